Context: an optimization exercise on an open-source flow, tuned for small area. The choices shown serve that exercise and are no tape-out recipe.
RTL that was checked went through simulation tests only; none was proved equivalent to the original.
Order is by start time. A run may have started before the one above it ended, and the first run may already hold edits.
The series may have gaps, and a smaller design here may also do less where the tests do not look.
No functional check of the RTL was part of runs 1, 2 and 9.
Power is estimated from default activity; no workload was simulated.

[flow/config.mk]
export PLATFORM = sky130hd
export DESIGN_NAME = cqt_decoder
export DESIGN_NICKNAME = cqt_decoder
export VERILOG_FILES = /design/flow/design.v
export SDC_FILE = /design/flow/constraint.sdc
export NUM_CORES = 4
export LEC_CHECK = 0
export CAP_MARGIN = 20
export CORE_MARGIN = 2
export CORE_UTILIZATION = 40
export SLEW_MARGIN = 20
[flow/constraint.sdc]
create_clock -name core_clock -period 6.0 [get_ports {clk}]
set_input_delay 1.2000 -clock core_clock [delete_from_list [all_inputs] [get_ports {clk}]]
set_output_delay 1.2000 -clock core_clock [all_outputs]
set_load 0.01 [all_outputs]
[flow/design.v]
`timescale 1ns/1ps
package cqt_state_pkg;
    typedef enum logic [2:0] {
        IDLE        = 3'd0,   
        CALC        = 3'd1,   
        SPLIT_FLAG  = 3'd2,   
        FORCE_SPLIT = 3'd3,   
        LEAF_CU     = 3'd4,   
        NEXT        = 3'd5,   
        ENDING      = 3'd6    
    } cqt_state_t;
endpackage
`timescale 1ns/1ps
package cqt_syntax_pkg;
    typedef logic [1:0] cqt_depth_t;
    typedef enum logic [1:0] {
        CTX_NONE = 2'd0,
        CTX_ONE  = 2'd1,
        CTX_BOTH = 2'd2
    } split_ctx_t;
endpackage
`timescale 1ns/1ps
module cqt_decoder (
    input  logic                        clk,
    input  logic                        rst_n,
    input  logic                        cqt_start,
    input  logic [6-1:0]     ctb_x,
    input  logic [5-1:0]     ctb_y,
    input  logic [12-1:0]     pic_width,
    input  logic [11-1:0]     pic_height,
    input  logic                        bin,
    input  logic                        bin_vld,
    input  logic                        cu_done,
    output logic                        dec_run,
    output logic                        ctx_addr_vld,
    output logic [10-1:0]  ctx_addr,
    output logic                        cu_start,
    output logic [12-1:0]     cu_x,
    output logic [11-1:0]     cu_y,
    output logic [2:0]                  cu_log2_size,
    output logic                        cqt_done
);
localparam logic [2:0] S_IDLE = 3'd0;   
localparam logic [2:0] S_LOAD = 3'd1;   
localparam logic [2:0] S_CALC = 3'd2;   
localparam logic [2:0] S_WBIN = 3'd3;   
localparam logic [2:0] S_WCU  = 3'd4;   
localparam logic [2:0] S_NEXT = 3'd5;   
localparam logic [2:0] S_END  = 3'd6;   
logic [2:0]   st;
logic [2:0]   col, row;      
logic [1:0]   dep;           
logic [5:0]   ph;            
logic [319:0] ring;
logic [1:0]   a0, a4, l0, l4;
logic         a2, a6, l2, l6;
logic [2:0]   msk;           
logic         at_tap;
logic [4:0]   tap, enc;
logic         tap_z;
logic [1:0]   d_a0, d_a4;
logic         d_a2, d_a6;
assign msk    = ~(3'b111 >> dep);
assign at_tap = (ph == ctb_x);
assign tap    = ring[319:315];
logic       x_gt, x_eq, y_gt, y_eq;
logic       outside, crossing;
assign x_gt = ctb_x > pic_width[11:6];
assign x_eq = ctb_x == pic_width[11:6];
assign y_gt = ctb_y > pic_height[10:6];
assign y_eq = ctb_y == pic_height[10:6];
assign outside  = x_gt || (x_eq && col >= pic_width[5:3]) ||
                  y_gt || (y_eq && row >= pic_height[5:3]);
assign crossing = x_eq && ((col | ~msk) >= pic_width[5:3]) ||
                  y_eq && ((row | ~msk) >= pic_height[5:3]);
logic cond_l, cond_a;
function automatic logic deeper(input logic [1:0] d, input logic [1:0] u,
                                input logic [1:0] p0, input logic p2,
                                input logic [1:0] p4, input logic p6);
    case (d)
        2'd0:    deeper = (p0 != 2'd0);
        2'd1:    deeper = u[1] ? p4[1] : p0[1];
        default: case (u)
            2'd0:    deeper = (p0 == 2'd3);
            2'd1:    deeper = p2;
            2'd2:    deeper = (p4 == 2'd3);
            default: deeper = p6;
        endcase
    endcase
endfunction
assign cond_l = (ctb_x != '0 || col != '0) && deeper(dep, row[2:1], l0, l2, l4, l6);
assign cond_a = (ctb_y != '0 || row != '0) && deeper(dep, col[2:1], a0, a2, a4, a6);
assign ctx_addr     = {7'd0, cond_l & cond_a, ~(cond_l & cond_a), cond_l ^ cond_a};
assign dec_run      = (st == S_CALC) && !outside && dep != 2'd3 && !crossing;
assign ctx_addr_vld = dec_run;
assign cu_start     = ((st == S_CALC) && !outside && dep == 2'd3) ||
                      ((st == S_WBIN) && bin_vld && !bin);
assign cqt_done     = (st == S_END) && at_tap;
assign cu_x         = {ctb_x, col, 3'd0};
assign cu_y         = {ctb_y, row, 3'd0};
assign cu_log2_size = 3'd6 - {1'b0, dep};
always_comb begin
    case ({a0[1], a4[1]})
        2'b11:   enc = {1'b1, a0[0], a2, a4[0], a6};
        2'b10:   enc = {3'b010, a0[0], a2};
        2'b01:   enc = {3'b001, a4[0], a6};
        default: enc = {4'b0000, a0 == 2'd0};
    endcase
end
assign tap_z = (tap == 5'b00001);
always_comb begin
    if (tap[4]) begin
        d_a0 = {1'b1, tap[3]};
        d_a2 = tap[2];
        d_a4 = {1'b1, tap[1]};
        d_a6 = tap[0];
    end else begin
        d_a0 = tap[3] ? {1'b1, tap[1]} : {1'b0, !tap_z};
        d_a2 = tap[3] & tap[0];
        d_a4 = tap[2] ? {1'b1, tap[1]} : {1'b0, !tap_z};
        d_a6 = tap[2] & tap[0];
    end
end
always_ff @(posedge clk)
    ring <= {ring[314:0], cqt_done ? enc : tap};
always_ff @(posedge clk) begin
    if (!rst_n) ph <= '0;
    else        ph <= ph + 6'd1;
end
always_ff @(posedge clk) begin
    if (st == S_LOAD && at_tap) begin
        a0 <= d_a0;
        a2 <= d_a2;
        a4 <= d_a4;
        a6 <= d_a6;
    end else if (cu_start) begin
        if ((col & msk) == 3'd0)           a0 <= dep;
        if (((col ^ 3'd2) & msk) == 3'd0)  a2 <= (dep == 2'd3);
        if (((col ^ 3'd4) & msk) == 3'd0)  a4 <= dep;
        if (((col ^ 3'd6) & msk) == 3'd0)  a6 <= (dep == 2'd3);
    end
end
always_ff @(posedge clk) begin
    if (cu_start) begin
        if ((row & msk) == 3'd0)           l0 <= dep;
        if (((row ^ 3'd2) & msk) == 3'd0)  l2 <= (dep == 2'd3);
        if (((row ^ 3'd4) & msk) == 3'd0)  l4 <= dep;
        if (((row ^ 3'd6) & msk) == 3'd0)  l6 <= (dep == 2'd3);
    end
end
always_ff @(posedge clk) begin
    if (!rst_n) begin
        st <= S_IDLE;
    end else begin
        case (st)
            S_IDLE: if (cqt_start) st <= S_LOAD;
            S_LOAD: if (at_tap) st <= S_CALC;
            S_CALC: begin
                if (outside)          st <= S_NEXT;
                else if (cu_start)    st <= S_WCU;
                else if (dec_run)     st <= S_WBIN;
            end
            S_WBIN: if (bin_vld) st <= bin ? S_CALC : S_WCU;
            S_WCU:  if (cu_done) st <= S_NEXT;
            S_NEXT: begin
                if (dep == 2'd0)
                    st <= S_END;
                else if (!(col[3'd3 - dep] & row[3'd3 - dep]))
                    st <= S_CALC;   
            end
            S_END:  if (at_tap) st <= S_IDLE;
            default: st <= S_IDLE;
        endcase
    end
end
always_ff @(posedge clk) begin
    if (st == S_IDLE) begin
        col <= '0;
        row <= '0;
        dep <= '0;
    end else if ((st == S_CALC && !outside && dep != 2'd3 && crossing) ||
                 (st == S_WBIN && bin_vld && bin)) begin
        dep <= dep + 2'd1;   
    end else if (st == S_NEXT && dep != 2'd0) begin
        col[3'd3 - dep] <= !col[3'd3 - dep];
        row[3'd3 - dep] <= row[3'd3 - dep] ^ col[3'd3 - dep];
        if (col[3'd3 - dep] & row[3'd3 - dep])
            dep <= dep - 2'd1;   
    end
end
endmodule
[flow/run.sh]
#!/bin/bash
# synth_recipe.tcl (not shown) runs the flow's synth.tcl, then flattens the netlist and writes it again
# the make line also repeats each setting of config.mk as NAME=value (left out here)
make -C /OpenROAD-flow-scripts/flow DESIGN_CONFIG=/design/flow/config.mk WORK_HOME=/design/flow/orfs CLKGATE_MAP_FILE= SYNTH_SCRIPT=/design/flow/synth_recipe.tcl finish
==> results of run 1 <==
==> how the worst max path moves through the flow <==
stage	from	cells after the start	endpoint
2_1_floorplan	pic_width[11]	8	cu_start
3_3_place_gp	ctb_x[5]	9	cu_start
3_5_place_dp	ctb_x[5]	9	cu_start
4_1_cts	ctb_x[5]	9	cu_start
5_1_grt	ctb_x[5]	9	cu_start
6_report	ctb_x[5]	9	cu_start
==> Yosys cell counts (all sizes together) (2+ instances only) <==
cell type,n
and3,3
a2111oi,2
nand3,15
and2,3
mux2i,4
a211oi,3
buf,28
nor4,9
dfxtp,337
ha,31
xnor2,2
a21oi,21
xor2,8
o2bb2ai,2
a22oi,2
clkbuf,7
nand3b,2
or3,2
inv,32
nand2b,9
a31oi,3
edfxtp,12
o21ai,22
a41oi,3
o211ai,3
nand4,3
nor2,40
nor3b,2
a32oi,2
a221oi,3
o31ai,2
nand2,25
nor3,10
o22ai,2
a21o,3
nor2b,5
==> state kept, by name, summed over array words and instances (netlist names) <==
name,flops
ring,320
ph,6
col,3
row,3
st,3
a0,2
a4,2
dep,2
l0,2
l4,2
a2,1
a6,1
l2,1
l6,1
==> per-layer routing <==
metal	routed length [um]	vias to the layer above	track usage [%]
met1	6630	2256	15.7
li1	-	2377	-
met5	0	-	0
met4	408	0	4.89
met3	650	36	2.71
met2	6430	127	18.8
==> cells by family after synthesis <==
| logic type | Yosys count |
|---|---|
| compound gates | 84 |
| xor+xnor | 10 |
| fa+ha+maj | 31 |
| buf+inv | 67 |
| flops | 349 |
| mux | 5 |
| other cells | 1 |
| simple gates | 133 |
==> critical path, cell delays in order <==
cell and delay (ns):
sky130_fd_sc_hd__clkdlybuf4s50_1 0.47, sky130_fd_sc_hd__ha_1 0.34, sky130_fd_sc_hd__and4_1 0.26, sky130_fd_sc_hd__nand3_1 0.16, sky130_fd_sc_hd__a41oi_1 0.42, sky130_fd_sc_hd__a21oi_4 0.08, sky130_fd_sc_hd__a41oi_4 0.47, sky130_fd_sc_hd__inv_1 0.12
sky130_fd_sc_hd__clkdlybuf4s50_1 0.50
==> cell type report <==
class / instances / area (um2)
clock buffers: 42 / 877
multi-input cells: 276 / 1870
repair buffers: 60 / 601
clock inverters: 11 / 156
flip-flops and latches: 349 / 7110
well taps: 285 / 357
fillers: 1958 / 11600
inverters: 32 / 120
==> power breakdown <==
group	internal, mW	switching (mW)	leakage, nW
logic	0.0585	0.0664	1.08
clock network	1.15	0.788	0.512
registers	2.33	0.0126	2.83
total	3.54	0.867	4.43
==> impl_metrics.yaml, run 1 <==
detailed_routing:
  drt-initial-drc-count: 250
  antenna_violating_nets_post_route: 0
  totalWireLength_mm: 14.1
  vias_per_cell: 4.55
  detailroute.via_count: 4796
  routed_wire_length_per_instance_um: 13.4
  remaining_drc_errors: 0
  detailedRoute.firstPassIterationCount: 5
global_route:
  grt_start_max_net_pins: 17
  via_count_of_the_first_global_routing_pass: 4930
  antenna_violations_before_repair: 0
  grt_pass1_wl_mm: 23.8
  overall_track_demand_over_capacity_in_global_routing_pct: 11.9
  grt_overflow_total: 0
layout:
  finish.instance_area_mm2: 0.0111
  layout.cells.most_common: "sky130_fd_sc_hd__dfxtp_1"
  num_antenna_cells: 0
  final_core_util_pct: 48.8
  final-instance-count-excl-fill: 1055
  finish.net_count: 821
  post_route_cells_drive_above_1_share_pct: 7.92
  most-common-layout-cells: "sky130_fd_sc_hd__dfxtp_1, sky130_fd_sc_hd__clkdlybuf4s50_1, sky130_fd_sc_hd__nor2_1"
  area_growth_pct: 19.4
clock_tree:
  cts_num_sinks: 349
  clock_latency_ns: 0.56
  clock_path_buffers: 3
  cts-root-buf: "sky130_fd_sc_hd__clkbuf_16"
  post_cts.resized_instances: 0
  htree_num_levels: 1
  cts_setup_buffers: 0
  tritoncts: "done"
  tritoncts_buffer_count: 31
  cts.reportedPaths.clkPinSlew_ns: 0.06
  cts_hold_repair.buffers: 0
hold_path:
  whs_endpoint: "ring[215]$_DFF_P_"
  worstHoldPathType: "register to register"
  whs_path_depth: 0
  min_from: "ring[210]$_DFF_P_"
logic_synthesis:
  synth_async_sr_flop_share_pct: 0
  netlist.top_cell.by_area: "sky130_fd_sc_hd__dfxtp_1"
  syn_avg_cell_area_um2: 13.7
  synth_sequential_area_ratio_pct: 76.5
  yosys.area_share.xor_xnor_pct: 0.943
  synth_flop_cell: "sky130_fd_sc_hd__dfxtp_1"
  yosys.area_share.adder_pct: 4.18
  synth_cell_type_count: 66
  netlist.area_leader.share_pct: 72.7
  synth_simple_gate_area_share_pct: 7.48
  ys_top_cells_by_area: "sky130_fd_sc_hd__dfxtp_1, sky130_fd_sc_hd__ha_1, sky130_fd_sc_hd__edfxtp_1"
  synth_enable_flop_cells: 12
  synth_warnings: 1
  ys_seq_elements: 349
  fraction_of_the_mapped_netlist_area_in_compound_gates_pct: 6.50
  synth_comb_area_leader: "simple AND/OR/NAND/NOR gates"
  mux_cell_area_share_after_synthesis_pct: 0.552
  postSynthCellCount: 680
  syn_area_mm2: 0.00929
worst_setup_path:
  worst_setup_path_start_kind: "input port"
  reg2reg_depth: 9
  crit_type: "input port to primary output"
  crit-reg2reg-launch: "dep[1]$_SDFFE_PN0P_"
  crit-reg2reg-capture: "dep[0]$_SDFFE_PN0P_"
  worst-r2r-setup-slack_ns: 2.94
  critPathMaxFanout: 9
  setup.worst_path.end_class: "primary output"
  cp_data_arrival_time_ns: 4.04
  cp_data_required_time_ns: 4.80
timing:
  report.final.slew_viol_count: 0
  worst_hold_slack_ns: 0.312
  report.final.hold_viol_count: 0
  rsz_0062_raised_after_global_routing: "false"
  timing.clock.skew_ns: 0.0240
  layout_worst_path_cycle_share_pct: 87.3
  setup_viol_count_final: 0
  final.setup.worst_slack_ns: 0.763
  worst_pin_slew_ns: 0.648
  finalWorstPathRequiredPeriod_ns: 5.24
  fin_tns_setup_ns: 0
  max_clock_freq_mhz: 191
  slew_headroom_pct: 56.5
placed_design:
  post_dp_cell_area_mm2: 0.0101
  place_inst: 1002
  gp_routability_congestion: 0.790
  detailedPlacementHpwl_mm: 9.04
  detailedPlace.worstSlack_ns: 0.773
  placement.io_buffers: 60
floorplanning:
  core_area_mm2: 0.0227
  placementRows: 55
  start_util_pct: 40.9
  io_pins: 80
  floorplan.die.height_um: 156
  die_x_um: 156
  floorplan.die_area_mm2: 0.0244
power:
  vdd_ir_drop_max_uv: 277
  leakage_power_total_nw: 4.43
  report.power.total_mw: 4.41
  power_per_cell_area_mw_per_mm2: 398
status:
  status: "no timing/DRC/antenna violations"
run:
  maxCapViolations: 0
==> run 2: changes to the inputs <==
--- a/flow/config.mk
+++ b/flow/config.mk
@@ -7,2 +7,3 @@
 export LEC_CHECK = 0
+export ABC_AREA = 1
 export CAP_MARGIN = 20
==> run 2 against run 1 <==
Against the previous run: still clean; synthesized area shrank 0.63%; clock-buffer cell count shrank 1; critical path depth grew 2; sequential share of layout area is essentially flat; die area shrank 0.61%; final area is essentially flat; worst hold slack gained 0.0085 ns; sequential cell count is the same; clock skew shrank 0.0096 ns; via count shrank 1.2%; first-iteration DRC count shrank 16%; critical endpoint is now ctx_addr_vld; highest routed layer unchanged.
==> impl_metrics.yaml, run 2 <==
global_route:
  grt_util_met2_pct: 16.3
  antenna_violations_before_repair: 0
  grt_busiest_layer: "met2"
  grt_util_met1_pct: 15.8
  grt_start_max_net_pins: 17
  grt_overflow_total: 0
  overall_track_demand_over_capacity_in_global_routing_pct: 10.9
  globalRouteMet3Util_pct: 2.58
  via_count_of_the_first_global_routing_pass: 4533
  grt_pass1_wl_mm: 21.6
timing:
  worst_pin_slew_ns: 0.536
  setup_viol_count_final: 0
  report.final.hold_viol_count: 0
  layout_worst_path_cycle_share_pct: 82.3
  rsz_0062_raised_after_global_routing: "false"
  max_clock_freq_mhz: 203
  fin_tns_setup_ns: 0
  worst_hold_slack_ns: 0.320
  timing.clock.skew_ns: 0.0145
  slew_headroom_pct: 64.2
  report.final.slew_viol_count: 0
  finalWorstPathRequiredPeriod_ns: 4.94
floorplanning:
  start_util_pct: 40.8
  die_x_um: 156
  floorplan.die.height_um: 156
  placementRows: 55
  core_area_mm2: 0.0226
  io_pins: 80
  floorplan.die_area_mm2: 0.0243
layout:
  finish.net_count: 876
  final-seq-area_mm2: 0.00711
  final_core_util_pct: 49.0
  filler_cell_count: 1973
  area_growth_pct: 20.3
  post_route_cells_drive_above_1_share_pct: 9.16
  multiInputGateArea_mm2: 0.00167
  regMostFlops: "ring"
  most-common-layout-cells: "sky130_fd_sc_hd__dfxtp_1, sky130_fd_sc_hd__nand2_1, sky130_fd_sc_hd__inv_1"
  largestRegisters: "ring x320, ph x6"
  layout.cells.most_common: "sky130_fd_sc_hd__dfxtp_1"
  num_antenna_cells: 0
  largest_reg_flops: 320
logic_synthesis:
  syn_area_mm2: 0.00923
  synth_warnings: 1
  yosysMostFrequentCell: "sky130_fd_sc_hd__dfxtp_1"
  synth_enable_flop_cells: 12
  synth_sequential_area_ratio_pct: 77.0
  netlist.area_leader.share_pct: 73.1
  synth_async_sr_flop_share_pct: 0
  synth_cell_type_count: 44
  syn_avg_cell_area_um2: 12.7
  post_synth_most_frequent_cells: "sky130_fd_sc_hd__dfxtp_1, sky130_fd_sc_hd__nand2_1, sky130_fd_sc_hd__inv_1"
  synth_flop_cell: "sky130_fd_sc_hd__dfxtp_1"
  postSynthCellCount: 728
  ys_seq_elements: 349
  ys_top_cells_by_area: "sky130_fd_sc_hd__dfxtp_1, sky130_fd_sc_hd__ha_1, sky130_fd_sc_hd__edfxtp_1"
  netlist.top_cell.by_area: "sky130_fd_sc_hd__dfxtp_1"
hold_path:
  worstHoldPathType: "register to register"
worst_setup_path:
  cp_data_required_time_ns: 4.80
  critPathMaxFanout: 9
  setup.worst_path.end_class: "primary output"
  cp_data_arrival_time_ns: 3.74
  worst_setup_path_start_kind: "register"
  crit_type: "register to primary output"
clock_tree:
  cts_hold_repair.buffers: 0
  clock_path_buffers: 3
  htree_num_levels: 1
  tritoncts: "done"
  post_cts.resized_instances: 0
  cts-root-buf: "sky130_fd_sc_hd__clkbuf_16"
  tritoncts_buffer_count: 31
  cts_setup_buffers: 0
  clock_latency_ns: 0.54
  cts_num_sinks: 349
  cts.reportedPaths.clkPinSlew_ns: 0.07
detailed_routing:
  totalWireLength_mm: 12.9
  detailroute.via_count: 4738
  vias_per_cell: 4.25
  antenna_violating_nets_post_route: 0
  routed_wire_length_per_instance_um: 11.6
  remaining_drc_errors: 0
  detailedRoute.firstPassIterationCount: 4
  drt-initial-drc-count: 210
run:
  maxCapViolations: 0
status:
  status: "no timing/DRC/antenna violations"
placed_design:
  gp_routability_congestion: 0.859
  detailedPlacementHpwl_mm: 8.32
  placement.io_buffers: 60
power:
  leakage_power_total_nw: 4.63
  power_per_cell_area_mw_per_mm2: 411
  vdd_ir_drop_max_uv: 277
-- run 2: final timing paths --
check | from | slack (ns) | depth (start not counted) | end
max | dep[1]$_SDFFE_PN0P_ | 1.06 | 11 | ctx_addr_vld
min | ring[61]$_DFF_P_ | 0.32 | 0 | ring[66]$_DFF_P_
min reg2reg | ring[61]$_DFF_P_ | 0.32 | 0 | ring[66]$_DFF_P_
max reg2reg | dep[1]$_SDFFE_PN0P_ | 2.92 | 14 | st[1]$_SDFFE_PN0P_
-- run 2: worst max-delay path, cell delays in order, from the launching register on --
cell                              delay, ns
sky130_fd_sc_hd__dfxtp_1               0.53
sky130_fd_sc_hd__clkinv_1              0.37
sky130_fd_sc_hd__ha_1                  0.45
sky130_fd_sc_hd__nor2_1                0.25
sky130_fd_sc_hd__inv_1                 0.07
sky130_fd_sc_hd__ha_1                  0.27
sky130_fd_sc_hd__inv_1                 0.05
sky130_fd_sc_hd__nor2_1                0.03
sky130_fd_sc_hd__o21ai_0               0.26
sky130_fd_sc_hd__nand2_1               0.17
sky130_fd_sc_hd__nor2_1                0.18
sky130_fd_sc_hd__clkdlybuf4s50_1       0.56
-- run 2: cell families after synthesis --
| logic type | Yosys count | synth area share (%) |
|---|---|---|
| other | 1 | 0.0406 |
| adder cells (fa/ha/maj) | 31 | 4.20 |
| AND/OR/NAND/NOR | 151 | 7.66 |
| flip-flops | 349 | 77.0 |
| AO/OA/AOI/OAI | 90 | 5.56 |
| XOR/XNOR | 2 | 0.190 |
| buffers and inverters | 104 | 5.32 |
-- run 2: stage by stage --
stage	area, um2	instances	total power [mW]	setup WS (ns)
3_5_place_dp	10000	1057	2.61	1.22
4_1_cts	11100	1115	4.62	1.00
2_1_floorplan	9270	740	2.55	2.28
5_1_grt	11100	1115	4.74	0.744
3_3_place_gp	10000	1057	2.61	1.20
6_report	11100	1115	4.56	1.06
-- run 2: cell type report --
class | count | area share (%)
Sequential cell | 349 | 64.0
Multi-Input combinational cell | 287 | 15.1
Clock buffer | 41 | 7.78
Timing Repair Buffer | 60 | 5.41
Tap cell | 285 | 3.21
Inverter | 76 | 2.59
Clock inverter | 17 | 1.87
-- run 2: power breakdown --
part / internal, mW / switching [mW]
sequential: 2.34 / 0.0154
combinational: 0.0828 / 0.121
clock: 1.19 / 0.806
-- run 2: per-layer routing --
layer  share of wire, %  vias to the layer above  routed length (um)
li1                   -                     2471                   -
met1                 52                     2159                6730
met2                 41                       85                5320
met3                4.3                       23                 559
met4                2.1                        0                 277
met5                  0                        -                   0
==> run 3: changes to the inputs <==
--- a/flow/design.v
+++ b/flow/design.v
@@ -65,12 +65,14 @@
 assign tap    = ring[319:315];
-logic       x_gt, x_eq, y_gt, y_eq;
+logic       x_eq, y_eq;
 logic       outside, crossing;
-assign x_gt = ctb_x > pic_width[11:6];
+function automatic logic ge3(input logic [2:0] a, input logic [2:0] b);
+    ge3 = (a[2] & !b[2]) |
+          ((a[2] ~^ b[2]) & ((a[1] & !b[1]) | ((a[1] ~^ b[1]) & (a[0] | !b[0]))));
+endfunction
 assign x_eq = ctb_x == pic_width[11:6];
-assign y_gt = ctb_y > pic_height[10:6];
 assign y_eq = ctb_y == pic_height[10:6];
-assign outside  = x_gt || (x_eq && col >= pic_width[5:3]) ||
-                  y_gt || (y_eq && row >= pic_height[5:3]);
-assign crossing = x_eq && ((col | ~msk) >= pic_width[5:3]) ||
-                  y_eq && ((row | ~msk) >= pic_height[5:3]);
+assign outside  = (x_eq && ge3(col, pic_width[5:3])) ||
+                  (y_eq && ge3(row, pic_height[5:3]));
+assign crossing = (x_eq && ge3(col | ~msk, pic_width[5:3])) ||
+                  (y_eq && ge3(row | ~msk, pic_height[5:3]));
 logic cond_l, cond_a;
@@ -127,3 +129,3 @@
     if (!rst_n) ph <= '0;
-    else        ph <= ph + 6'd1;
+    else        ph <= {ph[4:0], ph[5] ^ ph[4] ^ (ph[4:0] == 5'd0)};
 end
--- a/flow/config.mk
+++ b/flow/config.mk
@@ -7,3 +7,2 @@
 export LEC_CHECK = 0
-export ABC_AREA = 1
 export CAP_MARGIN = 20
@@ -11,2 +10,5 @@
 export CORE_UTILIZATION = 40
+export CTS_BUF_LIST = sky130_fd_sc_hd__clkbuf_8
+export CTS_CLUSTER_DIAMETER = 60
+export CTS_CLUSTER_SIZE = 20
 export SLEW_MARGIN = 20
==> run 3 against run 2 <==
Against the previous run: still clean; cell count shrank 11%; sequential power about the same; non-clock buffer count is the same; fmax decreased by 1.2%; synthesized area shrank 2.8%; total power decreased by 19%; clock power shrank 46%; clock skew grew 0.0097 ns; combinational power up about 10%; critical path depth down 1; clock-buffer cell count down 18.
==> impl_metrics.yaml, run 3 <==
layout:
  finish.net_count: 757
  most-common-layout-cells: "sky130_fd_sc_hd__dfxtp_1, sky130_fd_sc_hd__clkdlybuf4s50_1, sky130_fd_sc_hd__nand2_1"
  filler_cell_count: 1978
  largestRegisters: "ring x320, ph x6"
  area_growth_pct: 13.2
  largest_reg_flops: 320
  post_route_cells_drive_above_1_share_pct: 5.93
  num_antenna_cells: 0
  layout.cells.most_common: "sky130_fd_sc_hd__dfxtp_1"
  regMostFlops: "ring"
  final_core_util_pct: 46.4
  finish.instance_area_mm2: 0.0101
timing:
  layout_worst_path_cycle_share_pct: 83.3
  timing.clock.skew_ns: 0.0242
  slew_headroom_pct: 53.5
  worst_hold_slack_ns: 0.317
  report.final.hold_viol_count: 0
  worst_pin_slew_ns: 0.692
  setup_viol_count_final: 0
  fin_tns_setup_ns: 0
  max_clock_freq_mhz: 200
  report.final.slew_viol_count: 0
  rsz_0062_raised_after_global_routing: "false"
  finalWorstPathRequiredPeriod_ns: 5.00
global_route:
  grt_start_max_net_pins: 22
  grt_busiest_layer: "met2"
  grt_util_met2_pct: 16.2
  grt_overflow_total: 0
  overall_track_demand_over_capacity_in_global_routing_pct: 10.5
  via_count_of_the_first_global_routing_pass: 4317
  grt_util_met1_pct: 15.0
  globalRouteMet3Util_pct: 2.09
  antenna_violations_before_repair: 0
  grt_pass1_wl_mm: 20.8
run:
  maxCapViolations: 0
logic_synthesis:
  syn_avg_cell_area_um2: 14.0
  synth_cell_type_count: 57
  netlist.top_cell.by_area: "sky130_fd_sc_hd__dfxtp_1"
  netlist.area_leader.share_pct: 75.2
  synth_async_sr_flop_share_pct: 0
  yosysMostFrequentCell: "sky130_fd_sc_hd__dfxtp_1"
  post_synth_most_frequent_cells: "sky130_fd_sc_hd__dfxtp_1, sky130_fd_sc_hd__nand2_1, sky130_fd_sc_hd__nor2_1"
  ys_seq_elements: 349
  ys_top_cells_by_area: "sky130_fd_sc_hd__dfxtp_1, sky130_fd_sc_hd__edfxtp_1, sky130_fd_sc_hd__buf_4"
  synth_sequential_area_ratio_pct: 79.2
  synth_flop_cell: "sky130_fd_sc_hd__dfxtp_1"
  postSynthCellCount: 641
  synth_enable_flop_cells: 12
  syn_area_mm2: 0.00897
  synth_warnings: 1
clock_tree:
  tritoncts_buffer_count: 23
  cts_hold_repair.buffers: 0
  clock_path_buffers: 3
  htree_num_levels: 1
  cts.reportedPaths.clkPinSlew_ns: 0.11
  cts_setup_buffers: 0
  cts_num_sinks: 349
  clock_latency_ns: 0.55
  post_cts.resized_instances: 0
  cts-root-buf: "sky130_fd_sc_hd__clkbuf_8"
  tritoncts: "done"
detailed_routing:
  detailroute.via_count: 4355
  vias_per_cell: 4.41
  drt-initial-drc-count: 192
  remaining_drc_errors: 0
  totalWireLength_mm: 12.6
  antenna_violating_nets_post_route: 0
  routed_wire_length_per_instance_um: 12.8
  detailedRoute.firstPassIterationCount: 5
placed_design:
  gp_routability_congestion: 0.803
  post_dp_cell_area_mm2: 0.00973
  detailedPlacementHpwl_mm: 8.08
  placement.io_buffers: 60
hold_path:
  whs_path_depth: 0
  whs_endpoint: "ring[315]$_DFF_P_"
  min_from: "ring[310]$_DFF_P_"
  worstHoldPathType: "register to register"
power:
  power_per_cell_area_mw_per_mm2: 363
  leakage_power_total_nw: 3.99
  vdd_ir_drop_max_uv: 205
  report.power.total_mw: 3.69
worst_setup_path:
  critPathMaxStageDelay_ns: 0.70
  crit-reg2reg-launch: "dep[0]$_SDFFE_PN0P_"
  setup.worst_path.end_class: "primary output"
  crit-reg2reg-capture: "dep[0]$_SDFFE_PN0P_"
  crit_type: "register to primary output"
  reg2reg_depth: 11
  cp_cell_sequence: "inv_1 > ha_1 > nor2_1 > inv_1 > ha_1 > o21ai_0 > a31oi_1 > o2111a_1 > nor3_1 > clkdlybuf4s50_1"
  worst_setup_path_start_kind: "register"
  cp_data_arrival_time_ns: 3.80
  worst-r2r-setup-slack_ns: 2.88
  critPathMaxFanout: 15
  timing.critical_path.slowest_stage_cell: "sky130_fd_sc_hd__dfxtp_1"
  cp_data_required_time_ns: 4.80
floorplanning:
  floorplan.die_area_mm2: 0.0236
  die_x_um: 154
  start_util_pct: 41.0
  floorplan.die.height_um: 154
  placementRows: 54
  io_pins: 80
  core_area_mm2: 0.0219
status:
  status: "no timing/DRC/antenna violations"
-- run 3: cell count changes after synthesis, sizes merged, moves of 10 or more --
cell / change
o21ai: -20
ha: -16
xor2: +10
nor2: -11
nand2: -43
inv: -53
-- run 3: how the worst max path moves through the flow --
stage | from | endpoint | slack, ns | cells after the start
finish | dep[0]$_SDFFE_PN0P_ | ctx_addr_vld | 1.00 | 10
detailed placement | ctb_x[3] | ctx_addr[1] | 1.20 | 7
floorplan | pic_width[5] | dec_run | 2.21 | 8
CTS | dep[0]$_SDFFE_PN0P_ | ctx_addr_vld | 0.94 | 10
global route | dep[0]$_SDFFE_PN0P_ | dec_run | 0.76 | 10
global placement | ctb_x[3] | ctx_addr[0] | 1.19 | 6
-- run 3: area by class of cell --
cell class	count	area, um2	area share [%]
Clock buffer	23	317	3.12
Multi-Input combinational cell	247	1590	15.7
Sequential cell	349	7110	70.0
Tap cell	280	350	3.45
Inverter	21	83.8	0.826
Clock inverter	8	103	1.01
Timing Repair Buffer	60	601	5.92
-- run 3: routing by layer --
metal / share of wire [%] / wire length (um)
met1: 50 / 6290
met3: 3.5 / 440
met4: 2.7 / 344
met5: 0 / 0
met2: 44 / 5570
-- run 3: worst max-delay path, delay by kind of cell (launching register included) --
family	cells	cell delay, ns
AO/OA/AOI/OAI	3	0.41
flip-flops	1	0.70
adder cells (fa/ha/maj)	2	0.68
AND/OR/NAND/NOR	2	0.49
buffers and inverters	3	0.97
-- run 3: logic make-up after synthesis --
group,Yosys count,share of synthesized area [%]
buffers and inverters,57,3.56
AO/OA/AOI/OAI,66,4.94
multiplexers,9,1.07
AND/OR/NAND/NOR,126,7.31
adder cells (fa/ha/maj),15,2.09
flip-flops,349,79.2
other,1,0.0418
XOR/XNOR,18,1.76
-- run 3: where the power goes --
part	internal [mW]	total, mW	switching [mW]
clock network	0.415	1.09	0.675
logic	0.109	0.225	0.117
registers	2.34	2.37	0.0308
total	2.86	3.69	0.823
-- run 3: through the flow --
| stage | std cells | worst slack, ns |
|---|---|---|
| global placement | 957 | 1.19 |
| detailed placement | 957 | 1.20 |
| CTS | 988 | 0.943 |
| floorplan | 653 | 2.21 |
| global route | 988 | 0.755 |
| finish | 988 | 1.00 |
==> run 4: changes to the inputs <==
--- a/flow/config.mk
+++ b/flow/config.mk
@@ -10,5 +10,2 @@
 export CORE_UTILIZATION = 40
-export CTS_BUF_LIST = sky130_fd_sc_hd__clkbuf_8
-export CTS_CLUSTER_DIAMETER = 60
-export CTS_CLUSTER_SIZE = 20
 export SLEW_MARGIN = 20
==> run 4 against run 3 <==
Against the previous run: routed wire length rose by 4.1%; sequential share of layout area fell by 4.1 points; cell count rose by 2.5%; global-route usage rose by 0.63 points; largest cell class unchanged; combinational power barely moved; critical path depth did not move; highest routed layer unchanged; still clean; non-clock buffer count did not move; die area did not move.
==> impl_metrics.yaml, run 4 <==
status:
  status: "no timing/DRC/antenna violations"
timing:
  fin_tns_setup_ns: 0
  report.final.slew_viol_count: 0
  setup_viol_count_final: 0
  timing.clock.skew_ns: 0.0107
  layout_worst_path_cycle_share_pct: 83.1
  report.final.hold_viol_count: 0
  finalWorstPathRequiredPeriod_ns: 4.98
  worst_hold_slack_ns: 0.321
  rsz_0062_raised_after_global_routing: "false"
  max_clock_freq_mhz: 201
  slew_headroom_pct: 55.8
  worst_pin_slew_ns: 0.658
detailed_routing:
  remaining_drc_errors: 0
  vias_per_cell: 4.36
  drt-initial-drc-count: 154
  routed_wire_length_per_instance_um: 13.0
  detailroute.via_count: 4421
  detailedRoute.firstPassIterationCount: 4
  totalWireLength_mm: 13.2
  antenna_violating_nets_post_route: 0
run:
  maxCapViolations: 0
worst_setup_path:
  worst_setup_path_start_kind: "register"
  cp_data_required_time_ns: 4.80
  setup.worst_path.end_class: "primary output"
  crit_type: "register to primary output"
  cp_data_arrival_time_ns: 3.78
  cpLargestDelayFamily: "buffers and inverters"
  critPathBufInv: 3
  critPathMaxFanout: 15
  cp_cell_sequence: "inv_1 > ha_1 > nor2_1 > inv_1 > ha_1 > o21ai_0 > a31oi_1 > o2111a_1 > nor3_1 > clkdlybuf4s50_1"
  critPathMaxStageDelay_ns: 0.69
  timing.critical_path.slowest_stage_cell: "sky130_fd_sc_hd__dfxtp_1"
layout:
  final-instance-count-excl-fill: 1013
  post_route_cells_drive_above_1_share_pct: 8.59
  area_growth_pct: 20.3
  filler_cell_count: 1915
  num_antenna_cells: 0
  most-common-layout-cells: "sky130_fd_sc_hd__dfxtp_1, sky130_fd_sc_hd__clkdlybuf4s50_1, sky130_fd_sc_hd__nand2_1"
  largestRegisters: "ring x320, ph x6"
  finish.net_count: 765
  regMostFlops: "ring"
  final-seq-area_mm2: 0.00711
  layout.cells.most_common: "sky130_fd_sc_hd__dfxtp_1"
  largest_reg_flops: 320
  multiInputGateArea_mm2: 0.00159
  final_core_util_pct: 49.3
logic_synthesis:
  yosys.area_share.adder_pct: 2.09
  synth_enable_flop_cells: 12
  ys_seq_elements: 349
  netlist.top_cell.by_area: "sky130_fd_sc_hd__dfxtp_1"
  synth_comb_area_leader: "simple AND/OR/NAND/NOR gates"
  syn_area_mm2: 0.00897
  synth_flop_cell: "sky130_fd_sc_hd__dfxtp_1"
  ys_top_cells_by_area: "sky130_fd_sc_hd__dfxtp_1, sky130_fd_sc_hd__edfxtp_1, sky130_fd_sc_hd__buf_4"
  syn_avg_cell_area_um2: 14.0
  yosys.area_share.xor_xnor_pct: 1.76
  synth_async_sr_flop_share_pct: 0
  post_synth_most_frequent_cells: "sky130_fd_sc_hd__dfxtp_1, sky130_fd_sc_hd__nand2_1, sky130_fd_sc_hd__nor2_1"
  mux_cell_area_share_after_synthesis_pct: 1.07
  synth_simple_gate_area_share_pct: 7.31
  netlist.area_leader.share_pct: 75.2
  synth_sequential_area_ratio_pct: 79.2
  fraction_of_the_mapped_netlist_area_in_compound_gates_pct: 4.94
  postSynthCellCount: 641
  yosysMostFrequentCell: "sky130_fd_sc_hd__dfxtp_1"
  synth_warnings: 1
  synth_cell_type_count: 57
clock_tree:
  tritoncts_buffer_count: 31
  cts_setup_buffers: 0
  cts.reportedPaths.clkPinSlew_ns: 0.06
  clock_latency_ns: 0.54
  cts_num_sinks: 349
  tritoncts: "done"
  cts_hold_repair.buffers: 0
  clock_path_buffers: 3
  htree_num_levels: 1
  post_cts.resized_instances: 0
  cts-root-buf: "sky130_fd_sc_hd__clkbuf_16"
power:
  power_per_cell_area_mw_per_mm2: 425
  netSwitchingPower_uw: 949
  power.share.switching_pct: 20.7
  combPwrFrac_pct: 4.9
  p_seq_share_pct: 51.8
  report.power.total_mw: 4.58
  cell_internal_power_dissipation_mw: 3.63
  clockPowerShare_pct: 43.3
  leakage_power_total_nw: 4.29
  vdd_ir_drop_max_uv: 277
global_route:
  grt_start_max_net_pins: 17
  antenna_violations_before_repair: 0
  grt_pass1_wl_mm: 21.9
  overall_track_demand_over_capacity_in_global_routing_pct: 11.2
  grt_overflow_total: 0
  via_count_of_the_first_global_routing_pass: 4442
floorplanning:
  die_x_um: 154
  core_area_mm2: 0.0219
  floorplan.die.height_um: 154
  floorplan.die_area_mm2: 0.0236
  placementRows: 54
  io_pins: 80
  start_util_pct: 41.0
placed_design:
  detailedPlacementHpwl_mm: 8.08
  gp_routability_congestion: 0.803
  place_inst: 957
  placement.io_buffers: 60
hold_path:
  worstHoldPathType: "register to register"
==> run 4: cell counts after synthesis <==
Identical to the previous run, type by type.
==> run 4: worst register-to-register path: cells and delay by family (launching register included) <==
kind	cells	cell delay, ns
muxes	1	0.14
DFF	1	0.69
adders and majority gates	2	0.67
and+or+nand+nor	1	0.27
AOI/OAI and AO/OA	5	0.81
buffers and inverters	2	0.38
==> run 4: power by group through the flow <==
stage | logic [mW] | clock network (mW) | registers (mW)
floorplan | 0.173 | 0 | 2.40
global placement | 0.221 | 0 | 2.42
detailed placement | 0.226 | 0 | 2.42
CTS | 0.227 | 2.04 | 2.37
global route | 0.249 | 2.14 | 2.37
finish | 0.225 | 1.98 | 2.37
==> run 4: kinds of logic (layout without fill, tap and decap cells) <==
kind of cell,after synthesis,after routing
xor+xnor,18,18
fa+ha+maj,15,15
other cells,1,13
flops,349,349
simple gates,126,126
buf+inv,57,137
mux,9,9
compound gates,66,66
==> run 4: final cells by class <==
type                            instances  area share, %
Timing Repair Buffer                   60           5.57
Clock buffer                           45           8.42
Tap cell                              280           3.25
Clock inverter                         11           1.37
Inverter                               21          0.777
Sequential cell                       349           65.9
Multi-Input combinational cell        247           14.7
==> run 4: routing by layer <==
| layer | vias up | share of wire (%) | wire [um] | global-route usage, % |
|---|---|---|---|---|
| met5 | - | 0 | 0 | 0 |
| met1 | 2091 | 49 | 6460 | 15.6 |
| met3 | 31 | 3.6 | 477 | 2.40 |
| li1 | 2227 | - | - | - |
| met2 | 72 | 45 | 5920 | 17.0 |
| met4 | 0 | 2.3 | 304 | 4.41 |
==> run 4: path summary, 6_finish.rpt <==
kind	startpoint	endpoint	slack [ns]	cells past startpoint
max	dep[0]$_SDFFE_PN0P_	ctx_addr_vld	1.02	10
min reg2reg	ring[191]$_DFF_P_	ring[196]$_DFF_P_	0.32	0
max reg2reg	dep[0]$_SDFFE_PN0P_	dep[0]$_SDFFE_PN0P_	2.89	11
min	ring[191]$_DFF_P_	ring[196]$_DFF_P_	0.32	0
==> run 4: metrics by stage <==
step	worst slack, ns	cell area [um2]
2_1_floorplan	2.21	9010
3_3_place_gp	1.19	9730
3_5_place_dp	1.20	9730
4_1_cts	0.969	10800
5_1_grt	0.787	10800
6_report	1.02	10800
==> run 5: changes to the inputs <==
==> flow/flow/run.sh (new file) <==
#!/bin/bash
# The standard layout, with smaller port buffers and a leaner clock tree
set -euo pipefail
export BUFFER_PORTS_ARGS="-buffer_cell sky130_fd_sc_hd__buf_1"
export CTS_ARGS="-sink_clustering_enable -repair_clock_nets -dont_use_dummy_load -buf_list sky130_fd_sc_hd__clkbuf_8 -sink_clustering_size 20 -sink_clustering_max_diameter 60"
bash standard.sh > standard_flow.log 2>&1
==> flow/standard.sh (new file) <==
#!/bin/bash
# synth_recipe.tcl (not shown) runs the flow's synth.tcl, then flattens the netlist and writes it again
# the make line also repeats each setting of config.mk as NAME=value (left out here)
make -C /OpenROAD-flow-scripts/flow DESIGN_CONFIG=/design/flow/config.mk WORK_HOME=/design/flow/orfs CLKGATE_MAP_FILE= SYNTH_SCRIPT=/design/flow/synth_recipe.tcl "${@:-finish}"
removed: flow/run.sh
==> run 5 against run 4 <==
Against the previous run: still clean on timing, DRC and antenna; global-route usage decreased by 0.89 points; total power fell by 24%; first-iteration DRC count rose by 63%; fmax is 10% higher; worst setup slack improved by 0.47 ns; cell count down 3.4%; die area unchanged; sequential share of layout area up 7.7 points; non-clock buffer count stayed put; worst hold slack got worse by 0.032 ns; synthesized cell count did not move; critical path type unchanged.
==> impl_metrics.yaml, run 5 <==
status:
  status: "no timing/DRC/antenna violations"
detailed_routing:
  remaining_drc_errors: 0
  drt-initial-drc-count: 251
  detailedRoute.firstPassIterationCount: 4
  detailroute.via_count: 4297
  antenna_violating_nets_post_route: 0
  vias_per_cell: 4.39
  routed_wire_length_per_instance_um: 12.3
  totalWireLength_mm: 12.1
worst_setup_path:
  setup.worst_path.end_class: "primary output"
  cp_cell_sequence: "inv_1 > ha_1 > nor2_1 > inv_1 > ha_1 > o21ai_0 > a31oi_1 > o2111a_1 > nor3_1 > buf_1"
  critPathMaxFanout: 15
  critPathMaxStageDelay_ns: 0.69
  worst_setup_path_start_kind: "register"
  cp_data_required_time_ns: 4.80
  timing.critical_path.slowest_stage_cell: "sky130_fd_sc_hd__dfxtp_1"
  cp_data_arrival_time_ns: 3.32
  crit_type: "register to primary output"
global_route:
  overall_track_demand_over_capacity_in_global_routing_pct: 10.3
  grt_pass1_wl_mm: 20.3
  via_count_of_the_first_global_routing_pass: 4213
  grt_overflow_total: 0
  grt_start_max_net_pins: 21
  antenna_violations_before_repair: 0
timing:
  worst_pin_slew_ns: 0.679
  finalWorstPathRequiredPeriod_ns: 4.52
  timing.clock.skew_ns: 0.0362
  worst_hold_slack_ns: 0.289
  rsz_0062_raised_after_global_routing: "false"
  report.final.hold_viol_count: 0
  slew_headroom_pct: 54.4
  setup_viol_count_final: 0
  fin_tns_setup_ns: 0
  max_clock_freq_mhz: 221
  layout_worst_path_cycle_share_pct: 75.3
  report.final.slew_viol_count: 0
layout:
  regMostFlops: "ring"
  most-common-layout-cells: "sky130_fd_sc_hd__dfxtp_1, sky130_fd_sc_hd__buf_1, sky130_fd_sc_hd__nand2_1"
  largestRegisters: "ring x320, ph x6"
  post_route_cells_drive_above_1_share_pct: 5.01
  num_antenna_cells: 0
  area_growth_pct: 7.67
  finish.net_count: 756
  layout.cells.most_common: "sky130_fd_sc_hd__dfxtp_1"
  largest_reg_flops: 320
  finish.instance_area_mm2: 0.00966
placed_design:
  post_dp_cell_area_mm2: 0.00936
  gp_routability_congestion: 0.792
  detailedPlacementHpwl_mm: 7.67
  placement.io_buffers: 60
logic_synthesis:
  post_synth_most_frequent_cells: "sky130_fd_sc_hd__dfxtp_1, sky130_fd_sc_hd__nand2_1, sky130_fd_sc_hd__nor2_1"
  ys_top_cells_by_area: "sky130_fd_sc_hd__dfxtp_1, sky130_fd_sc_hd__edfxtp_1, sky130_fd_sc_hd__buf_4"
  synth_warnings: 1
  yosysMostFrequentCell: "sky130_fd_sc_hd__dfxtp_1"
  synth_async_sr_flop_share_pct: 0
  netlist.area_leader.share_pct: 75.2
  synth_flop_cell: "sky130_fd_sc_hd__dfxtp_1"
  postSynthCellCount: 641
  syn_avg_cell_area_um2: 14.0
  netlist.top_cell.by_area: "sky130_fd_sc_hd__dfxtp_1"
  synth_sequential_area_ratio_pct: 79.2
  synth_cell_type_count: 57
  synth_enable_flop_cells: 12
  syn_area_mm2: 0.00897
  ys_seq_elements: 349
clock_tree:
  tritoncts: "done"
  cts_hold_repair.buffers: 0
  clock_path_buffers: 3
  cts_setup_buffers: 0
  post_cts.resized_instances: 0
  htree_num_levels: 1
  cts_num_sinks: 349
  tritoncts_buffer_count: 22
  cts.reportedPaths.clkPinSlew_ns: 0.10
  cts-root-buf: "sky130_fd_sc_hd__clkbuf_8"
  clock_latency_ns: 0.53
power:
  p_seq_share_pct: 67.7
  clockPowerShare_pct: 26.9
  netSwitchingPower_uw: 755
  power.share.switching_pct: 21.6
  leakage_power_total_nw: 3.77
  cell_internal_power_dissipation_mw: 2.74
  vdd_ir_drop_max_uv: 247
  combPwrFrac_pct: 5.4
  power_per_cell_area_mw_per_mm2: 362
floorplanning:
  core_area_mm2: 0.0219
  die_x_um: 154
  start_util_pct: 41.0
  floorplan.die_area_mm2: 0.0236
  floorplan.die.height_um: 154
  placementRows: 54
  io_pins: 80
hold_path:
  worstHoldPathType: "register to register"
run:
  maxCapViolations: 0
## run 5: cell types whose count changed in the layout (fill, tap and decap cells not counted), sizes merged
cell / previous run / this run
buf: 0 / 60
bufinv: 3 / 0
clkbuf: 45 / 22
clkdlybuf4s50: 60 / 0
clkinv: 3 / 0
clkinvlp: 1 / 0
inv: 25 / 21
## run 5: metrics by stage
step	setup WS [ns]	util [%]	power (mW)	instances
2_1_floorplan	2.21	-	2.57	653
6_report	1.48	44.1	3.50	979
5_1_grt	1.22	44.1	3.66	979
3_5_place_dp	1.93	42.7	2.61	957
4_1_cts	1.39	44.1	3.55	979
3_3_place_gp	1.96	42.7	2.61	957
## run 5: cell families (layout without fill, tap and decap cells)
logic type | count (synthesis) | count (layout) | share of synthesized area (%)
flops | 349 | 349 | 79.2
simple gates | 126 | 126 | 7.31
compound gates | 66 | 66 | 4.94
buf+inv | 57 | 103 | 3.56
xor+xnor | 18 | 18 | 1.76
fa+ha+maj | 15 | 15 | 2.09
mux | 9 | 9 | 1.07
other cells | 1 | 13 | 0.0418
## run 5: area by class of cell
| class | count | area (um2) |
|---|---|---|
| timing repair buffer | 60 | 225 |
| fill | 2001 | 12200 |
| sequential | 349 | 7110 |
| multi-input combinational | 247 | 1590 |
| inverter | 21 | 83.8 |
| tap | 280 | 350 |
| clock buffer | 22 | 303 |
## run 5: layer usage
metal  global-route usage, %  routed length [um]  up-vias
met5                       0                   0        -
li1                        -                   -     2178
met2                    15.4                5200       68
met3                    2.20                 516       29
met4                    3.89                 354        0
met1                    14.6                6010     2022
## run 5: worst paths after layout
check             slack, ns                   to  cells past startpoint                start
hold reg to reg        0.29      ring[5]$_DFF_P_                      0      ring[0]$_DFF_P_
setup reg to reg       2.92  dep[0]$_SDFFE_PN0P_                     11  dep[0]$_SDFFE_PN0P_
hold / removal         0.29      ring[5]$_DFF_P_                      0      ring[0]$_DFF_P_
setup / recovery       1.48              dec_run                     10  dep[0]$_SDFFE_PN0P_
## run 5: power by group through the flow
| stage | registers, mW | clock network, mW | logic (mW) |
|---|---|---|---|
| 6_report | 2.37 | 0.940 | 0.189 |
| 4_1_cts | 2.37 | 0.991 | 0.190 |
| 5_1_grt | 2.38 | 1.07 | 0.213 |
| 3_3_place_gp | 2.42 | 0 | 0.183 |
| 2_1_floorplan | 2.40 | 0 | 0.173 |
| 3_5_place_dp | 2.42 | 0 | 0.189 |
## run 5: critical path, delay by kind of cell (launching register included)
family          cells  cell delay [ns]
buf+inv             3             0.54
simple gates        2             0.47
flops               1             0.69
fa+ha+maj           2             0.67
compound gates      3             0.43
==> run 6: changes to the inputs <==
==> flow/flow/run.sh (replaced) <==
#!/bin/bash
# The standard layout, with smaller port buffers and a leaner clock tree
set -euo pipefail
export BUFFER_PORTS_ARGS="-buffer_cell sky130_fd_sc_hd__buf_1"
export CTS_ARGS="-sink_clustering_enable -repair_clock_nets -dont_use_dummy_load -buf_list sky130_fd_sc_hd__clkbuf_16 -sink_clustering_size 36 -sink_clustering_max_diameter 80"
bash standard.sh > standard_flow.log 2>&1
==> run 6 against run 5 <==
Against the previous run: total power is 2.8% higher; sequential share of layout area is 0.36 points lower; register-to-register slack worse by 0.04 ns; via count is 0.86% lower; sequential cell count stayed put; final area is 0.49% higher.
==> impl_metrics.yaml, run 6 <==
layout:
  finish.net_count: 748
  largest_reg_flops: 320
  multiInputGateArea_mm2: 0.00159
  most-common-layout-cells: "sky130_fd_sc_hd__dfxtp_1, sky130_fd_sc_hd__buf_1, sky130_fd_sc_hd__nand2_1"
  post_route_cells_drive_above_1_share_pct: 3.91
  num_antenna_cells: 0
  final-seq-area_mm2: 0.00711
  regMostFlops: "ring"
  layout.cells.most_common: "sky130_fd_sc_hd__dfxtp_1"
  area_growth_pct: 8.20
  largestRegisters: "ring x320, ph x6"
  filler_cell_count: 1990
floorplanning:
  die_x_um: 154
  placementRows: 54
  start_util_pct: 41.0
  io_pins: 80
  floorplan.die_area_mm2: 0.0236
  core_area_mm2: 0.0219
  floorplan.die.height_um: 154
power:
  vdd_ir_drop_max_uv: 251
  report.power.total_mw: 3.60
  leakage_power_total_nw: 3.78
  power_per_cell_area_mw_per_mm2: 371
detailed_routing:
  vias_per_cell: 4.39
  totalWireLength_mm: 12.1
  routed_wire_length_per_instance_um: 12.4
  drt-initial-drc-count: 302
  antenna_violating_nets_post_route: 0
  detailroute.via_count: 4260
  detailedRoute.firstPassIterationCount: 4
  remaining_drc_errors: 0
logic_synthesis:
  yosysMostFrequentCell: "sky130_fd_sc_hd__dfxtp_1"
  syn_area_mm2: 0.00897
  synth_enable_flop_cells: 12
  netlist.top_cell.by_area: "sky130_fd_sc_hd__dfxtp_1"
  netlist.area_leader.share_pct: 75.2
  ys_top_cells_by_area: "sky130_fd_sc_hd__dfxtp_1, sky130_fd_sc_hd__edfxtp_1, sky130_fd_sc_hd__buf_4"
  synth_flop_cell: "sky130_fd_sc_hd__dfxtp_1"
  ys_seq_elements: 349
  synth_sequential_area_ratio_pct: 79.2
  syn_avg_cell_area_um2: 14.0
  postSynthCellCount: 641
  post_synth_most_frequent_cells: "sky130_fd_sc_hd__dfxtp_1, sky130_fd_sc_hd__nand2_1, sky130_fd_sc_hd__nor2_1"
  synth_warnings: 1
  synth_cell_type_count: 57
  synth_async_sr_flop_share_pct: 0
worst_setup_path:
  critPathBufInv: 3
  critPathMaxStageDelay_ns: 0.71
  crit-reg2reg-capture: "st[1]$_SDFFE_PN0P_"
  cpLargestDelayFamily: "flip-flops"
  worst_setup_path_start_kind: "register"
  timing.critical_path.slowest_stage_cell: "sky130_fd_sc_hd__dfxtp_1"
  critPathMaxFanout: 15
  setup.worst_path.end_class: "primary output"
  cp_data_arrival_time_ns: 3.32
  critical_path.startpoint: "dep[0]$_SDFFE_PN0P_"
  crit-reg2reg-launch: "dep[0]$_SDFFE_PN0P_"
  cp_data_required_time_ns: 4.80
  worst-r2r-setup-slack_ns: 2.88
  cp_cell_sequence: "inv_1 > ha_1 > nor2_1 > inv_1 > ha_1 > o21ai_0 > a31oi_1 > o2111a_1 > nor3_1 > buf_1"
  reg2reg_depth: 11
  crit_type: "register to primary output"
timing:
  rsz_0062_raised_after_global_routing: "false"
  fin_tns_setup_ns: 0
  worst_hold_slack_ns: 0.278
  max_clock_freq_mhz: 221
  worst_pin_slew_ns: 0.679
  setup_viol_count_final: 0
  slew_headroom_pct: 54.4
  report.final.hold_viol_count: 0
  timing.clock.skew_ns: 0.0519
  finalWorstPathRequiredPeriod_ns: 4.52
  layout_worst_path_cycle_share_pct: 75.4
  report.final.slew_viol_count: 0
clock_tree:
  cts-root-buf: "sky130_fd_sc_hd__clkbuf_16"
  clock_latency_ns: 0.50
  cts_hold_repair.buffers: 0
  post_cts.resized_instances: 0
  tritoncts_buffer_count: 14
  cts_setup_buffers: 0
  clock_path_buffers: 3
  tritoncts: "done"
  htree_num_levels: 1
  cts.reportedPaths.clkPinSlew_ns: 0.12
  cts_num_sinks: 349
global_route:
  antenna_violations_before_repair: 0
  grt_overflow_total: 0
  overall_track_demand_over_capacity_in_global_routing_pct: 10.1
  grt_start_max_net_pins: 37
  via_count_of_the_first_global_routing_pass: 4130
  grt_pass1_wl_mm: 20.0
placed_design:
  detailedPlacementHpwl_mm: 7.67
  gp_routability_congestion: 0.792
  placement.io_buffers: 60
hold_path:
  min_from: "ring[21]$_DFF_P_"
  whs_endpoint: "ring[26]$_DFF_P_"
  whs_path_depth: 0
  worstHoldPathType: "register to register"
status:
  status: "no timing/DRC/antenna violations"
run:
  maxCapViolations: 0
-- run 6: cell counts after synthesis --
Identical to the previous run, type by type.
-- run 6: power breakdown --
group	leakage, nW	internal (mW)	switching [mW]
combinational	0.782	0.0729	0.116
sequential	2.83	2.34	0.0311
clock	0.173	0.424	0.610
total	3.78	2.84	0.757
-- run 6: metrics by stage --
step	instances	util (%)	setup WS (ns)	instance area [um2]
floorplan	653	-	2.21	9010
global placement	957	42.7	1.96	9360
detailed placement	957	42.7	1.93	9360
CTS	971	44.3	1.41	9710
global route	971	44.3	1.24	9710
finish	971	44.3	1.48	9710
-- run 6: cells by family after synthesis --
| group | count (synthesis) | synth area share (%) |
|---|---|---|
| flip-flops | 349 | 79.2 |
| other | 1 | 0.0418 |
| buffers and inverters | 57 | 3.56 |
| adder cells (fa/ha/maj) | 15 | 2.09 |
| AO/OA/AOI/OAI | 66 | 4.94 |
| XOR/XNOR | 18 | 1.76 |
| multiplexers | 9 | 1.07 |
| AND/OR/NAND/NOR | 126 | 7.31 |
-- run 6: worst register-to-register path, delay by kind of cell (launching register included) --
family / cells / cell delay (ns)
flip-flops: 1 / 0.71
AO/OA/AOI/OAI: 5 / 0.90
buffers and inverters: 2 / 0.37
AND/OR/NAND/NOR: 2 / 0.36
adder cells (fa/ha/maj): 2 / 0.67
-- run 6: worst max path at each step --
stage	end	cells past startpoint	slack (ns)
after floorplan	dec_run	8	2.21
after global placement	ctx_addr[0]	6	1.96
after detailed placement	ctx_addr[0]	6	1.93
after CTS	dec_run	10	1.41
after global routing	dec_run	10	1.24
final	dec_run	10	1.48
-- run 6: area by class of cell --
class,instances,area share (%)
Sequential cell,349,73.2
Inverter,21,0.864
Timing Repair Buffer,60,2.32
Tap cell,280,3.61
Multi-Input combinational cell,247,16.4
Clock buffer,14,3.61
-- run 6: metal layers --
metal | up-vias | global-route usage, % | routed length [um] | share of wire (%)
met5 | - | 0 | 0 | 0
met4 | 0 | 3.19 | 334 | 2.8
met3 | 20 | 1.92 | 368 | 3.1
met2 | 64 | 15.4 | 5220 | 43
li1 | 2161 | - | - | -
met1 | 2015 | 14.4 | 6130 | 51
==> run 7: changes to the inputs <==
==> flow/flow/run.sh (replaced) <==
#!/bin/bash
# The standard layout, with smaller port buffers and a leaner clock tree
set -euo pipefail
export BUFFER_PORTS_ARGS="-buffer_cell sky130_fd_sc_hd__buf_1"
export RECOVER_POWER=100
export CTS_ARGS="-sink_clustering_enable -repair_clock_nets -dont_use_dummy_load -buf_list sky130_fd_sc_hd__clkbuf_8 -sink_clustering_size 20 -sink_clustering_max_diameter 60"
bash standard.sh > standard_flow.log 2>&1
==> run 7 against run 6 <==
Against the previous run: now fails the layout checks on max-capacitance violations, max-slew violations; final area down 1.0%; clock-buffer cell count up 8; synthesized cell count unchanged; utilization down 0.45 points; sequential power about the same; combinational power down 4%; register-to-register slack worse by 0.23 ns; clock skew down 0.015 ns; critical path type is now input port to primary output; highest routed layer unchanged.
==> impl_metrics.yaml, run 7 <==
timing:
  worst_pin_slew_ns: 1.76
  slew_headroom_pct: -18.4
  report.final.hold_viol_count: 0
  fin_tns_setup_ns: 0
  setup_viol_count_final: 0
  layout_worst_path_cycle_share_pct: 78.2
  report.final.slew_viol_count: 10
  rsz_0062_raised_after_global_routing: "false"
  max_clock_freq_mhz: 213
  final.setup.worst_slack_ns: 1.31
  finalWorstPathRequiredPeriod_ns: 4.69
  timing.clock.skew_ns: 0.0365
placed_design:
  placement.io_buffers: 60
  detailedPlace.worstSlack_ns: 1.93
  detailedPlacementHpwl_mm: 7.67
  gp_routability_congestion: 0.792
  place_inst: 957
logic_synthesis:
  ys_top_cells_by_area: "sky130_fd_sc_hd__dfxtp_1, sky130_fd_sc_hd__edfxtp_1, sky130_fd_sc_hd__buf_4"
  synth_flop_cell: "sky130_fd_sc_hd__dfxtp_1"
  postSynthCellCount: 641
  post_synth_most_frequent_cells: "sky130_fd_sc_hd__dfxtp_1, sky130_fd_sc_hd__nand2_1, sky130_fd_sc_hd__nor2_1"
  synth_enable_flop_cells: 12
  netlist.top_cell.by_area: "sky130_fd_sc_hd__dfxtp_1"
  synth_warnings: 1
  netlist.area_leader.share_pct: 75.2
  ys_seq_elements: 349
  synth_async_sr_flop_share_pct: 0
  yosysMostFrequentCell: "sky130_fd_sc_hd__dfxtp_1"
  synth_cell_type_count: 57
  syn_area_mm2: 0.00897
  syn_avg_cell_area_um2: 14.0
  synth_sequential_area_ratio_pct: 79.2
global_route:
  via_count_of_the_first_global_routing_pass: 4213
  grt_util_met2_pct: 15.4
  globalRouteMet3Util_pct: 2.20
  antenna_violations_before_repair: 0
  grt_overflow_total: 0
  grt_start_max_net_pins: 21
  overall_track_demand_over_capacity_in_global_routing_pct: 10.3
  grt_pass1_wl_mm: 20.3
  grt_busiest_layer: "met2"
  grt_util_met1_pct: 14.6
layout:
  regMostFlops: "ring"
  filler_cell_count: 2009
  most-common-layout-cells: "sky130_fd_sc_hd__dfxtp_1, sky130_fd_sc_hd__buf_1, sky130_fd_sc_hd__nand2_1"
  finish.net_count: 756
  final-instance-count-excl-fill: 979
  largest_reg_flops: 320
  num_antenna_cells: 0
  area_growth_pct: 7.10
  final_core_util_pct: 43.9
  post_route_cells_drive_above_1_share_pct: 4.15
  layout.cells.most_common: "sky130_fd_sc_hd__dfxtp_1"
  largestRegisters: "ring x320, ph x6"
clock_tree:
  cts.reportedPaths.clkPinSlew_ns: 0.10
  clock_path_buffers: 3
  cts_num_sinks: 349
  clock_latency_ns: 0.53
  tritoncts_buffer_count: 22
  htree_num_levels: 1
  cts_hold_repair.buffers: 0
  cts-root-buf: "sky130_fd_sc_hd__clkbuf_8"
  post_cts.resized_instances: 0
  cts_setup_buffers: 0
  tritoncts: "done"
hold_path:
  whs_endpoint: "ring[5]$_DFF_P_"
  whs_path_depth: 0
  worstHoldPathType: "register to register"
  min_from: "ring[0]$_DFF_P_"
detailed_routing:
  antenna_violating_nets_post_route: 0
  detailedRoute.firstPassIterationCount: 4
  drt-initial-drc-count: 234
  remaining_drc_errors: 0
  routed_wire_length_per_instance_um: 12.4
  detailroute.via_count: 4337
  totalWireLength_mm: 12.2
  vias_per_cell: 4.43
worst_setup_path:
  cp_data_arrival_time_ns: 3.49
  worst-r2r-setup-slack_ns: 2.65
  worst_setup_path_start_kind: "input port"
  crit-reg2reg-launch: "dep[0]$_SDFFE_PN0P_"
  timing.critical_path.slowest_stage_cell: "sky130_fd_sc_hd__nor4_1"
  cp_data_required_time_ns: 4.80
  reg2reg_depth: 11
  crit_top_cell: "sky130_fd_sc_hd__buf_1"
  crit_type: "input port to primary output"
  critPathMaxFanout: 9
  critPathMaxStageDelay_ns: 1.45
  setup.worst_path.end_class: "primary output"
  cp_cell_sequence: "buf_1 > xnor2_1 > nand4_1 > nor4_1 > buf_1"
  crit-reg2reg-capture: "st[1]$_SDFFE_PN0P_"
floorplanning:
  die_x_um: 154
  core_area_mm2: 0.0219
  placementRows: 54
  floorplan.die.height_um: 154
  start_util_pct: 41.0
  floorplan.die_area_mm2: 0.0236
  io_pins: 80
status:
  status: "finished with violations"
  so.violations: "max-capacitance violations, max-slew violations"
run:
  maxCapViolations: 1
power:
  report.power.total_mw: 3.49
  power_per_cell_area_mw_per_mm2: 363
  vdd_ir_drop_max_uv: 247
  leakage_power_total_nw: 3.75
-- run 7: cell counts after synthesis --
No cell type changed its count.
-- run 7: layout make-up --
class | instances | area, um2 | share of cell area (%)
Multi-Input combinational cell | 247 | 1540 | 16.0
Timing Repair Buffer | 60 | 225 | 2.34
Sequential cell | 349 | 7110 | 74.0
Tap cell | 280 | 350 | 3.65
Clock buffer | 22 | 303 | 3.15
Inverter | 21 | 83.8 | 0.873
-- run 7: worst max-delay path by stage --
stage	from	to	slack, ns	depth (start not counted)
finish	ctb_x[4]	cqt_done	1.31	5
global route	ctb_x[4]	cqt_done	1.02	5
CTS	dep[0]$_SDFFE_PN0P_	dec_run	1.39	10
detailed placement	ctb_x[3]	ctx_addr[0]	1.93	6
global placement	ctb_x[3]	ctx_addr[0]	1.96	6
floorplan	pic_width[5]	dec_run	2.21	8
-- run 7: metrics by stage --
stage | hold WS, ns | area [um2]
2_1_floorplan | 0.310 | 9010
3_3_place_gp | 0.312 | 9360
3_5_place_dp | 0.312 | 9360
4_1_cts | 0.285 | 9660
5_1_grt | 0.291 | 9610
6_report | 0.289 | 9610
-- run 7: report_power, final --
| part | total, mW | switching (mW) | internal, mW | leakage [nW] |
|---|---|---|---|---|
| logic | 0.182 | 0.112 | 0.0697 | 0.765 |
| clock network | 0.939 | 0.608 | 0.332 | 0.158 |
| registers | 2.37 | 0.0293 | 2.34 | 2.83 |
-- run 7: routing by layer --
layer  share of wire, %  wire length [um]  up-vias
met5                  0                 0        -
met4                2.9               354        0
met3                4.7               576       29
met2                 43              5190       91
met1                 50              6030     2037
li1                   -                 -     2180
-- run 7: worst max-delay path: cells and delay by family --
kind	cells	cell delay, ns
XOR/XNOR	1	0.15
AND/OR/NAND/NOR	2	1.71
buffers and inverters	2	0.43
-- run 7: logic make-up after synthesis --
logic type      synth area share, %
fa+ha+maj                      2.09
xor+xnor                       1.76
compound gates                 4.94
other cells                  0.0418
simple gates                   7.31
flops                          79.2
mux                            1.07
buf+inv                        3.56
==> run 8: changes to the inputs <==
==> flow/flow/run.sh (replaced) <==
#!/bin/bash
# The standard layout (standard.sh) with these changes:
# - synthesis maps logic with an area-oriented abc script and without the
#   adder extraction step; registers are mapped as in the standard synthesis
# - ports are buffered with buf_1
# - a leaner clock tree: clkbuf_8 clusters of 20, no dummy loads
set -euo pipefail
here=$(pwd)
rm -rf "$here/scripts_local"
cp -r "$FLOW_HOME/scripts" "$here/scripts_local"
cp "$here/flow/abc.script" "$here/scripts_local/abc_speed.script"
cp "$here/flow/abc.script" "$here/scripts_local/abc_area.script"
export BUFFER_PORTS_ARGS="-buffer_cell sky130_fd_sc_hd__buf_1"
export CTS_ARGS="-sink_clustering_enable -repair_clock_nets -dont_use_dummy_load -buf_list sky130_fd_sc_hd__clkbuf_8 -sink_clustering_size 20 -sink_clustering_max_diameter 60"
bash standard.sh SCRIPTS_DIR="$here/scripts_local" ADDER_MAP_FILE= finish > "$here/standard_flow.log" 2>&1
==> flow/flow/abc.script (new file) <==
strash
&get -n
&fraig -x
&put
scorr
dc2
dretime
strash
&get -n
&dch -f
&nf -R 1000
&put
==> run 8 against run 7 <==
Against the previous run: now clean on timing, DRC and antenna; total power is 0.67% higher; sequential share of layout area increased by 2.8 points; die area down 4.7%; synthesized cell count down 6.9%; sequential power hardly changed; non-clock buffer count unchanged; sequential cell count unchanged; clock-buffer cell count unchanged; critical endpoint is now cu_start; largest power group unchanged.
==> impl_metrics.yaml, run 8 <==
status:
  status: "no timing/DRC/antenna violations"
logic_synthesis:
  netlist.area_leader.share_pct: 79.0
  synth_sequential_area_ratio_pct: 83.3
  synth_cell_type_count: 43
  syn_area_mm2: 0.00854
  syn_avg_cell_area_um2: 14.3
  synth_warnings: 1
  synth_async_sr_flop_share_pct: 0
  postSynthCellCount: 597
  synth_flop_cell: "sky130_fd_sc_hd__dfxtp_1"
  yosysMostFrequentCell: "sky130_fd_sc_hd__dfxtp_1"
  post_synth_most_frequent_cells: "sky130_fd_sc_hd__dfxtp_1, sky130_fd_sc_hd__nor2_1, sky130_fd_sc_hd__buf_4"
  ys_top_cells_by_area: "sky130_fd_sc_hd__dfxtp_1, sky130_fd_sc_hd__edfxtp_1, sky130_fd_sc_hd__buf_4"
  synth_enable_flop_cells: 12
  netlist.top_cell.by_area: "sky130_fd_sc_hd__dfxtp_1"
  ys_seq_elements: 349
timing:
  max_clock_freq_mhz: 220
  finalWorstPathRequiredPeriod_ns: 4.55
  slew_headroom_pct: 45.8
  fin_tns_setup_ns: 0
  rsz_0062_raised_after_global_routing: "false"
  worst_pin_slew_ns: 0.810
  worst_hold_slack_ns: 0.291
  timing.clock.skew_ns: 0.0418
  final.setup.worst_slack_ns: 1.45
  layout_worst_path_cycle_share_pct: 75.8
  report.final.slew_viol_count: 0
  setup_viol_count_final: 0
  report.final.hold_viol_count: 0
hold_path:
  worstHoldPathType: "register to register"
layout:
  final-instance-count-excl-fill: 940
  filler_cell_count: 1891
  most-common-layout-cells: "sky130_fd_sc_hd__dfxtp_1, sky130_fd_sc_hd__buf_1, sky130_fd_sc_hd__nor2_1"
  area_growth_pct: 8.46
  largestRegisters: "ring x320, ph x6"
  post_route_cells_drive_above_1_share_pct: 3.31
  largest_reg_flops: 320
  final_core_util_pct: 44.2
  num_antenna_cells: 0
  finish.instance_area_mm2: 0.00926
  finish.net_count: 707
  regMostFlops: "ring"
  layout.cells.most_common: "sky130_fd_sc_hd__dfxtp_1"
clock_tree:
  tritoncts_buffer_count: 22
  cts-root-buf: "sky130_fd_sc_hd__clkbuf_8"
  clock_latency_ns: 0.53
  cts_num_sinks: 349
  htree_num_levels: 1
  cts.reportedPaths.clkPinSlew_ns: 0.10
  cts_setup_buffers: 0
  cts_hold_repair.buffers: 0
  post_cts.resized_instances: 0
  clock_path_buffers: 3
  tritoncts: "done"
worst_setup_path:
  crit_top_cell: "sky130_fd_sc_hd__buf_1"
  cp_data_arrival_time_ns: 3.35
  cp_cell_sequence: "buf_1 > xnor2_1 > nand3_1 > nor3_1 > o21ai_0 > o22ai_1 > nor2b_1 > a21oi_1 > clkinv_1 > buf_1"
  setup.worst_path.end_class: "primary output"
  worst_setup_path_start_kind: "input port"
  cpLargestDelayFamily: "compound AO/OA/AOI/OAI gates"
  critPathMaxFanout: 4
  critPathMaxStageDelay_ns: 0.38
  timing.critical_path.slowest_stage_cell: "sky130_fd_sc_hd__nor3_1"
  critPathBufInv: 3
  cp_data_required_time_ns: 4.80
  crit_type: "input port to primary output"
floorplanning:
  core_area_mm2: 0.0210
  floorplan.die.height_um: 150
  die_x_um: 150
  placementRows: 53
  floorplan.die_area_mm2: 0.0225
  io_pins: 80
  start_util_pct: 40.7
detailed_routing:
  vias_per_cell: 4.34
  detailroute.via_count: 4081
  routed_wire_length_per_instance_um: 13.1
  detailedRoute.firstPassIterationCount: 4
  remaining_drc_errors: 0
  drt-initial-drc-count: 189
  antenna_violating_nets_post_route: 0
  totalWireLength_mm: 12.3
global_route:
  via_count_of_the_first_global_routing_pass: 4079
  grt_start_max_net_pins: 21
  grt_pass1_wl_mm: 20.2
  overall_track_demand_over_capacity_in_global_routing_pct: 11.2
  antenna_violations_before_repair: 0
  grt_overflow_total: 0
placed_design:
  post_dp_cell_area_mm2: 0.00895
  gp_routability_congestion: 0.825
  place_inst: 918
  placement.io_buffers: 60
  detailedPlacementHpwl_mm: 7.99
  detailedPlace.worstSlack_ns: 1.41
run:
  maxCapViolations: 0
power:
  vdd_ir_drop_max_uv: 139
  report.power.total_mw: 3.51
  power_per_cell_area_mw_per_mm2: 380
  leakage_power_total_nw: 3.51
-- run 8: per-layer routing --
metal  wire length [um]  track usage, %
met1               6290            15.8
met2               5200            16.5
met3                545            2.65
met4                301            4.48
met5                  0               0
-- run 8: cell families after synthesis --
kind of cell / count (synthesis) / synth area share, %
fa+ha+maj: 3 / 0.352
xor+xnor: 17 / 1.74
compound gates: 76 / 5.41
flops: 349 / 83.3
simple gates: 106 / 5.91
mux: 2 / 0.249
buf+inv: 43 / 3.03
other cells: 1 / 0.0439
-- run 8: worst paths after layout --
check                                    startpoint                  to  cells past startpoint  slack [ns]
worst max-delay path                       ctb_y[2]            cu_start                     10        1.45
worst min-delay path                ring[2]$_DFF_P_     ring[7]$_DFF_P_                      0        0.29
worst max register to register  dep[0]$_SDFFE_PN0P_  st[1]$_SDFFE_PN0P_                     10        2.71
worst min register to register      ring[2]$_DFF_P_     ring[7]$_DFF_P_                      0        0.29
-- run 8: final cells by class --
class / instances / area, um2 / area share [%]
Clock buffer: 22 / 303 / 3.27
Sequential cell: 349 / 7110 / 76.8
Multi-Input combinational cell: 217 / 1210 / 13.1
Tap cell: 275 / 344 / 3.72
Timing Repair Buffer: 60 / 225 / 2.43
Inverter: 17 / 63.8 / 0.689
-- run 8: power by group --
part / switching [mW] / total [mW] / internal (mW)
logic: 0.129 / 0.197 / 0.0679
registers: 0.0290 / 2.38 / 2.35
clock network: 0.607 / 0.939 / 0.332
total: 0.765 / 3.51 / 2.75
==> run 9: changes to the inputs <==
==> flow/design.v (replaced) <==
`timescale 1ns/1ps
package cqt_state_pkg;
    typedef enum logic [2:0] {
        IDLE        = 3'd0,   
        CALC        = 3'd1,   
        SPLIT_FLAG  = 3'd2,   
        FORCE_SPLIT = 3'd3,   
        LEAF_CU     = 3'd4,   
        NEXT        = 3'd5,   
        ENDING      = 3'd6    
    } cqt_state_t;
endpackage
`timescale 1ns/1ps
package cqt_syntax_pkg;
    typedef logic [1:0] cqt_depth_t;
    typedef enum logic [1:0] {
        CTX_NONE = 2'd0,
        CTX_ONE  = 2'd1,
        CTX_BOTH = 2'd2
    } split_ctx_t;
endpackage
`timescale 1ns/1ps
module cqt_decoder (
    input  logic                        clk,
    input  logic                        rst_n,
    input  logic                        cqt_start,
    input  logic [6-1:0]     ctb_x,
    input  logic [5-1:0]     ctb_y,
    input  logic [12-1:0]     pic_width,
    input  logic [11-1:0]     pic_height,
    input  logic                        bin,
    input  logic                        bin_vld,
    input  logic                        cu_done,
    output logic                        dec_run,
    output logic                        ctx_addr_vld,
    output logic [10-1:0]  ctx_addr,
    output logic                        cu_start,
    output logic [12-1:0]     cu_x,
    output logic [11-1:0]     cu_y,
    output logic [2:0]                  cu_log2_size,
    output logic                        cqt_done
);
localparam logic [2:0] S_IDLE = 3'd0;   
localparam logic [2:0] S_CALC = 3'd1;   
localparam logic [2:0] S_WBIN = 3'd2;   
localparam logic [2:0] S_LEAF = 3'd3;   
localparam logic [2:0] S_WCU  = 3'd4;   
localparam logic [2:0] S_NEXT = 3'd5;   
logic [2:0]   st;
logic [2:0]   col, row;      
logic [1:0]   dep;           
logic [5:0]   ph;            
logic [319:0] ring;
logic [2:0]   msk;           
logic         at_tap;
logic [4:0]   tap, upd;
assign msk    = ~(3'b111 >> dep);
assign at_tap = (ph == ctb_x);
assign tap    = ring[319:315];
logic       x_eq, y_eq;
logic       outside, crossing;
function automatic logic ge3(input logic [2:0] a, input logic [2:0] b);
    ge3 = (a[2] & !b[2]) |
          ((a[2] ~^ b[2]) & ((a[1] & !b[1]) | ((a[1] ~^ b[1]) & (a[0] | !b[0]))));
endfunction
assign x_eq = ctb_x == pic_width[11:6];
assign y_eq = ctb_y == pic_height[10:6];
assign outside  = (x_eq && ge3(col, pic_width[5:3])) ||
                  (y_eq && ge3(row, pic_height[5:3]));
assign crossing = (x_eq && ge3(col | ~msk, pic_width[5:3])) ||
                  (y_eq && ge3(row | ~msk, pic_height[5:3]));
function automatic logic [6:0] dec(input logic [4:0] k);
    dec[6] = (k == 5'b00001);
    if (k[4]) begin
        dec[5:3] = {1'b1, k[3:2]};
        dec[2:0] = {1'b1, k[1:0]};
    end else begin
        dec[5:3] = k[3] ? {1'b1, k[1:0] & {2{!k[2]}}} : 3'b000;
        dec[2:0] = k[2] ? {1'b1, k[1:0] & {2{!k[3]}}} : 3'b000;
    end
endfunction
function automatic logic [4:0] enc(input logic [6:0] c);
    case ({c[5], c[2]})
        2'b11:   enc = {1'b1, c[4:3], c[1:0]};
        2'b10:   enc = {3'b010, c[4:3]};
        2'b01:   enc = {3'b001, c[1:0]};
        default: enc = {4'b0000, c[6]};
    endcase
endfunction
function automatic logic [2:0] put(input logic [2:0] h, input logic [1:0] u,
                                   input logic [1:0] d);
    case (d)
        2'd1:    put = 3'b000;
        2'd2:    put = u[1] ? {1'b1, h[1], 1'b0} : {2'b10, h[0]};
        default: case (u)
            2'd0:    put = {2'b11, h[0]};
            2'd2:    put = {1'b1, h[1], 1'b1};
            default: put = h;            
        endcase
    endcase
endfunction
function automatic logic deeper(input logic [6:0] c, input logic [2:0] u,
                                input logic [1:0] d);
    case (d)
        2'd0:    deeper = !c[6];
        2'd1:    deeper = u[2] ? c[2] : c[5];
        default: deeper = u[2] ? (u[1] ? c[0] : c[1]) : (u[1] ? c[3] : c[4]);
    endcase
endfunction
logic [6:0] above, above_upd;
always_comb begin
    above     = dec(tap);
    above_upd = {1'b0, above[5:0]};
    if (dep == 2'd0)
        above_upd = 7'b1000000;
    else if (col[2])
        above_upd[2:0] = put(above[2:0], col[1:0], dep);
    else
        above_upd[5:3] = put(above[5:3], col[1:0], dep);
    upd = enc(above_upd);
end
logic [5:0] lreg;
logic [6:0] left, left_upd;
always_comb begin
    left = {lreg[5:4] == 2'b00, lreg[5], lreg[5] & lreg[4], lreg[5] & lreg[3],
            lreg[2], lreg[2] & lreg[1], lreg[2] & lreg[0]};
    left_upd = {1'b0, left[5:0]};
    if (dep == 2'd0)
        left_upd = 7'b1000000;
    else if (row[2])
        left_upd[2:0] = put(left[2:0], row[1:0], dep);
    else
        left_upd[5:3] = put(left[5:3], row[1:0], dep);
end
always_ff @(posedge clk)
    if (cu_start)
        lreg <= {left_upd[5], left_upd[5] ? left_upd[4] : !left_upd[6],
                 left_upd[3], left_upd[2:0]};
logic cond_l, cond_a, req, leaf;
assign cond_l = (ctb_x != '0 || col != '0) && deeper(left, row, dep);
assign cond_a = (ctb_y != '0 || row != '0) && deeper(above, col, dep);
assign req  = (st == S_CALC) && !outside && !crossing && dep != 2'd3;
assign leaf = (st == S_LEAF) || ((st == S_CALC) && !outside && dep == 2'd3);
assign dec_run      = req && at_tap;
assign ctx_addr_vld = dec_run;
assign ctx_addr     = {7'd0, cond_l & cond_a, ~(cond_l & cond_a), cond_l ^ cond_a};
assign cu_start     = leaf && at_tap;
assign cqt_done     = (st == S_NEXT) && dep == 2'd0;
assign cu_x         = {ctb_x, col, 3'd0};
assign cu_y         = {ctb_y, row, 3'd0};
assign cu_log2_size = 3'd6 - {1'b0, dep};
always_ff @(posedge clk)
    ring <= {ring[314:0], cu_start ? upd : tap};
always_ff @(posedge clk) begin
    if (!rst_n) ph <= '0;
    else        ph <= {ph[4:0], ph[5] ^ ph[4] ^ (ph[4:0] == 5'd0)};
end
always_ff @(posedge clk) begin
    if (!rst_n) begin
        st <= S_IDLE;
    end else begin
        case (st)
            S_IDLE: if (cqt_start) st <= S_CALC;
            S_CALC: begin
                if (outside)      st <= S_NEXT;
                else if (cu_start) st <= S_WCU;
                else if (dec_run)  st <= S_WBIN;
            end
            S_WBIN: if (bin_vld) st <= bin ? S_CALC : S_LEAF;
            S_LEAF: if (at_tap) st <= S_WCU;
            S_WCU:  if (cu_done) st <= S_NEXT;
            S_NEXT: begin
                if (dep == 2'd0)
                    st <= S_IDLE;
                else if (!(col[3'd3 - dep] & row[3'd3 - dep]))
                    st <= S_CALC;   
            end
            default: st <= S_IDLE;
        endcase
    end
end
always_ff @(posedge clk) begin
    if (st == S_IDLE) begin
        col <= '0;
        row <= '0;
        dep <= '0;
    end else if ((st == S_CALC && !outside && dep != 2'd3 && crossing) ||
                 (st == S_WBIN && bin_vld && bin)) begin
        dep <= dep + 2'd1;   
    end else if (st == S_NEXT && dep != 2'd0) begin
        col[3'd3 - dep] <= !col[3'd3 - dep];
        row[3'd3 - dep] <= row[3'd3 - dep] ^ col[3'd3 - dep];
        if (col[3'd3 - dep] & row[3'd3 - dep])
            dep <= dep - 2'd1;   
    end
end
endmodule
--- a/flow/flow/run.sh
+++ b/flow/flow/run.sh
@@ -13,3 +13,3 @@
 export BUFFER_PORTS_ARGS="-buffer_cell sky130_fd_sc_hd__buf_1"
-export CTS_ARGS="-sink_clustering_enable -repair_clock_nets -dont_use_dummy_load -buf_list sky130_fd_sc_hd__clkbuf_8 -sink_clustering_size 20 -sink_clustering_max_diameter 60"
+export CTS_ARGS="-sink_clustering_enable -repair_clock_nets -dont_use_dummy_load -buf_list sky130_fd_sc_hd__clkbuf_4 -sink_clustering_size 12 -sink_clustering_max_diameter 40"
 bash standard.sh SCRIPTS_DIR="$here/scripts_local" ADDER_MAP_FILE= finish > "$here/standard_flow.log" 2>&1
==> run 9 against run 8 <==
Against the previous run: critical path type unchanged; largest cell class unchanged; synthesized cell count is 0.17% lower; combinational power is 32% higher; clock skew is 0.012 ns higher; routed wire length is 0.70% lower; sequential power is 2% lower; register-to-register slack better by 0.15 ns; highest routed layer unchanged; final area is 0.74% lower; clock power is 2% lower; worst hold slack worse by 0.026 ns; fmax is 5.8% higher.
==> impl_metrics.yaml, run 9 <==
detailed_routing:
  detailroute.via_count: 4277
  routed_wire_length_per_instance_um: 12.8
  drt-initial-drc-count: 212
  remaining_drc_errors: 0
  antenna_violating_nets_post_route: 0
  totalWireLength_mm: 12.3
  detailedRoute.firstPassIterationCount: 4
  vias_per_cell: 4.46
logic_synthesis:
  syn_avg_cell_area_um2: 14.2
  synth_sequential_area_ratio_pct: 81.8
  ys_seq_elements: 343
  synth_warnings: 1
  synth_flop_cell: "sky130_fd_sc_hd__dfxtp_1"
  post_synth_most_frequent_cells: "sky130_fd_sc_hd__dfxtp_1, sky130_fd_sc_hd__nor2_1, sky130_fd_sc_hd__buf_4, sky130_fd_sc_hd__nand2_1, sky130_fd_sc_hd__nor3_1"
  netlist.top_cell.by_area: "sky130_fd_sc_hd__dfxtp_1"
  synth_cell_type_count: 52
  ys_top_cells_by_area: "sky130_fd_sc_hd__dfxtp_1, sky130_fd_sc_hd__buf_4, sky130_fd_sc_hd__edfxtp_1"
  syn_area_mm2: 0.00847
  netlist.area_leader.share_pct: 79.7
  synth_async_sr_flop_share_pct: 0
  postSynthCellCount: 596
  synth_enable_flop_cells: 6
  yosysMostFrequentCell: "sky130_fd_sc_hd__dfxtp_1"
global_route:
  grt_overflow_total: 0
  overall_track_demand_over_capacity_in_global_routing_pct: 11.5
  grt_start_max_net_pins: 17
  grt_pass1_wl_mm: 20.6
  via_count_of_the_first_global_routing_pass: 4310
  antenna_violations_before_repair: 1
layout:
  largest_reg_flops: 320
  largestRegisters: "ring x320, lreg x6, ph x6"
  regMostFlops: "ring"
  post_route_cells_drive_above_1_share_pct: 6.01
  multiInputGateArea_mm2: 0.00133
  most-common-layout-cells: "sky130_fd_sc_hd__dfxtp_1, sky130_fd_sc_hd__buf_1, sky130_fd_sc_hd__clkbuf_4"
  final-seq-area_mm2: 0.00693
  filler_cell_count: 1905
  finish.net_count: 724
  area_growth_pct: 8.53
  finish.instance_area_mm2: 0.00919
  layout.cells.most_common: "sky130_fd_sc_hd__dfxtp_1"
worst_setup_path:
  setup.worst_path.end_class: "primary output"
  critPathMaxFanout: 9
  worst_setup_path_start_kind: "input port"
  cp_data_arrival_time_ns: 3.10
  cp_data_required_time_ns: 4.80
  crit_type: "input port to primary output"
placed_design:
  detailedPlace.worstSlack_ns: 1.69
  gp_routability_congestion: 0.890
  detailedPlacementHpwl_mm: 7.43
  placement.io_buffers: 60
  post_dp_cell_area_mm2: 0.00889
clock_tree:
  post_cts.resized_instances: 0
  clock_latency_ns: 0.61
  cts-root-buf: "sky130_fd_sc_hd__clkbuf_4"
  cts.reportedPaths.clkPinSlew_ns: 0.11
  htree_num_levels: 2
  cts_hold_repair.buffers: 0
  tritoncts: "done"
  cts_setup_buffers: 0
  cts_num_sinks: 343
  clock_path_buffers: 3
  tritoncts_buffer_count: 39
timing:
  report.final.hold_viol_count: 0
  max_clock_freq_mhz: 232
  rsz_0062_raised_after_global_routing: "false"
  layout_worst_path_cycle_share_pct: 71.7
  fin_tns_setup_ns: 0
  worst_pin_slew_ns: 1.10
  worst_hold_slack_ns: 0.265
  report.final.slew_viol_count: 0
  final.setup.worst_slack_ns: 1.70
  setup_viol_count_final: 0
  timing.clock.skew_ns: 0.0541
  finalWorstPathRequiredPeriod_ns: 4.30
  slew_headroom_pct: 26.4
power:
  power_per_cell_area_mw_per_mm2: 383
  leakage_power_total_nw: 3.48
  vdd_ir_drop_max_uv: 126
floorplanning:
  floorplan.die.height_um: 149
  io_pins: 80
  die_x_um: 149
  core_area_mm2: 0.0209
  floorplan.die_area_mm2: 0.0223
  placementRows: 53
  start_util_pct: 40.5
status:
  status: "no timing/DRC/antenna violations"
hold_path:
  worstHoldPathType: "register to register"
run:
  maxCapViolations: 0
[run 9: cell count changes in the layout (fill, tap and decap cells not counted), sizes merged, moves of 4 or more]
cell | before | now
clkbuf | 22 | 39
nor3 | 10 | 21
nor2 | 34 | 30
o21ai | 23 | 12
edfxtp | 12 | 6
a21oi | 25 | 14
xnor2 | 10 | 6
[run 9: final timing paths]
path / start / endpoint / slack (ns) / cells after the start
min: ring[146]$_DFF_P_ / ring[151]$_DFF_P_ / 0.27 / 0
min reg2reg: ring[146]$_DFF_P_ / ring[151]$_DFF_P_ / 0.27 / 0
max: ctb_x[4] / cu_start / 1.70 / 7
max reg2reg: dep[1]$_SDFFE_PP0P_ / ring[1]$_DFF_P_ / 2.86 / 8
[run 9: power breakdown]
group          total [mW]  internal (mW)  leakage [nW]  switching (mW)
logic               0.260         0.0925         0.524           0.167
registers            2.33           2.30          2.78          0.0311
clock network       0.923          0.302         0.179           0.621
total                3.52           2.70          3.48           0.820
[run 9: final cells by class]
class | count | area share, %
Inverter | 16 | 0.654
Antenna cell | 1 | 0.0272
Clock buffer | 39 | 3.19
Sequential cell | 343 | 75.4
Multi-Input combinational cell | 223 | 14.5
Tap cell | 275 | 3.74
Timing Repair Buffer | 61 | 2.53
[run 9: through the flow]
| step | utilization [%] | cells | power [mW] |
|---|---|---|---|
| 4_1_cts | 44.0 | 957 | 3.57 |
| 3_3_place_gp | 42.5 | 917 | 2.63 |
| 2_1_floorplan | - | 608 | 2.57 |
| 5_1_grt | 44.0 | 958 | 3.71 |
| 6_report | 44.0 | 958 | 3.52 |
| 3_5_place_dp | 42.6 | 918 | 2.64 |
[run 9: cell families after synthesis]
kind of cell	count (synthesis)	share of synthesized area, %
and+or+nand+nor	119	6.89
adders and majority gates	5	0.591
DFF	343	81.8
xor gates and xnor gates	15	1.55
AOI/OAI and AO/OA	66	5.34
muxes	5	0.768
buffers and inverters	42	3.01
other	1	0.0443
[run 9: per-layer routing]
| layer | routed length (um) | track usage (%) |
|---|---|---|
| met1 | 5970 | 15.9 |
| met2 | 5230 | 16.3 |
| met3 | 724 | 3.35 |
| met5 | 0 | 0 |
| met4 | 327 | 5.81 |
[run 9: worst max-delay path, stage by stage]
cell	delay (ns)
sky130_fd_sc_hd__buf_1	0.19
sky130_fd_sc_hd__xnor2_1	0.16
sky130_fd_sc_hd__o221ai_1	0.13
sky130_fd_sc_hd__a2111oi_0	0.38
sky130_fd_sc_hd__nand2_1	0.18
sky130_fd_sc_hd__nor2_1	0.63
sky130_fd_sc_hd__buf_1	0.23
==> run 10: changes to the inputs <==
==> flow/design.v: back to that of run 3 <==
--- a/flow/flow/run.sh
+++ b/flow/flow/run.sh
@@ -5,3 +5,3 @@
 # - ports are buffered with buf_1
-# - a leaner clock tree: clkbuf_8 clusters of 20, no dummy loads
+# - a leaner clock tree: clkbuf_4 clusters of 12, no dummy loads
 set -euo pipefail
==> flow/flow/abc.script (replaced) <==
strash
&get -n
&fraig -x
&put
scorr
dc2
strash
&get -n
&deepsyn -T 30
&dch -f
&nf -R 1000
&put
==> run 10 against run 9 <==
Against the previous run: still clean on timing, DRC and antenna; via count shrank 3.3%; die area grew 0.41%; worst setup slack gained 0.040 ns; sequential share of layout area grew 1.8 points; global-route usage shrank 0.92 points; fmax grew 0.94%; critical endpoint unchanged; clock-buffer cell count shrank 3.
==> impl_metrics.yaml, run 10 <==
global_route:
  antenna_violations_before_repair: 1
  grt_overflow_total: 0
  overall_track_demand_over_capacity_in_global_routing_pct: 10.6
  grt_pass1_wl_mm: 19.3
  via_count_of_the_first_global_routing_pass: 4114
  grt_start_max_net_pins: 23
timing:
  setup_viol_count_final: 0
  timing.clock.skew_ns: 0.0570
  worst_pin_slew_ns: 0.670
  final.setup.worst_slack_ns: 1.74
  max_clock_freq_mhz: 235
  worst_hold_slack_ns: 0.273
  report.final.hold_viol_count: 0
  fin_tns_setup_ns: 0
  slew_headroom_pct: 55.3
  layout_worst_path_cycle_share_pct: 71.0
  rsz_0062_raised_after_global_routing: "false"
  finalWorstPathRequiredPeriod_ns: 4.26
  report.final.slew_viol_count: 0
layout:
  largestRegisters: "ring x320, ph x6"
  final_core_util_pct: 43.9
  finish.instance_area_mm2: 0.00920
  layout.cells.most_common: "sky130_fd_sc_hd__dfxtp_1"
  regMostFlops: "ring"
  finish.net_count: 721
  most-common-layout-cells: "sky130_fd_sc_hd__dfxtp_1, sky130_fd_sc_hd__buf_1, sky130_fd_sc_hd__clkbuf_4"
  post_route_cells_drive_above_1_share_pct: 5.45
  final-instance-count-excl-fill: 955
  largest_reg_flops: 320
  area_growth_pct: 8.23
placed_design:
  detailedPlacementHpwl_mm: 7.29
  post_dp_cell_area_mm2: 0.00893
  detailedPlace.worstSlack_ns: 1.75
  place_inst: 918
  gp_routability_congestion: 0.823
  placement.io_buffers: 60
worst_setup_path:
  cp_data_arrival_time_ns: 3.06
  cp_data_required_time_ns: 4.80
  worst-r2r-setup-slack_ns: 3.31
  worst_setup_path_start_kind: "input port"
  critPathMaxFanout: 5
  crit_type: "input port to primary output"
  setup.worst_path.end_class: "primary output"
floorplanning:
  floorplan.die_area_mm2: 0.0224
  io_pins: 80
  floorplan.die.height_um: 150
  die_x_um: 150
  start_util_pct: 40.6
  placementRows: 53
  core_area_mm2: 0.0210
power:
  power_per_cell_area_mw_per_mm2: 385
  report.power.total_mw: 3.54
  vdd_ir_drop_max_uv: 172
  p_seq_share_pct: 67.9
  clockPowerShare_pct: 25.3
  combPwrFrac_pct: 6.7
  power.share.switching_pct: 22.9
  cell_internal_power_dissipation_mw: 2.73
  leakage_power_total_nw: 3.52
  netSwitchingPower_uw: 810
logic_synthesis:
  synth_flop_cell: "sky130_fd_sc_hd__dfxtp_1"
  synth_simple_gate_area_share_pct: 5.80
  yosysMostFrequentCell: "sky130_fd_sc_hd__dfxtp_1"
  postSynthCellCount: 596
  post_synth_most_frequent_cells: "sky130_fd_sc_hd__dfxtp_1, sky130_fd_sc_hd__nand2_1, sky130_fd_sc_hd__buf_4, sky130_fd_sc_hd__clkinv_1, sky130_fd_sc_hd__nor2_1"
  synth_async_sr_flop_share_pct: 0
  synth_enable_flop_cells: 12
  mux_cell_area_share_after_synthesis_pct: 0.250
  yosys.area_share.adder_pct: 0
  yosys.area_share.xor_xnor_pct: 1.13
  netlist.area_leader.share_pct: 79.3
  synth_comb_area_leader: "simple AND/OR/NAND/NOR gates"
  ys_seq_elements: 349
  synth_cell_type_count: 44
  ys_top_cells_by_area: "sky130_fd_sc_hd__dfxtp_1, sky130_fd_sc_hd__edfxtp_1, sky130_fd_sc_hd__buf_4"
  synth_sequential_area_ratio_pct: 83.6
  syn_avg_cell_area_um2: 14.3
  netlist.top_cell.by_area: "sky130_fd_sc_hd__dfxtp_1"
  synth_warnings: 1
  fraction_of_the_mapped_netlist_area_in_compound_gates_pct: 5.75
  syn_area_mm2: 0.00850
clock_tree:
  cts-root-buf: "sky130_fd_sc_hd__clkbuf_4"
  clock_latency_ns: 0.57
  post_cts.resized_instances: 0
  clock_path_buffers: 3
  cts_num_sinks: 349
  cts_hold_repair.buffers: 0
  tritoncts: "done"
  cts.reportedPaths.clkPinSlew_ns: 0.11
  tritoncts_buffer_count: 36
  cts_setup_buffers: 0
  htree_num_levels: 2
status:
  status: "no timing/DRC/antenna violations"
detailed_routing:
  antenna_violating_nets_post_route: 0
  remaining_drc_errors: 0
  detailroute.via_count: 4136
  vias_per_cell: 4.33
  totalWireLength_mm: 11.6
  routed_wire_length_per_instance_um: 12.2
  drt-initial-drc-count: 252
  detailedRoute.firstPassIterationCount: 4
hold_path:
  worstHoldPathType: "register to register"
run:
  maxCapViolations: 0
[run 10: final timing paths]
kind,endpoint,startpoint,cells after the start
setup / recovery,cu_start,ctb_x[4],10
hold reg to reg,ring[35]$_DFF_P_,ring[30]$_DFF_P_,0
setup reg to reg,a4[0]$_DFFE_PP_,dep[1]$_SDFFE_PN0P_,5
hold / removal,ring[35]$_DFF_P_,ring[30]$_DFF_P_,0
[run 10: layout make-up]
cell class                      instances  area (um2)
Antenna cell                            1        2.50
Timing Repair Buffer                   61         233
Inverter                               26        97.6
Fill cell                            1974       11800
Tap cell                              275         344
Clock buffer                           36         270
Multi-Input combinational cell        207        1150
Sequential cell                       349        7110
[run 10: cell families (layout without fill, tap and decap cells)]
| group | after synthesis | count (layout) |
|---|---|---|
| simple gates | 102 | 102 |
| flops | 349 | 349 |
| buf+inv | 52 | 123 |
| xor+xnor | 11 | 11 |
| compound gates | 79 | 79 |
| other cells | 1 | 14 |
| mux | 2 | 2 |
[run 10: metal layers]
layer	wire [um]	global-route usage, %	up-vias	part of all wire, %
li1	-	-	2104	-
met2	5070	15.5	77	44
met1	5760	14.6	1930	50
met3	558	3.23	25	4.8
met5	0	0	-	0
met4	227	4.34	0	2.0
[run 10: power groups by stage]
stage / logic (mW) / registers (mW) / clock network [mW]
final: 0.238 / 2.40 / 0.897
after global routing: 0.269 / 2.41 / 1.04
after CTS: 0.239 / 2.40 / 0.942
after detailed placement: 0.238 / 2.46 / 0
after global placement: 0.229 / 2.45 / 0
after floorplan: 0.187 / 2.44 / 0
[run 10: worst max-delay path, stage by stage]
cell,delay (ns)
sky130_fd_sc_hd__buf_1,0.11
sky130_fd_sc_hd__clkinv_1,0.13
sky130_fd_sc_hd__o22ai_1,0.14
sky130_fd_sc_hd__a221oi_1,0.06
sky130_fd_sc_hd__and4_1,0.24
sky130_fd_sc_hd__o21ai_0,0.10
sky130_fd_sc_hd__nor2_1,0.10
sky130_fd_sc_hd__nor4_1,0.41
sky130_fd_sc_hd__or2_0,0.35
sky130_fd_sc_hd__buf_1,0.22
==> run 11: changes to the inputs <==
--- a/flow/flow/run.sh
+++ b/flow/flow/run.sh
@@ -13,2 +13,3 @@
 export BUFFER_PORTS_ARGS="-buffer_cell sky130_fd_sc_hd__buf_1"
+export SKIP_REPAIR_TIE_FANOUT=1
 export CTS_ARGS="-sink_clustering_enable -repair_clock_nets -dont_use_dummy_load -buf_list sky130_fd_sc_hd__clkbuf_4 -sink_clustering_size 12 -sink_clustering_max_diameter 40"
==> run 11 against run 10 <==
Against the previous run: still clean on timing, DRC and antenna; synthesized cell count unchanged; sequential power about the same; synthesized area unchanged; die area unchanged; sequential share of layout area increased by 0.40 points; cell count decreased by 1.4%; utilization decreased by 0.23 points.
==> impl_metrics.yaml, run 11 <==
clock_tree:
  htree_num_levels: 2
  post_cts.resized_instances: 0
  cts.reportedPaths.clkPinSlew_ns: 0.11
  cts_setup_buffers: 0
  clock_latency_ns: 0.58
  cts-root-buf: "sky130_fd_sc_hd__clkbuf_4"
  tritoncts_buffer_count: 36
  cts_hold_repair.buffers: 0
  tritoncts: "done"
  clock_path_buffers: 3
  cts_num_sinks: 349
layout:
  num_antenna_cells: 0
  area_growth_pct: 7.67
  largestRegisters: "ring x320, ph x6"
  filler_cell_count: 1956
  regMostFlops: "ring"
  post_route_cells_drive_above_1_share_pct: 5.55
  multiInputGateArea_mm2: 0.00110
  finish.instance_area_mm2: 0.00916
  finish.net_count: 709
  largest_reg_flops: 320
  final-seq-area_mm2: 0.00711
  most-common-layout-cells: "sky130_fd_sc_hd__dfxtp_1, sky130_fd_sc_hd__buf_1, sky130_fd_sc_hd__clkbuf_4"
  final_core_util_pct: 43.7
  layout.cells.most_common: "sky130_fd_sc_hd__dfxtp_1"
power:
  vdd_ir_drop_max_uv: 182
  p_seq_share_pct: 68.0
  netSwitchingPower_uw: 806
  combPwrFrac_pct: 6.7
  power.share.switching_pct: 22.8
  cell_internal_power_dissipation_mw: 2.73
  power_per_cell_area_mw_per_mm2: 386
  clockPowerShare_pct: 25.2
  leakage_power_total_nw: 3.48
timing:
  setup_viol_count_final: 0
  slew_headroom_pct: 53.2
  fin_tns_setup_ns: 0
  timing.clock.skew_ns: 0.0591
  worst_hold_slack_ns: 0.306
  report.final.slew_viol_count: 0
  finalWorstPathRequiredPeriod_ns: 4.30
  layout_worst_path_cycle_share_pct: 71.6
  worst_pin_slew_ns: 0.701
  max_clock_freq_mhz: 233
  report.final.hold_viol_count: 0
  rsz_0062_raised_after_global_routing: "false"
logic_synthesis:
  synth_async_sr_flop_share_pct: 0
  fraction_of_the_mapped_netlist_area_in_compound_gates_pct: 5.75
  synth_flop_cell: "sky130_fd_sc_hd__dfxtp_1"
  syn_avg_cell_area_um2: 14.3
  synth_comb_area_leader: "simple AND/OR/NAND/NOR gates"
  ys_top_cells_by_area: "sky130_fd_sc_hd__dfxtp_1, sky130_fd_sc_hd__edfxtp_1, sky130_fd_sc_hd__buf_4"
  synth_cell_type_count: 44
  yosysMostFrequentCell: "sky130_fd_sc_hd__dfxtp_1"
  synth_simple_gate_area_share_pct: 5.80
  mux_cell_area_share_after_synthesis_pct: 0.250
  synth_sequential_area_ratio_pct: 83.6
  yosys.area_share.xor_xnor_pct: 1.13
  syn_area_mm2: 0.00850
  ys_seq_elements: 349
  yosys.area_share.adder_pct: 0
  post_synth_most_frequent_cells: "sky130_fd_sc_hd__dfxtp_1, sky130_fd_sc_hd__nand2_1, sky130_fd_sc_hd__buf_4, sky130_fd_sc_hd__clkinv_1, sky130_fd_sc_hd__nor2_1"
  postSynthCellCount: 596
  synth_enable_flop_cells: 12
  netlist.area_leader.share_pct: 79.3
  synth_warnings: 1
  netlist.top_cell.by_area: "sky130_fd_sc_hd__dfxtp_1"
hold_path:
  worstHoldPathType: "register to register"
  whs_path_depth: 0
detailed_routing:
  routed_wire_length_per_instance_um: 12.2
  met1Wirelength_mm: 5.81
  dr.max_layer_used: "met4"
  detailroute.wirelength.met3_um: 541
  detailedRoute.firstPassIterationCount: 4
  remaining_drc_errors: 0
  antenna_violating_nets_post_route: 0
  totalWireLength_mm: 11.5
  vias_per_cell: 4.35
  detailroute.via_count: 4098
  dr_wl_met2_mm: 4.94
  drt-initial-drc-count: 213
floorplanning:
  placementRows: 53
  core_area_mm2: 0.0210
  floorplan.die_area_mm2: 0.0224
  io_pins: 80
  die_x_um: 150
  start_util_pct: 40.6
  floorplan.die.height_um: 150
worst_setup_path:
  crit_type: "input port to primary output"
  setup.worst_path.end_class: "primary output"
  cp_data_required_time_ns: 4.80
  reg2reg_depth: 5
  worst_setup_path_start_kind: "input port"
  critPathMaxFanout: 5
  cp_data_arrival_time_ns: 3.10
status:
  status: "no timing/DRC/antenna violations"
global_route:
  grt_pass1_wl_mm: 19.5
  grt_start_max_net_pins: 23
  antenna_violations_before_repair: 0
  grt_overflow_total: 0
  overall_track_demand_over_capacity_in_global_routing_pct: 10.6
  via_count_of_the_first_global_routing_pass: 4187
placed_design:
  detailedPlacementHpwl_mm: 7.18
  placement.io_buffers: 60
  gp_routability_congestion: 0.851
  post_dp_cell_area_mm2: 0.00888
run:
  maxCapViolations: 0
-- run 11: worst max-delay path, cell delays in order --
cell and delay [ns]:
sky130_fd_sc_hd__buf_1 0.15, sky130_fd_sc_hd__clkinv_1 0.11, sky130_fd_sc_hd__a221oi_1 0.30, sky130_fd_sc_hd__nor3b_1 0.32, sky130_fd_sc_hd__o21ai_0 0.19, sky130_fd_sc_hd__nor2_1 0.19, sky130_fd_sc_hd__nor4_1 0.10, sky130_fd_sc_hd__or2_0 0.34
sky130_fd_sc_hd__buf_1 0.19
-- run 11: cell type report --
cell class                 count  share of cell area, %
clock buffer                  36                   2.95
inverter                      26                   1.07
multi-input combinational    195                   12.1
sequential                   349                   77.6
tap                          275                   3.76
timing repair buffer          61                   2.54
-- run 11: path summary, 6_finish.rpt --
check / from / end / slack (ns)
max reg2reg: dep[1]$_SDFFE_PN0P_ / l0[1]$_DFFE_PP_ / 3.35
min: ring[293]$_DFF_P_ / ring[298]$_DFF_P_ / 0.31
max: ctb_y[0] / cu_start / 1.70
min reg2reg: ring[293]$_DFF_P_ / ring[298]$_DFF_P_ / 0.31
-- run 11: metrics by stage --
step	power [mW]	setup slack (ns)	instances
4_1_cts	3.58	1.72	942
2_1_floorplan	2.63	2.20	596
3_3_place_gp	2.68	1.80	906
3_5_place_dp	2.70	1.73	906
6_report	3.53	1.70	942
5_1_grt	3.72	1.48	942
-- run 11: kinds of logic after synthesis --
kind of cell              count (synthesis)
DFF                                     349
and+or+nand+nor                         102
AOI/OAI and AO/OA                        79
buffers and inverters                    52
xor gates and xnor gates                 11
muxes                                     2
other                                     1
-- run 11: routing by layer --
layer  track usage (%)  vias to the layer above
met5                 0                        -
met4              4.48                        0
met3              3.14                       23
met2              15.2                       89
met1              14.9                     1896
li1                  -                     2090
-- run 11: power by group through the flow --
| stage | combinational, mW | clock, mW | sequential (mW) |
|---|---|---|---|
| 2_1_floorplan | 0.187 | 0 | 2.44 |
| 3_3_place_gp | 0.229 | 0 | 2.45 |
| 3_5_place_dp | 0.238 | 0 | 2.46 |
| 4_1_cts | 0.239 | 0.939 | 2.40 |
| 5_1_grt | 0.270 | 1.04 | 2.41 |
| 6_report | 0.238 | 0.891 | 2.41 |
==> run 12: changes to the inputs <==
--- a/flow/design.v
+++ b/flow/design.v
@@ -129,3 +129,3 @@
     if (!rst_n) ph <= '0;
-    else        ph <= {ph[4:0], ph[5] ^ ph[4] ^ (ph[4:0] == 5'd0)};
+    else        ph <= ph + 6'd1;
 end
--- a/flow/flow/run.sh
+++ b/flow/flow/run.sh
@@ -5,2 +5,3 @@
 # - ports are buffered with buf_1
+# - one tie cell drives all constant outputs
 # - a leaner clock tree: clkbuf_4 clusters of 12, no dummy loads
==> run 12 against run 11 <==
Against the previous run: highest routed layer unchanged; still clean on timing, DRC and antenna; clock-buffer cell count up 2; critical endpoint unchanged; first-iteration DRC count is 12% lower; fmax down 5.2%; die area barely moved; worst setup slack got worse by 0.24 ns.
==> impl_metrics.yaml, run 12 <==
detailed_routing:
  remaining_drc_errors: 0
  detailroute.via_count: 4119
  totalWireLength_mm: 11.8
  drt-initial-drc-count: 188
  routed_wire_length_per_instance_um: 12.6
  antenna_violating_nets_post_route: 0
  vias_per_cell: 4.37
  detailedRoute.firstPassIterationCount: 4
worst_setup_path:
  worst_setup_path_start_kind: "input port"
  critPathMaxStageDelay_ns: 0.31
  cp_data_arrival_time_ns: 3.33
  timing.critical_path.slowest_stage_cell: "sky130_fd_sc_hd__nor2_1"
  crit_type: "input port to primary output"
  crit-reg2reg-launch: "col[2]$_SDFFE_PN0P_"
  cp_data_required_time_ns: 4.80
  cp_cell_sequence: "buf_1 > xnor2_1 > o221ai_1 > a2111oi_0 > o2111ai_1 > a21o_1 > a21oi_1 > nor3_1 > nand2_1 > nor2_1 > nor2_1 > clkinv_1 > buf_1"
  cpLargestDelayFamily: "compound AO/OA/AOI/OAI gates"
  setup.worst_path.end_class: "primary output"
  critPathBufInv: 3
  critical_path.startpoint: "ctb_x[1]"
  critPathMaxFanout: 4
global_route:
  via_count_of_the_first_global_routing_pass: 4281
  grt_pass1_wl_mm: 20.5
  grt_start_max_net_pins: 17
  grt_overflow_total: 0
  overall_track_demand_over_capacity_in_global_routing_pct: 11.3
  antenna_violations_before_repair: 1
timing:
  max_clock_freq_mhz: 221
  report.final.hold_viol_count: 0
  layout_worst_path_cycle_share_pct: 75.5
  final.setup.worst_slack_ns: 1.47
  rsz_0062_raised_after_global_routing: "false"
  fin_tns_setup_ns: 0
  slew_headroom_pct: 54.5
  finalWorstPathRequiredPeriod_ns: 4.53
  worst_pin_slew_ns: 0.676
  timing.clock.skew_ns: 0.0696
  worst_hold_slack_ns: 0.293
  setup_viol_count_final: 0
  report.final.slew_viol_count: 0
placed_design:
  post_dp_cell_area_mm2: 0.00888
  gp_routability_congestion: 0.864
  placement.io_buffers: 60
  detailedPlacementHpwl_mm: 7.26
  place_inst: 903
  detailedPlace.worstSlack_ns: 1.48
status:
  status: "no timing/DRC/antenna violations"
clock_tree:
  tritoncts: "done"
  cts-root-buf: "sky130_fd_sc_hd__clkbuf_4"
  cts_hold_repair.buffers: 0
  clock_path_buffers: 3
  tritoncts_buffer_count: 38
  post_cts.resized_instances: 0
  cts_setup_buffers: 0
  htree_num_levels: 2
  cts_num_sinks: 349
  clock_latency_ns: 0.61
  cts.reportedPaths.clkPinSlew_ns: 0.09
layout:
  largest_reg_flops: 320
  layout.cells.most_common: "sky130_fd_sc_hd__dfxtp_1"
  most-common-layout-cells: "sky130_fd_sc_hd__dfxtp_1, sky130_fd_sc_hd__buf_1, sky130_fd_sc_hd__clkbuf_4"
  regMostFlops: "ring"
  post_route_cells_drive_above_1_share_pct: 5.86
  final-instance-count-excl-fill: 942
  finish.instance_area_mm2: 0.00916
  largestRegisters: "ring x320, ph x6"
  finish.net_count: 708
  area_growth_pct: 7.88
floorplanning:
  floorplan.die_area_mm2: 0.0224
  core_area_mm2: 0.0210
  placementRows: 53
  die_x_um: 150
  floorplan.die.height_um: 150
  start_util_pct: 40.5
  io_pins: 80
logic_synthesis:
  syn_area_mm2: 0.00849
  ys_seq_elements: 349
  synth_flop_cell: "sky130_fd_sc_hd__dfxtp_1"
  synth_cell_type_count: 42
  syn_avg_cell_area_um2: 14.3
  synth_async_sr_flop_share_pct: 0
  synth_sequential_area_ratio_pct: 83.7
  ys_top_cells_by_area: "sky130_fd_sc_hd__dfxtp_1, sky130_fd_sc_hd__edfxtp_1, sky130_fd_sc_hd__buf_4"
  synth_warnings: 1
  postSynthCellCount: 593
  netlist.area_leader.share_pct: 79.4
  post_synth_most_frequent_cells: "sky130_fd_sc_hd__dfxtp_1, sky130_fd_sc_hd__nand2_1, sky130_fd_sc_hd__buf_4, sky130_fd_sc_hd__nor2_1"
  netlist.top_cell.by_area: "sky130_fd_sc_hd__dfxtp_1"
  synth_enable_flop_cells: 12
  yosysMostFrequentCell: "sky130_fd_sc_hd__dfxtp_1"
hold_path:
  worstHoldPathType: "register to register"
  min_from: "ring[2]$_DFF_P_"
run:
  maxCapViolations: 0
power:
  vdd_ir_drop_max_uv: 103
  leakage_power_total_nw: 3.48
  netSwitchingPower_uw: 746
  power.share.switching_pct: 21.7
  p_seq_share_pct: 69.0
  clockPowerShare_pct: 26.7
  power_per_cell_area_mw_per_mm2: 375
  cell_internal_power_dissipation_mw: 2.69
  combPwrFrac_pct: 4.3
==> run 12: changes by cell type after synthesis, sizes merged, moves of 3 or more <==
cell    before  now
clkinv      26   22
xor2         5    9
a221oi       5    2
and2         7    4
nand4        0    3
nor2b        5    8
==> run 12: cell type report <==
| type | instances | area (um2) |
|---|---|---|
| diodes | 1 | 2.50 |
| fillers | 1916 | 11800 |
| flip-flops and latches | 349 | 7110 |
| multi-input cells | 196 | 1110 |
| inverters | 22 | 82.6 |
| clock buffers | 38 | 285 |
| well taps | 275 | 344 |
| repair buffers | 61 | 233 |
==> run 12: power by group through the flow <==
stage / combinational, mW / clock [mW] / sequential [mW]
after floorplan: 0.117 / 0 / 2.42
after global placement: 0.144 / 0 / 2.42
after detailed placement: 0.147 / 0 / 2.42
after CTS: 0.148 / 0.971 / 2.37
after global routing: 0.169 / 1.06 / 2.38
final: 0.149 / 0.919 / 2.37
==> run 12: logic make-up (layout without fill, tap and decap cells) <==
kind of cell           count (synthesis)  in the layout  share of synthesized area, %
XOR/XNOR                              14             14                          1.44
flip-flops                           349            349                          83.7
buffers and inverters                 48            121                          3.27
AO/OA/AOI/OAI                         73             73                          5.21
AND/OR/NAND/NOR                      104            104                          5.88
multiplexers                           4              4                         0.486
other                                  1              2                        0.0441
==> run 12: worst reg2reg max path: stages (launching register included) <==
cell and delay [ns]:
sky130_fd_sc_hd__dfxtp_1 0.60, sky130_fd_sc_hd__clkinv_1 0.30, sky130_fd_sc_hd__a2bb2oi_1 0.21, sky130_fd_sc_hd__a21oi_1 0.17, sky130_fd_sc_hd__nor3_1 0.07, sky130_fd_sc_hd__nand2_1 0.11
sky130_fd_sc_hd__nor2_1 0.06, sky130_fd_sc_hd__nor2_1 0.31, sky130_fd_sc_hd__a21oi_1 0.10, sky130_fd_sc_hd__nand2_1 0.11, sky130_fd_sc_hd__o21ai_0 0.19
==> run 12: layer usage <==
layer / routed length [um] / global-route usage, % / vias up
met2: 5270 / 16.7 / 77
met1: 5720 / 15.1 / 1930
met5: 0 / 0 / -
met3: 450 / 2.77 / 35
li1: - / - / 2077
met4: 401 / 6.56 / 0
==> run 12: worst paths after layout <==
| path | to | slack (ns) | cells after the start |
|---|---|---|---|
| hold / removal | ring[7]$_DFF_P_ | 0.29 | 0 |
| hold reg to reg | ring[7]$_DFF_P_ | 0.29 | 0 |
| setup reg to reg | a0[1]$_DFFE_PP_ | 3.49 | 10 |
| setup / recovery | cu_start | 1.47 | 13 |
==> run 12: per-stage QoR <==
step / util [%] / power, mW
final: 43.7 / 3.44
after CTS: 43.7 / 3.49
after detailed placement: 42.4 / 2.57
after floorplan: - / 2.53
after global routing: 43.7 / 3.60
after global placement: 42.4 / 2.57
==> run 13: changes to the inputs <==
--- a/flow/flow/run.sh
+++ b/flow/flow/run.sh
@@ -15,3 +15,3 @@
 export SKIP_REPAIR_TIE_FANOUT=1
-export CTS_ARGS="-sink_clustering_enable -repair_clock_nets -dont_use_dummy_load -buf_list sky130_fd_sc_hd__clkbuf_4 -sink_clustering_size 12 -sink_clustering_max_diameter 40"
+export CTS_ARGS='-sink_clustering_enable -repair_clock_nets -dont_use_dummy_load -buf_list {sky130_fd_sc_hd__clkbuf_4 sky130_fd_sc_hd__clkbuf_8} -sink_clustering_size 16 -sink_clustering_max_diameter 50'
 bash standard.sh SCRIPTS_DIR="$here/scripts_local" ADDER_MAP_FILE= finish > "$here/standard_flow.log" 2>&1
==> run 13 against run 12 <==
Against the previous run: still clean on timing, DRC and antenna; register-to-register slack is essentially flat; via count down 1.5%; sequential cell count did not move; cell count fell by 1.3%; critical endpoint unchanged; largest cell class unchanged.
==> impl_metrics.yaml, run 13 <==
status:
  status: "no timing/DRC/antenna violations"
floorplanning:
  io_pins: 80
  start_util_pct: 40.5
  floorplan.die_area_mm2: 0.0224
  core_area_mm2: 0.0210
  floorplan.die.height_um: 150
  placementRows: 53
  die_x_um: 150
timing:
  worst_pin_slew_ns: 0.664
  slew_headroom_pct: 55.3
  setup_viol_count_final: 0
  layout_worst_path_cycle_share_pct: 75.6
  fin_tns_setup_ns: 0
  max_clock_freq_mhz: 220
  rsz_0062_raised_after_global_routing: "false"
  timing.clock.skew_ns: 0.0350
  finalWorstPathRequiredPeriod_ns: 4.54
  report.final.hold_viol_count: 0
  report.final.slew_viol_count: 0
layout:
  num_antenna_cells: 0
  area_growth_pct: 8.87
  regMostFlops: "ring"
  most-common-layout-cells: "sky130_fd_sc_hd__dfxtp_1, sky130_fd_sc_hd__buf_1, sky130_fd_sc_hd__nand2_1"
  multiInputGateArea_mm2: 0.00111
  final-seq-area_mm2: 0.00711
  final-instance-count-excl-fill: 930
  filler_cell_count: 1888
  largest_reg_flops: 320
  finish.net_count: 697
  layout.cells.most_common: "sky130_fd_sc_hd__dfxtp_1"
  post_route_cells_drive_above_1_share_pct: 4.27
  largestRegisters: "ring x320, ph x6"
logic_synthesis:
  yosys.area_share.xor_xnor_pct: 1.44
  post_synth_most_frequent_cells: "sky130_fd_sc_hd__dfxtp_1, sky130_fd_sc_hd__nand2_1, sky130_fd_sc_hd__buf_4, sky130_fd_sc_hd__nor2_1"
  syn_avg_cell_area_um2: 14.3
  synth_cell_type_count: 42
  ys_top_cells_by_area: "sky130_fd_sc_hd__dfxtp_1, sky130_fd_sc_hd__edfxtp_1, sky130_fd_sc_hd__buf_4"
  yosysMostFrequentCell: "sky130_fd_sc_hd__dfxtp_1"
  yosys.area_share.adder_pct: 0
  synth_enable_flop_cells: 12
  ys_seq_elements: 349
  synth_async_sr_flop_share_pct: 0
  synth_flop_cell: "sky130_fd_sc_hd__dfxtp_1"
  synth_warnings: 1
  syn_area_mm2: 0.00849
  netlist.top_cell.by_area: "sky130_fd_sc_hd__dfxtp_1"
  synth_simple_gate_area_share_pct: 5.88
  fraction_of_the_mapped_netlist_area_in_compound_gates_pct: 5.21
  netlist.area_leader.share_pct: 79.4
  mux_cell_area_share_after_synthesis_pct: 0.486
  postSynthCellCount: 593
  synth_comb_area_leader: "simple AND/OR/NAND/NOR gates"
  synth_sequential_area_ratio_pct: 83.7
power:
  cell_internal_power_dissipation_mw: 2.80
  leakage_power_total_nw: 3.49
  power.share.switching_pct: 20.9
  p_seq_share_pct: 67.0
  netSwitchingPower_uw: 739
  combPwrFrac_pct: 4.2
  vdd_ir_drop_max_uv: 138
  power_per_cell_area_mw_per_mm2: 383
  clockPowerShare_pct: 28.8
  report.power.total_mw: 3.54
detailed_routing:
  detailedRoute.firstPassIterationCount: 4
  detailroute.via_count: 4059
  routed_wire_length_per_instance_um: 12.5
  remaining_drc_errors: 0
  drt-initial-drc-count: 203
  totalWireLength_mm: 11.6
  vias_per_cell: 4.36
  antenna_violating_nets_post_route: 0
worst_setup_path:
  cp_data_required_time_ns: 4.80
  timing.critical_path.slowest_stage_cell: "sky130_fd_sc_hd__nor2_1"
  critPathMaxFanout: 4
  setup.worst_path.end_class: "primary output"
  critPathBufInv: 3
  worst_setup_path_start_kind: "input port"
  cpLargestDelayFamily: "compound AO/OA/AOI/OAI gates"
  critPathMaxStageDelay_ns: 0.32
  cp_cell_sequence: "buf_1 > xnor2_1 > o221ai_1 > a2111oi_0 > o2111ai_1 > a21o_1 > a21oi_1 > nor3_1 > nand2_1 > nor2_1 > nor2_1 > clkinv_1 > buf_1"
  cp_data_arrival_time_ns: 3.34
  crit_type: "input port to primary output"
clock_tree:
  cts-root-buf: "sky130_fd_sc_hd__clkbuf_8"
  cts_setup_buffers: 0
  cts.reportedPaths.clkPinSlew_ns: 0.09
  post_cts.resized_instances: 0
  htree_num_levels: 1
  clock_path_buffers: 3
  cts_num_sinks: 349
  cts_hold_repair.buffers: 0
  tritoncts: "done"
  clock_latency_ns: 0.53
  tritoncts_buffer_count: 27
placed_design:
  detailedPlacementHpwl_mm: 7.26
  placement.io_buffers: 60
  place_inst: 903
  gp_routability_congestion: 0.864
global_route:
  grt_overflow_total: 0
  grt_start_max_net_pins: 17
  overall_track_demand_over_capacity_in_global_routing_pct: 10.9
  grt_pass1_wl_mm: 20.2
  antenna_violations_before_repair: 0
  via_count_of_the_first_global_routing_pass: 4188
hold_path:
  worstHoldPathType: "register to register"
run:
  maxCapViolations: 0
==> run 13: stage by stage <==
step           cell area [um2]  setup slack (ns)  hold WS (ns)  utilization, %
6_report                  9250              1.46         0.295            44.1
5_1_grt                   9250              1.16         0.304            44.1
4_1_cts                   9250              1.47         0.281            44.1
3_5_place_dp              8880              1.48         0.312            42.4
3_3_place_gp              8880              1.52         0.310            42.4
2_1_floorplan             8490              2.09         0.310               -
==> run 13: layout make-up <==
cell class	count	share of cell area (%)
clock buffers	27	4.02
inverters	22	0.893
multi-input cells	196	12.0
flip-flops and latches	349	76.9
well taps	275	3.72
repair buffers	61	2.52
==> run 13: path summary, 6_finish.rpt <==
kind / startpoint / endpoint / slack (ns) / cells after the start
max: ctb_x[1] / cu_start / 1.46 / 13
min: ring[17]$_DFF_P_ / ring[22]$_DFF_P_ / 0.29 / 0
max reg2reg: col[2]$_SDFFE_PN0P_ / a0[1]$_DFFE_PP_ / 3.50 / 10
min reg2reg: ring[17]$_DFF_P_ / ring[22]$_DFF_P_ / 0.29 / 0
==> run 13: routing by layer <==
metal	vias to the layer above	routed length (um)	GRT usage [%]
li1	2043	-	-
met1	1907	5670	15.1
met2	80	5160	16.8
met3	29	410	2.07
met4	0	377	5.00
met5	-	0	0
==> run 13: power groups by stage <==
| stage | combinational, mW | sequential, mW | clock (mW) |
|---|---|---|---|
| floorplan | 0.117 | 2.42 | 0 |
| global placement | 0.144 | 2.42 | 0 |
| detailed placement | 0.147 | 2.42 | 0 |
| CTS | 0.148 | 2.37 | 1.08 |
| global route | 0.169 | 2.38 | 1.16 |
| finish | 0.149 | 2.37 | 1.02 |
==> run 13: cell families (layout without fill, tap and decap cells) <==
logic type	after synthesis	count (layout)
AOI/OAI and AO/OA	73	73
xor gates and xnor gates	14	14
buffers and inverters	48	110
DFF	349	349
muxes	4	4
other	1	1
and+or+nand+nor	104	104
==> run 14: changes to the inputs <==
--- a/flow/design.v
+++ b/flow/design.v
@@ -43,8 +43,8 @@
 localparam logic [2:0] S_IDLE = 3'd0;   
-localparam logic [2:0] S_LOAD = 3'd1;   
-localparam logic [2:0] S_CALC = 3'd2;   
-localparam logic [2:0] S_WBIN = 3'd3;   
-localparam logic [2:0] S_WCU  = 3'd4;   
-localparam logic [2:0] S_NEXT = 3'd5;   
-localparam logic [2:0] S_END  = 3'd6;   
+localparam logic [2:0] S_LOAD = 3'd4;   
+localparam logic [2:0] S_CALC = 3'd5;   
+localparam logic [2:0] S_WBIN = 3'd7;   
+localparam logic [2:0] S_WCU = 3'd6;   
+localparam logic [2:0] S_NEXT = 3'd2;   
+localparam logic [2:0] S_END = 3'd1;   
 logic [2:0]   st;
--- a/flow/flow/run.sh
+++ b/flow/flow/run.sh
@@ -15,3 +15,3 @@
 export SKIP_REPAIR_TIE_FANOUT=1
-export CTS_ARGS='-sink_clustering_enable -repair_clock_nets -dont_use_dummy_load -buf_list {sky130_fd_sc_hd__clkbuf_4 sky130_fd_sc_hd__clkbuf_8} -sink_clustering_size 16 -sink_clustering_max_diameter 50'
+export CTS_ARGS="-sink_clustering_enable -repair_clock_nets -dont_use_dummy_load -buf_list sky130_fd_sc_hd__clkbuf_4 -sink_clustering_size 12 -sink_clustering_max_diameter 40"
 bash standard.sh SCRIPTS_DIR="$here/scripts_local" ADDER_MAP_FILE= finish > "$here/standard_flow.log" 2>&1
==> run 14 against run 13 <==
Against the previous run: combinational power is 22% lower; sequential power hardly changed; critical path type is now register to primary output; highest routed layer unchanged; die area is 0.30% lower; largest power group unchanged; total power is 3.5% lower; fmax is 11% higher; cell count is 1.1% higher.
==> impl_metrics.yaml, run 14 <==
logic_synthesis:
  netlist.area_leader.share_pct: 79.7
  mux_cell_area_share_after_synthesis_pct: 0.384
  postSynthCellCount: 591
  synth_enable_flop_cells: 12
  syn_avg_cell_area_um2: 14.3
  synth_flop_cell: "sky130_fd_sc_hd__dfxtp_1"
  syn_area_mm2: 0.00847
  synth_sequential_area_ratio_pct: 83.9
  synth_simple_gate_area_share_pct: 5.42
  synth_warnings: 1
  fraction_of_the_mapped_netlist_area_in_compound_gates_pct: 5.47
  yosys.area_share.adder_pct: 0.118
  ys_seq_elements: 349
  netlist.top_cell.by_area: "sky130_fd_sc_hd__dfxtp_1"
  yosysMostFrequentCell: "sky130_fd_sc_hd__dfxtp_1"
  synth_async_sr_flop_share_pct: 0
  yosys.area_share.xor_xnor_pct: 1.45
  ys_top_cells_by_area: "sky130_fd_sc_hd__dfxtp_1, sky130_fd_sc_hd__edfxtp_1, sky130_fd_sc_hd__buf_4"
  post_synth_most_frequent_cells: "sky130_fd_sc_hd__dfxtp_1, sky130_fd_sc_hd__nor2_1, sky130_fd_sc_hd__a21oi_1, sky130_fd_sc_hd__nand2_1, sky130_fd_sc_hd__buf_4"
  synth_comb_area_leader: "compound AO/OA/AOI/OAI gates"
  synth_cell_type_count: 38
layout:
  finish.instance_area_mm2: 0.00914
  largest_reg_flops: 320
  finish.net_count: 706
  most-common-layout-cells: "sky130_fd_sc_hd__dfxtp_1, sky130_fd_sc_hd__buf_1, sky130_fd_sc_hd__clkbuf_4"
  post_route_cells_drive_above_1_share_pct: 6.02
  area_growth_pct: 7.90
  layout.cells.most_common: "sky130_fd_sc_hd__dfxtp_1"
  largestRegisters: "ring x320, ph x6"
  regMostFlops: "ring"
  final-instance-count-excl-fill: 940
detailed_routing:
  remaining_drc_errors: 0
  antenna_violating_nets_post_route: 0
  detailroute.via_count: 4098
  totalWireLength_mm: 12.0
  detailedRoute.firstPassIterationCount: 4
  vias_per_cell: 4.36
  drt-initial-drc-count: 269
  routed_wire_length_per_instance_um: 12.8
floorplanning:
  io_pins: 80
  start_util_pct: 40.5
  floorplan.die_area_mm2: 0.0224
  core_area_mm2: 0.0209
  floorplan.die.height_um: 150
  placementRows: 53
  die_x_um: 150
power:
  netSwitchingPower_uw: 728
  p_seq_share_pct: 69.2
  vdd_ir_drop_max_uv: 136
  power_per_cell_area_mw_per_mm2: 374
  power.share.switching_pct: 21.3
  leakage_power_total_nw: 3.47
  cell_internal_power_dissipation_mw: 2.69
  combPwrFrac_pct: 3.4
  clockPowerShare_pct: 27.4
global_route:
  grt_overflow_total: 0
  antenna_violations_before_repair: 1
  grt_start_max_net_pins: 15
  grt_pass1_wl_mm: 20.1
  overall_track_demand_over_capacity_in_global_routing_pct: 11.3
  via_count_of_the_first_global_routing_pass: 4233
clock_tree:
  clock_path_buffers: 3
  cts.reportedPaths.clkPinSlew_ns: 0.11
  post_cts.resized_instances: 0
  tritoncts_buffer_count: 39
  clock_latency_ns: 0.62
  cts_hold_repair.buffers: 0
  htree_num_levels: 2
  cts-root-buf: "sky130_fd_sc_hd__clkbuf_4"
  cts_setup_buffers: 0
  cts_num_sinks: 349
  tritoncts: "done"
worst_setup_path:
  cp_data_required_time_ns: 4.80
  crit_type: "register to primary output"
  setup.worst_path.end_class: "primary output"
  crit-reg2reg-capture: "st[0]$_SDFFE_PN0P_"
  worstSetupEndpoint: "ctx_addr[0]"
  worst-r2r-setup-slack_ns: 3.41
  crit-reg2reg-launch: "st[2]$_SDFFE_PN0P_"
  critPathMaxFanout: 14
  cp_data_arrival_time_ns: 2.89
  reg2reg_depth: 9
  critical_path.startpoint: "dep[1]$_SDFFE_PN0P_"
  worst_setup_path_start_kind: "register"
placed_design:
  place_inst: 900
  post_dp_cell_area_mm2: 0.00884
  gp_routability_congestion: 0.821
  placement.io_buffers: 60
  detailedPlace.worstSlack_ns: 2.05
  detailedPlacementHpwl_mm: 7.46
timing:
  report.final.slew_viol_count: 0
  rsz_0062_raised_after_global_routing: "false"
  slew_headroom_pct: 61.5
  fin_tns_setup_ns: 0
  final.setup.worst_slack_ns: 1.91
  layout_worst_path_cycle_share_pct: 68.2
  timing.clock.skew_ns: 0.0834
  finalWorstPathRequiredPeriod_ns: 4.09
  max_clock_freq_mhz: 244
  report.final.hold_viol_count: 0
  setup_viol_count_final: 0
  worst_pin_slew_ns: 0.574
hold_path:
  worstHoldPathType: "register to register"
status:
  status: "no timing/DRC/antenna violations"
run:
  maxCapViolations: 0
==> run 14: cell types whose count changed in the layout (fill, tap and decap cells not counted), sizes merged, moves of 3 or more <==
cell | before | now
nor3 | 7 | 10
nand3 | 12 | 7
and2 | 4 | 1
nor2 | 26 | 37
a21oi | 22 | 27
clkbuf | 27 | 39
o21ai | 21 | 14
nor2b | 8 | 5
==> run 14: layer usage <==
layer	vias up	part of all wire [%]	track usage [%]
met5	-	0	0
met4	0	2.8	5.38
met3	31	6.0	3.63
met2	103	43	16.7
met1	1906	49	14.9
li1	2058	-	-
==> run 14: worst max-delay path, cell delays in order, from the launching register on <==
cell and delay [ns]:
sky130_fd_sc_hd__dfxtp_1 0.67, sky130_fd_sc_hd__clkinv_1 0.34, sky130_fd_sc_hd__o21a_1 0.26, sky130_fd_sc_hd__mux4_2 0.46, sky130_fd_sc_hd__o21ai_0 0.18, sky130_fd_sc_hd__a21oi_1 0.09
sky130_fd_sc_hd__xnor2_1 0.16, sky130_fd_sc_hd__buf_1 0.18
==> run 14: kinds of logic (layout without fill, tap and decap cells) <==
family,after synthesis,after routing
DFF,349,349
xor gates and xnor gates,14,14
and+or+nand+nor,102,102
other,1,2
buffers and inverters,46,119
AOI/OAI and AO/OA,76,76
muxes,2,2
adders and majority gates,1,1
==> run 14: power by group through the flow <==
| stage | combinational [mW] | sequential [mW] | clock [mW] |
|---|---|---|---|
| final | 0.116 | 2.37 | 0.934 |
| after floorplan | 0.0926 | 2.41 | 0 |
| after global placement | 0.110 | 2.42 | 0 |
| after CTS | 0.115 | 2.37 | 0.989 |
| after detailed placement | 0.114 | 2.42 | 0 |
| after global routing | 0.128 | 2.37 | 1.09 |
==> run 14: cell type report <==
cell class,instances,area [um2]
Timing Repair Buffer,60,225
Multi-Input combinational cell,196,1090
Inverter,20,75.1
Fill cell,1899,11800
Antenna cell,1,2.50
Clock buffer,39,293
Sequential cell,349,7110
Tap cell,275,344
==> run 14: worst min path at each step <==
stage                           start           endpoint  slack [ns]  cells past startpoint
floorplan            ring[95]$_DFF_P_  ring[100]$_DFF_P_        0.31                      0
global placement      ring[4]$_DFF_P_    ring[9]$_DFF_P_        0.31                      0
detailed placement  ring[134]$_DFF_P_  ring[139]$_DFF_P_        0.31                      0
CTS                  ring[41]$_DFF_P_   ring[46]$_DFF_P_        0.29                      0
global route         ring[41]$_DFF_P_   ring[46]$_DFF_P_        0.29                      0
finish               ring[41]$_DFF_P_   ring[46]$_DFF_P_        0.29                      0
==> run 14: stage by stage <==
step / total power, mW / hold slack (ns) / utilization, %
4_1_cts: 3.47 / 0.294 / 43.7
2_1_floorplan: 2.50 / 0.310 / -
3_5_place_dp: 2.53 / 0.312 / 42.3
6_report: 3.42 / 0.287 / 43.7
3_3_place_gp: 2.53 / 0.312 / 42.3
5_1_grt: 3.58 / 0.287 / 43.7

-- what the ideal ports hide --
No port has a modelled driver above. Below, the same layouts with a new extraction and two added sets of constraints. Step 1 sets driving cells, clkbuf_16 on the clock port and buf_2 on the other inputs (assumed; they add their load-dependent delay and slew). Step 2 moves the port delays by t, midway between the first and last clock arrival at a register: inputs arrive t later, outputs are due t later. That takes back most of the time a late clock gives input paths. Slacks: ideal ports / drivers / drivers and shift; pairs: ideal ports / drivers.
| run | t, ns | slack for setup (ns) | worst setup path after step 2 |
|---|---|---|---|
| run 1 | 0.587 | 0.763 / 0.734 / 0.734 | input to output |
| run 2 | 0.573 | 1.064 / 1.020 / 1.225 | input to output |
| run 3 | 0.570 | 1.002 / 0.966 / 1.188 | input to output |
| run 4 | 0.583 | 1.016 / 0.971 / 1.200 | input to output |
| run 5 | 0.544 | 1.483 / 1.447 / 1.963 | input to output |
| run 6 | 0.512 | 1.478 / 1.438 / 1.912 | input to output |
| run 7 | 0.544 | 1.310 / 1.286 / 1.286 | input to output |
| run 8 | 0.545 | 1.450 / 1.426 / 1.426 | input to output |
| run 9 | 0.621 | 1.698 / 1.674 / 1.674 | input to output |
| run 10 | 0.589 | 1.738 / 1.710 / 1.710 | input to output |
| run 11 | 0.588 | 1.702 / 1.677 / 1.677 | input to output |
| run 12 | 0.605 | 1.467 / 1.442 / 1.442 | input to output |
| run 13 | 0.545 | 1.462 / 1.437 / 1.437 | input to output |
| run 14 | 0.615 | 1.905 / 1.869 / 1.951 | input to output |
For run 1, which loses most, drivers alone change the setup slack by -0.029 ns; drivers and shift together by -0.029 ns.
